This design comes from an exercise in tuning for small area on the open sky130 flow, not from production work. RTL that was checked went through simulation tests only; none was proved equivalent to the original. The runs stand in the order in which they began. Some may have run side by side, so a run need not build on the results above it, and the first need not be the original design. The series may have gaps, and a smaller design here may also do less where the tests do not look. No functional check of the RTL was part of runs 2 to 4 and 9. Power is estimated from default activity; no workload was simulated.

===== flow/run.sh =====
#!/bin/bash
# synth_recipe.tcl (not shown) runs the flow's synth.tcl, then flattens the netlist and writes it again
# the make line also repeats each setting of config.mk as NAME=value (left out here)
make -C /OpenROAD-flow-scripts/flow DESIGN_CONFIG=/design/flow/config.mk WORK_HOME=/design/flow/orfs CLKGATE_MAP_FILE= SYNTH_SCRIPT=/design/flow/synth_recipe.tcl finish

===== flow/config.mk =====
export PLATFORM = sky130hd
export DESIGN_NAME = mnist_pixel_loader
export DESIGN_NICKNAME = mnist_pixel_loader
export VERILOG_FILES = /design/flow/design.v
export SDC_FILE = /design/flow/constraint.sdc
export NUM_CORES = 4
export LEC_CHECK = 0
export CAP_MARGIN = 20
export CORE_MARGIN = 2
export CORE_UTILIZATION = 40
export SLEW_MARGIN = 20

===== flow/constraint.sdc =====
create_clock -name core_clock -period 5.0 [get_ports {clk}]
set_input_delay 1.0000 -clock core_clock [delete_from_list [all_inputs] [get_ports {clk}]]
set_output_delay 1.0000 -clock core_clock [all_outputs]
set_load 0.01 [all_outputs]

===== flow/design.v =====
module mnist_pixel_loader #(
  parameter int NUM_PIXELS = 784,
  parameter int PIX_W      = 8,
  parameter int THRESH     = 128,
  parameter int TIMEOUT    = 20000
) (
  input  logic                  clk,
  input  logic                  rst_n,
  input  logic                  pix_valid,
  output logic                  pix_ready,
  input  logic [PIX_W-1:0]      pix_data,
  input  logic                  pix_last,
  output logic [NUM_PIXELS-1:0] image_bits,
  output logic                  fp_start,
  input  logic                  fp_done,
  output logic                  busy,
  output logic                  frame_err,
  output logic                  fp_timeout,
  output logic [15:0]           frame_count
);
  localparam int CNT_W = (NUM_PIXELS > 1) ? $clog2(NUM_PIXELS) : 1;
  localparam int WD_W  = (TIMEOUT > 1) ? $clog2(TIMEOUT) : 1;
  localparam logic [CNT_W-1:0] LAST_IDX = CNT_W'(NUM_PIXELS - 1);
  localparam logic [WD_W-1:0]  WD_LIMIT = (TIMEOUT > 0) ? WD_W'(TIMEOUT - 1) : '0;
  localparam logic [PIX_W-1:0] THR      = PIX_W'(THRESH);
  typedef enum logic [1:0] {
    S_FILL,
    S_DROP,
    S_LAUNCH,
    S_WAIT_DONE
  } state_t;
  state_t                  state_q, state_d;
  logic [CNT_W-1:0]        cnt_q, cnt_d;
  logic [WD_W-1:0]         wd_q, wd_d;
  logic [NUM_PIXELS-1:0]   image_q, image_d;
  logic [15:0]             frame_count_q, frame_count_d;
  logic                    pix_ready_q, pix_ready_d;
  logic                    busy_q, busy_d;
  logic                    fp_start_q, fp_start_d;
  logic                    frame_err_q, frame_err_d;
  logic                    fp_timeout_q, fp_timeout_d;
  logic                    xfer;
  assign xfer = pix_valid & pix_ready_q;
  always_comb begin
    state_d       = state_q;
    cnt_d         = cnt_q;
    wd_d          = wd_q;
    image_d       = image_q;
    frame_count_d = frame_count_q;
    frame_err_d   = 1'b0;
    fp_timeout_d  = 1'b0;
    unique case (state_q)
      S_FILL: begin
        if (xfer) begin
          image_d[cnt_q] = (pix_data >= THR);
          if (pix_last) begin
            cnt_d = '0;
            if (cnt_q == LAST_IDX) begin
              state_d = S_LAUNCH;
              wd_d    = '0;
            end else begin
              frame_err_d = 1'b1;
            end
          end else if (cnt_q == LAST_IDX) begin
            frame_err_d = 1'b1;
            cnt_d       = '0;
            state_d     = S_DROP;
          end else begin
            cnt_d = cnt_q + 1'b1;
          end
        end
      end
      S_DROP: begin
        if (xfer && pix_last) begin
          state_d = S_FILL;
          cnt_d   = '0;
        end
      end
      S_LAUNCH: begin
        state_d = S_WAIT_DONE;
        if (TIMEOUT != 0) begin
          wd_d = wd_q + 1'b1;
        end
      end
      S_WAIT_DONE: begin
        if (fp_done) begin
          frame_count_d = frame_count_q + 16'd1;
          state_d       = S_FILL;
        end else if ((TIMEOUT != 0) && (wd_q >= WD_LIMIT)) begin
          fp_timeout_d = 1'b1;
          state_d      = S_FILL;
        end else if (TIMEOUT != 0) begin
          wd_d = wd_q + 1'b1;
        end
      end
      default: begin
        state_d = S_FILL;
        cnt_d   = '0;
      end
    endcase
    pix_ready_d = (state_d == S_FILL) || (state_d == S_DROP);
    busy_d      = (state_d != S_FILL);
    fp_start_d  = (state_d == S_LAUNCH);
  end
  always_ff @(posedge clk or negedge rst_n) begin
    if (!rst_n) begin
      state_q       <= S_FILL;
      cnt_q         <= '0;
      wd_q          <= '0;
      image_q       <= '0;
      frame_count_q <= '0;
      pix_ready_q   <= 1'b1;
      busy_q        <= 1'b0;
      fp_start_q    <= 1'b0;
      frame_err_q   <= 1'b0;
      fp_timeout_q  <= 1'b0;
    end else begin
      state_q       <= state_d;
      cnt_q         <= cnt_d;
      wd_q          <= wd_d;
      image_q       <= image_d;
      frame_count_q <= frame_count_d;
      pix_ready_q   <= pix_ready_d;
      busy_q        <= busy_d;
      fp_start_q    <= fp_start_d;
      frame_err_q   <= frame_err_d;
      fp_timeout_q  <= fp_timeout_d;
    end
  end
  assign pix_ready   = pix_ready_q;
  assign image_bits  = image_q;
  assign fp_start    = fp_start_q;
  assign busy        = busy_q;
  assign frame_err   = frame_err_q;
  assign fp_timeout  = fp_timeout_q;
  assign frame_count = frame_count_q;
endmodule

==> results by group, run 1 <==
Yosys
  • Ys flop type: dfrtp_1
  • Sequential area share after synthesis: 57.72%
  • Top-area cell type share of the netlist area: 57.65%
  • Cell accounting for the most synthesized area: dfrtp_1
  • Number of synthesized flops with an enable pin: 0
  • Syn nets: 3210
  • Asr flop ratio synth: 100.0%
  • FF+latch count, synth: 832
  • Cells taking the most area after synthesis: dfrtp_1 (58%), o31ai_1 (10%), o21ai_0 (6.3%)
  • Yosys Warn Count: 1
  • Mapped Area: 0.03607 mm2
  • Syn avg cell area: 11.31 um2
  • Count of different cell masters after synthesis: 78
  • Mapped Cells: 3190

Timing
  • Final Worst Setup Slack: 0.8542 ns
  • Number of hold violations in the final report: 0
  • Max frequency: 241.2 MHz
  • Slew margin rel.: 20.07%
  • Setup Skew: 0.02283 ns
  • Final Max Slew Viols: 0
  • Setup_tns: 0 ns
  • Final period utilization: 82.92%
  • # setup viols final: 0
  • Min Tclk post-route: 4.146 ns
  • RSZ-0062 raised after global routing: no
  • Slew @ Worst Pin: 1.194 ns

Pwr
  • Switching Fraction: 29.90%
  • Cell Pwr Density: 347.6 mW/mm2
  • Flop pwr share: 42.8%
  • Peak VDD IR: 283.9 uV
  • Gate power share: 16.4%
  • Clock power share: 40.9%
  • Design internal power: 11.75 mW
  • Net Sw Power: 5.009 mW
  • Leak: 19.39 nW

Floorplanning
  • Std-Cell Rows: 110
  • Die X-Extent: 304.3 um
  • Ports: 818
  • Placeable Area: 0.08974 mm2
  • Die Area: 0.09260 mm2
  • Die Y: 304.3 um
  • Starting Density: 40.20%

CTS
  • H-Tree Depth: 3
  • Clock Tree Buf Depth: 3
  • Hold-fix buffers, CTS: 0
  • Total CTS buffers: 91
  • Clock slew at reported path FFs: 0.06 ns
  • CTS tree: built
  • Worst-Skew Late Latency: 0.67 ns
  • Root Buffer: clkbuf_16
  • Post-CTS Setup Bufs: 0
  • PostCTS Resize Cnt: 0
  • Total clock sinks: 832

Worst setup path
  • Reg-to-Reg Start: cnt_q[1]
  • Critical-path cell list: inv_1 > ha_1 > o21ai_0 > o32ai_4 > o2111ai_2 > nor4_1 > mux2_2
  • Crit path kind: flip-flop to flip-flop
  • Critical path startpoint category: flip-flop
  • R2R Setup Slk: 0.85 ns
  • CP max stage cell: o32ai_4
  • Worst reg-to-reg path cell count: 7
  • Required time of the critical path: 5.53 ns
  • Reg-to-Reg End: image_q[232]
  • CP max stage delay: 0.71 ns
  • CP Capture Type: flip-flop
  • Crit-path max FO: 15
  • WP data arrival: 4.67 ns

Place
  • Setup slack at placement: 0.9352 ns
  • Dpl cell area: 0.04520 mm2
  • Placed insts: 4896
  • Port Buffers: 810
  • Final GP Congestion: 0.8756
  • Dpl hpwl: 105.4 mm

Detailed routing
  • 1st-pass router iterations: 5
  • Via count: 31.52k
  • DR WL/cell: 31.72 um
  • # DRC: 0
  • Antenna-violating nets left: 0
  • Post-DR vias/cell: 6.232
  • Initial drt markers: 3065
  • Total Wirelength: 160.5 mm

GRT
  • GRT Util Overall: 33.94%
  • Largest net degree at the start of global routing: 108
  • Total grt overflow: 0
  • Global-route wire length before repair: 233.4 mm
  • Antenna violations before repair: 1
  • Vias in the first global route: 30.97k

Layout
  • Fin cells: 5058
  • Post-route cell area: 0.04820 mm2
  • Layout cell share with drive strength beyond 1: 13.79%
  • Fin nets: 3833
  • Synthesis-to-finish area growth: 33.61%

Min path
  • Worst hold path class: primary input to asynchronous set/reset pin

Status
  • Run status: timing/DRC/antenna clean

Job
  • Max-cap check violation count: 0
==> critical path: cells and delay by family, from the launching register on <==
| kind | cells | cell delay (ns) |
|---|---|---|
| muxes | 1 | 0.38 |
| AOI/OAI and AO/OA | 3 | 1.94 |
| adders and majority gates | 1 | 0.50 |
| DFF | 1 | 0.50 |
| buffers and inverters | 1 | 0.16 |
| and+or+nand+nor | 1 | 0.53 |
==> registers in the layout, summed over array words and instances (netlist names) <==
register	count
cnt_q	10
frame_count_q	16
fp_timeout_q	1
wd_q	15
fp_start_q	1
state_q	2
busy_q	1
image_q	784
pix_ready_q	1
frame_err_q	1
==> power by group through the flow <==
stage | Sequential, mW | Clock, mW | Combinational (mW)
floorplan | 7.37 | 0 | 1.20
global placement | 7.27 | 0 | 2.71
detailed placement | 7.28 | 0 | 2.72
CTS | 7.16 | 6.93 | 2.73
global route | 7.19 | 7.20 | 2.89
finish | 7.16 | 6.85 | 2.74
==> area by class of cell <==
cell class / instances / area, um2
Fill cell: 7882 / 41540
Sequential cell: 832 / 20820
Multi-Input combinational cell: 1947 / 13740
Timing Repair Buffer: 931 / 9131
Clock buffer: 136 / 2689
Tap cell: 1176 / 1471
Clock inverter: 25 / 309.0
Inverter: 10 / 37.54
Antenna cell: 1 / 2.502
==> per-layer routing <==
layer	GRT usage (%)	vias to the layer above	share of wire [%]
met1	44.12	16225	40
met3	10.29	318	9.9
met5	0	-	0
met4	13.97	0	4.5
met2	52.89	1670	46
li1	-	13310	-
==> metrics by stage <==
step           utilization (%)  power (mW)  hold WS, ns
3_5_place_dp             50.37       9.998       0.4700
3_3_place_gp             50.35       9.979       0.4669
5_1_grt                  53.71       17.27       0.4339
4_1_cts                  53.71       16.81       0.4004
2_1_floorplan                -       8.562       0.4479
6_report                 53.71       16.75       0.4114
==> cells by family (layout without fill, tap and decap cells) <==
logic type	after synthesis	count (layout)	share of synthesized area (%)
compound gates	1284	1284	22.86
flops	832	832	57.72
simple gates	430	430	6.725
buf+inv	411	1102	5.563
mux	202	202	6.288
xor+xnor	24	24	0.6035
fa+ha+maj	7	7	0.2428
other cells	0	1	0
==> placed cells by master (no fill, tap or decap), types with 10 or more instances in the layout <==
| master | n |
|---|---|
| nand3_1 | 22 |
| clkbuf_16 | 93 |
| a21oi_1 | 11 |
| or3_1 | 15 |
| and3_1 | 10 |
| o21ai_0 | 447 |
| mux2_1 | 17 |
| nand2_1 | 52 |
| clkinv_2 | 15 |
| xnor2_1 | 16 |
| o21ai_1 | 167 |
| clkbuf_8 | 20 |
| o31ai_1 | 484 |
| dfrtp_1 | 831 |
| nor3_1 | 134 |
| o41ai_1 | 108 |
| nor2_1 | 25 |
| nand2_2 | 12 |
| or2_1 | 16 |
| nor4_1 | 70 |
| buf_4 | 113 |
| inv_1 | 10 |
| clkbuf_1 | 23 |
| mux2_2 | 180 |
| clkdlybuf4s50_1 | 808 |
| o21ai_4 | 20 |
==> worst max-delay path by stage <==
stage                  start  slack [ns]  cells after the start      endpoint
CTS                 cnt_q[1]        0.87                      7  image_q[232]
finish              cnt_q[1]        0.85                      7  image_q[232]
detailed placement  cnt_q[1]        0.94                      7  image_q[232]
global route        cnt_q[1]        0.61                      7  image_q[232]
global placement    cnt_q[1]        0.68                      8  image_q[771]
floorplan           cnt_q[0]        2.16                     10  image_q[236]
==> synth_stat cells (19+ instances only) <==
cell type and number:
o21ai_0 454, mux2_2 180, nor4_1 70, buf_2 141, buf_4 38, dfrtp_1 831
buf_6 19, clkbuf_1 192, nand3_1 22, o41ai_1 108, nand2_1 62, o21ai_1 182
o31ai_1 484, nor3_1 136, nor2_1 26
==> run 2: changes to the inputs <==
==> flow/design.v (replaced) <==
module mnist_pixel_loader #(
  parameter int NUM_PIXELS = 784,
  parameter int PIX_W      = 8,
  parameter int THRESH     = 128,
  parameter int TIMEOUT    = 20000
) (
  input  logic                  clk,
  input  logic                  rst_n,
  input  logic                  pix_valid,
  output logic                  pix_ready,
  input  logic [PIX_W-1:0]      pix_data,
  input  logic                  pix_last,
  output logic [NUM_PIXELS-1:0] image_bits,
  output logic                  fp_start,
  input  logic                  fp_done,
  output logic                  busy,
  output logic                  frame_err,
  output logic                  fp_timeout,
  output logic [15:0]           frame_count
);
  localparam int N = 28;   
  localparam logic [4:0] L_LAST = 5'h06;
  localparam logic [4:0] WD_E = 5'h09, WD_R = 5'h15, WD_C = 5'h12;
  function automatic logic [4:0] lfsr(input logic [4:0] x);
    lfsr = {x[3:0], ~(x[4] ^ x[2])};
  endfunction
  function automatic logic [N-1:0] decode(input logic [4:0] x);
    logic [N-1:0] sel;
    sel = '0;
    case (x)
      5'h00: sel[0] = 1'b1;
      5'h01: sel[1] = 1'b1;
      5'h03: sel[2] = 1'b1;
      5'h07: sel[3] = 1'b1;
      5'h0e: sel[4] = 1'b1;
      5'h1c: sel[5] = 1'b1;
      5'h19: sel[6] = 1'b1;
      5'h12: sel[7] = 1'b1;
      5'h04: sel[8] = 1'b1;
      5'h08: sel[9] = 1'b1;
      5'h11: sel[10] = 1'b1;
      5'h02: sel[11] = 1'b1;
      5'h05: sel[12] = 1'b1;
      5'h0a: sel[13] = 1'b1;
      5'h15: sel[14] = 1'b1;
      5'h0b: sel[15] = 1'b1;
      5'h17: sel[16] = 1'b1;
      5'h0f: sel[17] = 1'b1;
      5'h1e: sel[18] = 1'b1;
      5'h1d: sel[19] = 1'b1;
      5'h1b: sel[20] = 1'b1;
      5'h16: sel[21] = 1'b1;
      5'h0d: sel[22] = 1'b1;
      5'h1a: sel[23] = 1'b1;
      5'h14: sel[24] = 1'b1;
      5'h09: sel[25] = 1'b1;
      5'h13: sel[26] = 1'b1;
      5'h06: sel[27] = 1'b1;
      default: sel = '0;
    endcase
    decode = sel;
  endfunction
  logic [NUM_PIXELS-1:0] image_q;
  logic [4:0]            col_q, row_q, ext_q;
  logic [15:0]           frame_count_q;
  logic                  pix_ready_q, busy_q, fp_start_q, frame_err_q, fp_timeout_q;
  logic s_fill, s_drop, s_wait;
  logic xfer, wr, col_end, row_end, hit_pix, hit_wd;
  logic launch_d, stay_wait, adv, clr, keep;
  logic [N-1:0] row_sel, col_set;
  assign s_fill = pix_ready_q & ~busy_q;
  assign s_drop = pix_ready_q & busy_q;
  assign s_wait = ~pix_ready_q & ~fp_start_q;
  assign xfer    = pix_valid & pix_ready_q;
  assign wr      = s_fill & xfer;
  assign col_end = col_q == L_LAST;
  assign row_end = row_q == L_LAST;
  assign hit_pix = col_end & row_end;
  assign hit_wd  = (ext_q == WD_E) & (row_q == WD_R) & (col_q == WD_C);
  assign launch_d  = wr & pix_last & hit_pix;
  assign stay_wait = s_wait & ~fp_done & ~hit_wd;
  assign adv       = (wr & ~pix_last & ~hit_pix) | fp_start_q | stay_wait;
  assign clr       = (wr & (pix_last | hit_pix)) | (s_wait & ~stay_wait);
  always_ff @(posedge clk or negedge rst_n) begin
    if (!rst_n) begin
      col_q <= '0;
      row_q <= '0;
      ext_q <= '0;
    end else if (clr) begin
      col_q <= '0;
      row_q <= '0;
      ext_q <= '0;
    end else if (adv) begin
      col_q <= col_end ? 5'd0 : lfsr(col_q);
      if (col_end) begin
        row_q <= row_end ? 5'd0 : lfsr(row_q);
        if (row_end) ext_q <= lfsr(ext_q);
      end
    end
  end
  assign keep    = ~(wr & (col_q == 5'd0) & (row_q == 5'd0));
  assign row_sel = decode(row_q);
  assign col_set = decode(col_q) & {N{wr & pix_data >= PIX_W'(THRESH)}};
  always_ff @(posedge clk) begin
    for (int r = 0; r < N; r++)
      for (int c = 0; c < N; c++)
        image_q[r*N+c] <= (image_q[r*N+c] & keep) | (row_sel[r] & col_set[c]);
  end
  always_ff @(posedge clk or negedge rst_n) begin
    if (!rst_n) begin
      frame_count_q <= '0;
      pix_ready_q   <= 1'b1;
      busy_q        <= 1'b0;
      fp_start_q    <= 1'b0;
      frame_err_q   <= 1'b0;
      fp_timeout_q  <= 1'b0;
    end else begin
      if (s_wait & fp_done) frame_count_q <= frame_count_q + 16'd1;
      fp_start_q    <= launch_d;
      pix_ready_q   <= ~(launch_d | fp_start_q | stay_wait);
      busy_q        <= launch_d | fp_start_q | stay_wait |
                       (wr & ~pix_last & hit_pix) |
                       (s_drop & ~(xfer & pix_last));
      frame_err_q   <= wr & (pix_last ^ hit_pix);
      fp_timeout_q  <= s_wait & ~fp_done & hit_wd;
    end
  end
  assign pix_ready   = pix_ready_q;
  assign image_bits  = image_q;
  assign fp_start    = fp_start_q;
  assign busy        = busy_q;
  assign frame_err   = frame_err_q;
  assign fp_timeout  = fp_timeout_q;
  assign frame_count = frame_count_q;
endmodule
==> results by group, run 2 <==
Place
  • Dpl hpwl: 72.69 mm
  • Final GP Congestion: 0.8267
  • Port Buffers: 810

Yosys
  • Cells taking the most area after synthesis: dfxtp_1 (60%), a22o_1 (17%), o21ai_0 (5.4%)
  • Asr flop ratio synth: 4.390%
  • Yosys Warn Count: 1
  • Post-synth top cells: dfxtp_1 (784), a22o_1 (503), nand2_1 (331), o21ai_0 (283), buf_2 (82)
  • Syn avg cell area: 11.18 um2
  • Number of synthesized flops with an enable pin: 0
  • Most common cell in the netlist: dfxtp_1
  • Top-area cell type share of the netlist area: 60.12%
  • Mapped Cells: 2335
  • Ys flop type: dfxtp_1
  • Syn nets: 2350
  • Cell accounting for the most synthesized area: dfxtp_1
  • Count of different cell masters after synthesis: 54
  • FF+latch count, synth: 820
  • Mapped Area: 0.02611 mm2
  • Sequential area share after synthesis: 63.58%

Worst setup path
  • Cell family with most CP delay: simple AND/OR/NAND/NOR gates
  • Critical path startpoint category: flip-flop
  • Crit path kind: flip-flop to flip-flop
  • WP data arrival: 3.92 ns
  • Reg-to-Reg Start: row_q[0]
  • Critical Path Start: row_q[0]
  • CP Capture Type: flip-flop
  • Required time of the critical path: 5.50 ns
  • Buf/Inv on CP: 2
  • CP max stage cell: nand4_1
  • Critical-path cell list: or2_2 > nor2_8 > nand4_1 > buf_4 > buf_12 > a22o_1
  • Crit-path max FO: 101
  • CP max stage delay: 0.75 ns

Detailed routing
  • Total Wirelength: 105.3 mm
  • Via count: 21.99k
  • # DRC: 0
  • Post-DR vias/cell: 5.476
  • Metal-1 WL: 41.43 mm
  • Top layer in use: met4
  • DR WL met2: 49.58 mm
  • Initial drt markers: 1946
  • 1st-pass router iterations: 7
  • DR WL/cell: 26.22 um
  • Met3 WL post-DR: 9.451 mm
  • Antenna-violating nets left: 0

CTS
  • H-Tree Depth: 3
  • Clock slew at reported path FFs: 0.06 ns
  • Clock Tree Buf Depth: 3
  • CTS tree: built
  • PostCTS Resize Cnt: 0
  • Total clock sinks: 820
  • Root Buffer: clkbuf_16
  • Hold-fix buffers, CTS: 0
  • Worst-Skew Late Latency: 0.63 ns
  • Total CTS buffers: 85
  • Post-CTS Setup Bufs: 0

Timing
  • Final period utilization: 68.30%
  • Number of hold violations in the final report: 0
  • # setup viols final: 0
  • Max frequency: 292.8 MHz
  • Slew margin rel.: 30.00%
  • Setup_tns: 0 ns
  • Slew @ Worst Pin: 1.050 ns
  • Final Max Slew Viols: 0
  • RSZ-0062 raised after global routing: no
  • Min Tclk post-route: 3.415 ns
  • Setup Skew: 0.02432 ns

Pwr
  • Leak: 13.89 nW
  • Cell Pwr Density: 356.4 mW/mm2
  • Peak VDD IR: 269.1 uV
  • Total Power: 13.41 mW

Layout
  • Fin nets: 3108
  • Fill cell count: 5370
  • Max reg flops: 784
  • Largest regs: image_q (784), frame_count_q (16)
  • Commonest non-fill, non-tap cell in the layout: clkdlybuf4s50_1
  • Layout cell share with drive strength beyond 1: 7.695%
  • Most frequent cells in the layout: clkdlybuf4s50_1 (809), dfxtp_1 (784), a22o_1 (503), nand2_1 (330), o21ai_0 (283)
  • Synthesis-to-finish area growth: 44.14%
  • Reg with most FFs: image_q

Floorplanning
  • Die Area: 0.06732 mm2
  • Starting Density: 40.50%
  • Die X-Extent: 259.5 um
  • Placeable Area: 0.06446 mm2
  • Std-Cell Rows: 93
  • Die Y: 259.5 um
  • Ports: 818

GRT
  • Total grt overflow: 0
  • Largest net degree at the start of global routing: 133
  • Antenna violations before repair: 2
  • Vias in the first global route: 20.84k
  • GRT Util Overall: 30.02%
  • Global-route wire length before repair: 150.7 mm

Min path
  • Hold Crit Start: image_q[720]
  • Worst hold path class: flip-flop to flip-flop

Job
  • Max-cap check violation count: 0

Status
  • Run status: timing/DRC/antenna clean
## run 2: final timing paths
| check | end | slack (ns) | depth (start not counted) |
|---|---|---|---|
| max | image_q[179] | 1.59 | 6 |
| min | image_q[720] | 0.45 | 2 |
| max reg2reg | image_q[179] | 1.59 | 6 |
| min reg2reg | image_q[720] | 0.45 | 2 |
| max in group asynchronous | col_q[3] | 3.98 | 1 |
| min in group asynchronous | frame_count_q[12] | 0.47 | 1 |
## run 2: kinds of logic after synthesis
kind of cell,count (synthesis),synth area share (%)
DFF,820,63.58
AOI/OAI and AO/OA,810,23.00
and+or+nand+nor,477,7.999
buffers and inverters,204,4.563
xor gates and xnor gates,18,0.6039
muxes,4,0.1582
adders and majority gates,2,0.09584
## run 2: stage by stage
stage          setup slack [ns]  cell area (um2)  utilization (%)  hold WS, ns  cells
3_5_place_dp              1.085            34810            53.99       0.4415   3861
6_report                  1.585            37630            58.37       0.4518   4015
5_1_grt                   1.452            37620            58.36       0.4681   4013
4_1_cts                   1.631            37620            58.36       0.4543   4013
3_3_place_gp              1.224            34790            53.96       0.4345   3860
2_1_floorplan             2.627            26110                -       0.4737   2335
## run 2: report_power, final
part / internal [mW] / switching, mW / total, mW
Sequential: 6.55 / 0.0195 / 6.57
Combinational: 0.0896 / 0.382 / 0.472
Clock: 3.74 / 2.62 / 6.37
Total: 10.4 / 3.03 / 13.4
## run 2: cell type report
cell class,instances,area [um2],share of cell area [%]
Clock inverter,30,345.3,0.9178
Tap cell,855,1070,2.843
Sequential cell,820,16600,44.11
Timing Repair Buffer,872,8681,23.07
Inverter,3,11.26,0.02993
Multi-Input combinational cell,1311,8451,22.46
Clock buffer,122,2467,6.557
Antenna cell,2,5.005,0.01330
## run 2: metal layers
metal  vias up  track usage, %
li1       9898               -
met1     10876           36.51
met2      1019           49.10
met3       194           9.119
met4         0           13.15
met5         -               0
## run 2: worst min-delay path, delay by kind of cell (launching register included)
family	cells	cell delay (ns)
AOI/OAI and AO/OA	1	0.05
DFF	1	0.32
and+or+nand+nor	1	0.05
==> run 3: changes to the inputs <==
==> flow/flow/run.sh (new file) <==
#!/bin/bash
set -euo pipefail
bash standard.sh BUFFER_PORTS_ARGS="-buffer_cell sky130_fd_sc_hd__buf_1" finish > flow_run.log 2>&1
==> flow/standard.sh (new file) <==
#!/bin/bash
# synth_recipe.tcl (not shown) runs the flow's synth.tcl, then flattens the netlist and writes it again
# the make line also repeats each setting of config.mk as NAME=value (left out here)
make -C /OpenROAD-flow-scripts/flow DESIGN_CONFIG=/design/flow/config.mk WORK_HOME=/design/flow/orfs CLKGATE_MAP_FILE= SYNTH_SCRIPT=/design/flow/synth_recipe.tcl "${@:-finish}"
--- a/flow/config.mk
+++ b/flow/config.mk
@@ -9,3 +9,5 @@
 export CORE_MARGIN = 2
 export CORE_UTILIZATION = 40
+export CTS_BUF_LIST = sky130_fd_sc_hd__clkbuf_4 sky130_fd_sc_hd__clkbuf_8
+export CTS_CLUSTER_SIZE = 20
 export SLEW_MARGIN = 20
removed: flow/run.sh
==> results by group, run 3 <==
Floorplanning
  • Ports: 818
  • Die Y: 259.5 um
  • Std-Cell Rows: 93
  • Placeable Area: 0.06446 mm2
  • Starting Density: 40.50%
  • Die Area: 0.06732 mm2
  • Die X-Extent: 259.5 um

GRT
  • Vias in the first global route: 21.25k
  • GRT Util Overall: 27.65%
  • GR Util met1: 33.33%
  • GR peak layer: met2
  • Total grt overflow: 0
  • Antenna violations before repair: 3
  • Met3 Usage GRT: 8.123%
  • Routing usage on met2: 45.16%
  • Global-route wire length before repair: 140.8 mm
  • Largest net degree at the start of global routing: 236

Place
  • Dpl cell area: 0.02952 mm2
  • Port Buffers: 810
  • Final GP Congestion: 0.8725
  • Dpl hpwl: 65.00 mm

CTS
  • Post-CTS Setup Bufs: 0
  • Total CTS buffers: 133
  • Clock Tree Buf Depth: 3
  • Total clock sinks: 820
  • H-Tree Depth: 4
  • Root Buffer: clkbuf_8
  • Hold-fix buffers, CTS: 0
  • CTS tree: built
  • Worst-Skew Late Latency: 0.78 ns
  • Clock slew at reported path FFs: 0.07 ns
  • PostCTS Resize Cnt: 0

Layout
  • Synthesis-to-finish area growth: 23.88%
  • Most frequent cells in the layout: buf_1 (809), dfxtp_1 (784), a22o_1 (503), nand2_1 (331), o21ai_0 (283)
  • Reg with most FFs: image_q
  • Commonest non-fill, non-tap cell in the layout: buf_1
  • Post-route cell area: 0.03234 mm2
  • Fin nets: 3135
  • Fill cell count: 5975
  • Layout cell share with drive strength beyond 1: 9.922%
  • Largest regs: image_q (784), frame_count_q (16)
  • Max reg flops: 784

Timing
  • Max frequency: 285.9 MHz
  • Setup_tns: 0 ns
  • Number of hold violations in the final report: 0
  • Slew @ Worst Pin: 1.224 ns
  • Final period utilization: 69.95%
  • Setup Skew: 0.03544 ns
  • RSZ-0062 raised after global routing: no
  • # setup viols final: 0
  • Final Max Slew Viols: 0
  • Slew margin rel.: 18.38%
  • Min Tclk post-route: 3.497 ns

Yosys
  • FF+latch count, synth: 820
  • Mapped Cells: 2335
  • Mapped Area: 0.02611 mm2
  • Post-synth top cells: dfxtp_1 (784), a22o_1 (503), nand2_1 (331), o21ai_0 (283), buf_2 (82)
  • Cells taking the most area after synthesis: dfxtp_1 (60%), a22o_1 (17%), o21ai_0 (5.4%)
  • Number of synthesized flops with an enable pin: 0
  • Sequential area share after synthesis: 63.58%
  • Top-area cell type share of the netlist area: 60.12%
  • Syn nets: 2350
  • Syn avg cell area: 11.18 um2
  • Count of different cell masters after synthesis: 54
  • Asr flop ratio synth: 4.390%
  • Cell accounting for the most synthesized area: dfxtp_1
  • Most common cell in the netlist: dfxtp_1
  • Ys flop type: dfxtp_1
  • Yosys Warn Count: 1

Worst setup path
  • Critical path startpoint category: flip-flop
  • WP data arrival: 4.19 ns
  • CP Capture Type: flip-flop
  • Crit-path max FO: 235
  • Required time of the critical path: 5.69 ns
  • Crit path kind: flip-flop to flip-flop

Min path
  • Worst hold path class: primary input to asynchronous set/reset pin

Detailed routing
  • DR WL/cell: 23.97 um
  • 1st-pass router iterations: 6
  • Total Wirelength: 97.64 mm
  • Antenna-violating nets left: 0
  • # DRC: 0
  • Post-DR vias/cell: 5.477
  • Initial drt markers: 2213
  • Via count: 22.31k

Status
  • Run status: timing/DRC/antenna clean

Pwr
  • Leak: 12.05 nW
  • Peak VDD IR: 217.8 uV
  • Cell Pwr Density: 399.9 mW/mm2

Job
  • Max-cap check violation count: 0
[run 3: final cells by class]
| type | instances | area, um2 | area share [%] |
|---|---|---|---|
| Sequential cell | 820 | 16600 | 51.32 |
| Multi-Input combinational cell | 1311 | 8461 | 26.16 |
| Timing Repair Buffer | 851 | 3440 | 10.64 |
| Clock buffer | 207 | 2561 | 7.920 |
| Tap cell | 855 | 1070 | 3.308 |
| Clock inverter | 23 | 190.2 | 0.5881 |
| Inverter | 3 | 11.26 | 0.03482 |
| Antenna cell | 4 | 10.01 | 0.03095 |
[run 3: worst max-delay path: stages, from the launching register on]
cell and delay, ns:
dfrtp_1 0.70, or3_1 0.38, nor2_8 0.14, nand4_1 0.18, buf_12 0.63, buf_12 0.74, a22o_1 0.27
[run 3: final timing paths]
path                                   start                to  slack, ns  cells after the start
max in group asynchronous              rst_n          col_q[0]       4.02                      1
worst min register to register  image_q[678]      image_q[678]       0.45                      2
worst min-delay path                   rst_n  frame_count_q[1]       0.36                      1
worst max-delay path                row_q[3]       image_q[49]       1.50                      6
min in group core_clock         image_q[678]      image_q[678]       0.45                      2
worst max register to register      row_q[3]       image_q[49]       1.50                      6
[run 3: per-stage QoR]
| stage | hold slack (ns) | worst slack (ns) | std cells | util [%] | power, mW |
|---|---|---|---|---|---|
| 4_1_cts | 0.3260 | 1.708 | 4068 | 50.07 | 13.02 |
| 2_1_floorplan | 0.4737 | 2.627 | 2335 | - | 7.111 |
| 6_report | 0.3557 | 1.503 | 4074 | 50.17 | 12.93 |
| 5_1_grt | 0.3956 | 1.464 | 4074 | 50.17 | 13.34 |
| 3_3_place_gp | 0.4361 | 1.468 | 3837 | 45.77 | 7.106 |
| 3_5_place_dp | 0.4403 | 1.351 | 3838 | 45.80 | 7.119 |
[run 3: cell families (layout without fill, tap and decap cells)]
family                   count (synthesis)  in the layout  share of synthesized area [%]
AND/OR/NAND/NOR                        477            477                          7.999
buffers and inverters                  204           1084                          4.563
AO/OA/AOI/OAI                          810            810                          23.00
flip-flops                             820            820                          63.58
other                                    0              4                              0
multiplexers                             4              4                         0.1582
XOR/XNOR                                18             18                         0.6039
adder cells (fa/ha/maj)                  2              2                        0.09584
[run 3: per-layer routing]
metal | vias up | share of wire (%)
met3 | 247 | 8.8
li1 | 9964 | -
met4 | 0 | 4.5
met5 | - | 0
met1 | 10933 | 39
met2 | 1169 | 47
[run 3: where the power goes]
| part | switching, mW | total, mW | internal [mW] |
|---|---|---|---|
| logic | 0.364 | 0.411 | 0.0477 |
| registers | 0.0204 | 6.57 | 6.55 |
| clock network | 2.67 | 5.95 | 3.28 |
==> run 4: changes to the inputs <==
--- a/flow/config.mk
+++ b/flow/config.mk
@@ -9,5 +9,3 @@
 export CORE_MARGIN = 2
 export CORE_UTILIZATION = 40
-export CTS_BUF_LIST = sky130_fd_sc_hd__clkbuf_4 sky130_fd_sc_hd__clkbuf_8
-export CTS_CLUSTER_SIZE = 20
 export SLEW_MARGIN = 20
==> results by group, run 4 <==
Status
  • Run status: timing/DRC/antenna clean

Layout
  • Reg with most FFs: image_q
  • Largest regs: image_q (784), frame_count_q (16)
  • Final Util: 50.12%
  • Fill cell count: 5963
  • Synthesis-to-finish area growth: 23.77%
  • Layout cell share with drive strength beyond 1: 6.922%
  • Commonest non-fill, non-tap cell in the layout: buf_1
  • Max reg flops: 784
  • Fin cells: 3990
  • Fin nets: 3085
  • Most frequent cells in the layout: buf_1 (809), dfxtp_1 (784), a22o_1 (503), nand2_1 (331), o21ai_0 (283)
  • Register cell area after layout: 0.01660 mm2
  • N_diodes: 0
  • Multi-input gate area: 0.008461 mm2
  • Post-route cell area: 0.03231 mm2

Yosys
  • Top-area cell type share of the netlist area: 60.12%
  • Most common cell in the netlist: dfxtp_1
  • Syn avg cell area: 11.18 um2
  • Sequential area share after synthesis: 63.58%
  • FF+latch count, synth: 820
  • Syn nets: 2350
  • Asr flop ratio synth: 4.390%
  • Ys flop type: dfxtp_1
  • Count of different cell masters after synthesis: 54
  • Number of synthesized flops with an enable pin: 0
  • Cells taking the most area after synthesis: dfxtp_1 (60%), a22o_1 (17%), o21ai_0 (5.4%)
  • Mapped Area: 0.02611 mm2
  • Post-synth top cells: dfxtp_1 (784), a22o_1 (503), nand2_1 (331), o21ai_0 (283), buf_2 (82)
  • Yosys Warn Count: 1
  • Mapped Cells: 2335
  • Cell accounting for the most synthesized area: dfxtp_1

Timing
  • Min Tclk post-route: 3.427 ns
  • Max frequency: 291.8 MHz
  • Setup Skew: 0.02837 ns
  • # setup viols final: 0
  • Minimum hold slack: 0.4507 ns
  • Final Max Slew Viols: 0
  • Slew @ Worst Pin: 1.218 ns
  • Number of hold violations in the final report: 0
  • Slew margin rel.: 18.81%
  • Setup_tns: 0 ns
  • RSZ-0062 raised after global routing: no
  • Final Worst Setup Slack: 1.573 ns
  • Final period utilization: 68.54%

CTS
  • CTS tree: built
  • PostCTS Resize Cnt: 0
  • Clock Tree Buf Depth: 3
  • Total clock sinks: 820
  • Hold-fix buffers, CTS: 0
  • Worst-Skew Late Latency: 0.63 ns
  • Total CTS buffers: 83
  • H-Tree Depth: 3
  • Root Buffer: clkbuf_16
  • Post-CTS Setup Bufs: 0
  • Clock slew at reported path FFs: 0.06 ns

Detailed routing
  • Via count: 22.05k
  • # DRC: 0
  • DR WL/cell: 24.37 um
  • 1st-pass router iterations: 5
  • Antenna-violating nets left: 0
  • Initial drt markers: 2118
  • Post-DR vias/cell: 5.526
  • Total Wirelength: 97.23 mm

Floorplanning
  • Starting Density: 40.50%
  • Die Area: 0.06732 mm2
  • Die X-Extent: 259.5 um
  • Std-Cell Rows: 93
  • Ports: 818
  • Placeable Area: 0.06446 mm2
  • Die Y: 259.5 um

Min path
  • Worst hold path class: flip-flop to flip-flop

Worst setup path
  • Critical path startpoint category: flip-flop
  • WP data arrival: 3.99 ns
  • Crit path kind: flip-flop to flip-flop
  • CP Capture Type: flip-flop
  • Crit-path max FO: 235
  • Required time of the critical path: 5.56 ns

Pwr
  • Clock power share: 47.0%
  • Total Power: 13.17 mW
  • Switching Fraction: 22.49%
  • Leak: 11.95 nW
  • Gate power share: 3.1%
  • Cell Pwr Density: 407.6 mW/mm2
  • Flop pwr share: 49.9%
  • Net Sw Power: 2.961 mW
  • Peak VDD IR: 240.0 uV
  • Design internal power: 10.21 mW

Place
  • Dpl cell area: 0.02952 mm2
  • Final GP Congestion: 0.8725
  • Placed insts: 3838
  • Setup slack at placement: 1.351 ns
  • Port Buffers: 810
  • Dpl hpwl: 65.00 mm

GRT
  • Antenna violations before repair: 1
  • Global-route wire length before repair: 140.3 mm
  • Total grt overflow: 0
  • Vias in the first global route: 20.98k
  • Largest net degree at the start of global routing: 236
  • GRT Util Overall: 27.43%

Job
  • Max-cap check violation count: 0
run 4: path summary, 6_finish.rpt:
| kind | start | endpoint | slack, ns | depth (start not counted) |
|---|---|---|---|---|
| max in group asynchronous | rst_n | row_q[2] | 3.87 | 1 |
| setup reg to reg | row_q[3] | image_q[113] | 1.57 | 6 |
| setup / recovery | row_q[3] | image_q[113] | 1.57 | 6 |
| hold / removal | image_q[678] | image_q[678] | 0.45 | 2 |
| min in group asynchronous | rst_n | frame_count_q[6] | 0.51 | 1 |
| hold reg to reg | image_q[678] | image_q[678] | 0.45 | 2 |
run 4: final cells by class:
cell class / count / share of cell area (%)
Inverter: 3 / 0.03485
Multi-Input combinational cell: 1311 / 26.19
Clock buffer: 125 / 7.606
Sequential cell: 820 / 51.37
Tap cell: 855 / 3.311
Timing Repair Buffer: 851 / 10.65
Clock inverter: 25 / 0.8481
run 4: worst max-delay path: stages (launching register included):
cell	delay [ns]
dfrtp_1	0.69
or3_1	0.38
nor2_8	0.14
nand4_1	0.18
buf_12	0.63
buf_12	0.75
a22o_1	0.28
run 4: power by group through the flow:
stage / logic, mW / clock network (mW) / registers [mW]
6_report: 0.412 / 6.19 / 6.57
5_1_grt: 0.444 / 6.51 / 6.57
4_1_cts: 0.404 / 6.26 / 6.57
3_5_place_dp: 0.404 / 0 / 6.72
3_3_place_gp: 0.393 / 0 / 6.71
2_1_floorplan: 0.402 / 0 / 6.71
run 4: cell families (layout without fill, tap and decap cells):
logic type	Yosys count	after routing	share of synthesized area [%]
flip-flops	820	820	63.58
AND/OR/NAND/NOR	477	477	7.999
buffers and inverters	204	1004	4.563
multiplexers	4	4	0.1582
XOR/XNOR	18	18	0.6039
AO/OA/AOI/OAI	810	810	23.00
adder cells (fa/ha/maj)	2	2	0.09584
run 4: layer usage:
metal,vias up,routed length (um),global-route usage (%)
met5,-,0,0
met4,0,4726,13.59
met3,229,8163,6.962
met2,1083,45680,44.97
met1,10898,38670,33.54
li1,9840,-,-
==> run 5: changes to the inputs <==
--- a/flow/design.v
+++ b/flow/design.v
@@ -20,6 +20,8 @@
 );
   localparam int N = 28;   
-  localparam logic [4:0] L_LAST = 5'h06;
-  localparam logic [4:0] WD_E = 5'h09, WD_R = 5'h15, WD_C = 5'h12;
+  localparam logic [4:0] L_LAST = 5'h06, M_LAST = 5'h1f;
+  localparam logic [4:0] WD_E = 5'h09, M_E = 5'h1f;
+  localparam logic [4:0] WD_R = 5'h15, M_R = 5'h15;
+  localparam logic [4:0] WD_C = 5'h12, M_C = 5'h12;
   function automatic logic [4:0] lfsr(input logic [4:0] x);
     lfsr = {x[3:0], ~(x[4] ^ x[2])};
@@ -74,8 +76,9 @@
   assign xfer    = pix_valid & pix_ready_q;
   assign wr      = s_fill & xfer;
-  assign col_end = col_q == L_LAST;
-  assign row_end = row_q == L_LAST;
+  assign col_end = ((col_q ^ L_LAST) & M_LAST) == '0;
+  assign row_end = ((row_q ^ L_LAST) & M_LAST) == '0;
   assign hit_pix = col_end & row_end;
-  assign hit_wd  = (ext_q == WD_E) & (row_q == WD_R) & (col_q == WD_C);
+  assign hit_wd  = (((ext_q ^ WD_E) & M_E) == '0) & (((row_q ^ WD_R) & M_R) == '0) &
+                   (((col_q ^ WD_C) & M_C) == '0);
   assign launch_d  = wr & pix_last & hit_pix;
   assign stay_wait = s_wait & ~fp_done & ~hit_wd;
@@ -86,16 +89,15 @@
       col_q <= '0;
       row_q <= '0;
-      ext_q <= '0;
     end else if (clr) begin
       col_q <= '0;
       row_q <= '0;
-      ext_q <= '0;
     end else if (adv) begin
       col_q <= col_end ? 5'd0 : lfsr(col_q);
-      if (col_end) begin
-        row_q <= row_end ? 5'd0 : lfsr(row_q);
-        if (row_end) ext_q <= lfsr(ext_q);
-      end
+      if (col_end) row_q <= row_end ? 5'd0 : lfsr(row_q);
     end
+  end
+  always_ff @(posedge clk) begin
+    if (clr) ext_q <= '0;
+    else if (adv & col_end & row_end) ext_q <= lfsr(ext_q);
   end
   assign keep    = ~(wr & (col_q == 5'd0) & (row_q == 5'd0));
==> flow/flow/run.sh (replaced) <==
#!/bin/bash
# The standard layout (standard.sh: the standard synthesis, floorplan, placement, CTS,
# routing) with two changes:
#  - port buffers are the smallest buffer, buf_1, instead of the cell buffer_ports picks;
#  - clock tree: clkbuf_8 leaf clusters of at most 16 sinks and 60 um, no dummy loads.
# All make/tool output goes to flow_run.log here; ORFS's per-step logs are under orfs/logs/.
set -euo pipefail
bash standard.sh \
  BUFFER_PORTS_ARGS="-buffer_cell sky130_fd_sc_hd__buf_1" \
  CTS_ARGS="-sink_clustering_enable -repair_clock_nets -dont_use_dummy_load -buf_list sky130_fd_sc_hd__clkbuf_8 -sink_clustering_size 16 -sink_clustering_max_diameter 60" \
  finish > flow_run.log 2>&1
--- a/flow/config.mk
+++ b/flow/config.mk
@@ -8,4 +8,4 @@
 export CAP_MARGIN = 20
 export CORE_MARGIN = 2
-export CORE_UTILIZATION = 40
+export CORE_UTILIZATION = 60
 export SLEW_MARGIN = 20
==> results by group, run 5 <==
Status
  • Run status: stopped before the end
  • Last flow stage reached: I/O pin placement (3_2_place_iop)
  • Err: [ERROR PPL-0024] Number of IO pins (818) exceeds maximum number of available positions (762). Increase the die perimeter from 850.44um to 1112.48um.

Yosys
  • Number of synthesized flops with an enable pin: 0
  • Most common cell in the netlist: nand2_1
  • Yosys Warn Count: 1
  • Count of different cell masters after synthesis: 47
  • Cell accounting for the most synthesized area: dfxtp_1
  • Mapped Cells: 2807
  • Sequential area share after synthesis: 63.47%
  • Ys flop type: dfxtp_1
  • Syn avg cell area: 9.302 um2
  • Asr flop ratio synth: 3.780%
  • Top-area cell type share of the netlist area: 60.49%
  • Mapped Area: 0.02611 mm2
  • Cells taking the most area after synthesis: dfxtp_1 (60%), nand2_1 (12%), o21ai_0 (8.8%)
  • FF+latch count, synth: 820
  • Syn nets: 2822
  • Post-synth top cells: nand2_1 (857), dfxtp_1 (789), o21ai_0 (458), o21ai_1 (326), clkbuf_1 (119)

Floorplanning
  • Std-Cell Rows: 76
  • Die Y: 212.6 um
  • Starting Density: 60.75%
  • Die X-Extent: 212.6 um
-- run 5: cell families after synthesis --
kind of cell / after synthesis / share of synthesized area (%)
multiplexers: 16 / 0.6373
buffers and inverters: 217 / 5.520
XOR/XNOR: 18 / 0.6038
adder cells (fa/ha/maj): 2 / 0.09582
flip-flops: 820 / 63.47
AND/OR/NAND/NOR: 941 / 14.39
AO/OA/AOI/OAI: 793 / 15.28
==> run 6: changes to the inputs <==
--- a/flow/config.mk
+++ b/flow/config.mk
@@ -8,4 +8,5 @@
 export CAP_MARGIN = 20
 export CORE_MARGIN = 2
-export CORE_UTILIZATION = 60
+export CORE_UTILIZATION = 40
+export PLACE_DENSITY = 0.85
 export SLEW_MARGIN = 20
==> results by group, run 6 <==
Floorplanning
  • Ports: 818
  • Die X-Extent: 259.5 um
  • Starting Density: 40.51%
  • Placeable Area: 0.06446 mm2
  • Die Area: 0.06734 mm2
  • Die Y: 259.5 um
  • Std-Cell Rows: 93

Yosys
  • Top-area cell type share of the netlist area: 60.49%
  • Most common cell in the netlist: nand2_1
  • Largest family of logic cells by synthesized area: compound AO/OA/AOI/OAI gates
  • Simple-gate share of the synthesized area: 14.39%
  • Compound-Gate Fraction of Synth Area: 15.28%
  • Mux contribution to synthesized area: 0.6373%
  • Ys flop type: dfxtp_1
  • Post-synth top cells: nand2_1 (857), dfxtp_1 (789), o21ai_0 (458), o21ai_1 (326), clkbuf_1 (119)
  • Syn avg cell area: 9.302 um2
  • Yosys Warn Count: 1
  • Cells taking the most area after synthesis: dfxtp_1 (60%), nand2_1 (12%), o21ai_0 (8.8%)
  • FF+latch count, synth: 820
  • Asr flop ratio synth: 3.780%
  • Syn nets: 2822
  • Xor-xnor portion of the synthesized cell area: 0.6038%
  • Number of synthesized flops with an enable pin: 0
  • Cell accounting for the most synthesized area: dfxtp_1
  • Count of different cell masters after synthesis: 47
  • Adder-cell share of the synthesized area: 0.09584%
  • Mapped Cells: 2807
  • Sequential area share after synthesis: 63.47%
  • Mapped Area: 0.02611 mm2

Timing
  • Setup Skew: 0.07405 ns
  • # setup viols final: 0
  • Setup_tns: 0 ns
  • Slew margin rel.: 21.52%
  • Final Max Slew Viols: 0
  • Final period utilization: 65.72%
  • RSZ-0062 raised after global routing: no
  • Number of hold violations in the final report: 0
  • Slew @ Worst Pin: 1.173 ns
  • Min Tclk post-route: 3.286 ns
  • Max frequency: 304.3 MHz

CTS
  • PostCTS Resize Cnt: 0
  • Worst-Skew Late Latency: 0.69 ns
  • H-Tree Depth: 2
  • Post-CTS Setup Bufs: 0
  • Clock slew at reported path FFs: 0.10 ns
  • Total CTS buffers: 59
  • Hold-fix buffers, CTS: 0
  • Clock Tree Buf Depth: 3
  • CTS tree: built
  • Root Buffer: clkbuf_8
  • Total clock sinks: 820

GRT
  • Global-route wire length before repair: 131.8 mm
  • Antenna violations before repair: 5
  • Largest net degree at the start of global routing: 168
  • Total grt overflow: 0
  • GRT Util Overall: 25.80%
  • Vias in the first global route: 21.29k

Layout
  • Fill cell count: 6005
  • Fin nets: 3511
  • Commonest non-fill, non-tap cell in the layout: nand2_1
  • Synthesis-to-finish area growth: 14.90%
  • Max reg flops: 784
  • Register cell area after layout: 0.01657 mm2
  • Largest regs: image_q (784), frame_count_q (16)
  • Layout cell share with drive strength beyond 1: 3.807%
  • Multi-input gate area: 0.008173 mm2
  • Reg with most FFs: image_q
  • Fin cells: 4351
  • Final Util: 46.54%
  • Most frequent cells in the layout: nand2_1 (829), buf_1 (810), dfxtp_1 (789), o21ai_0 (458), o21ai_1 (326)

Detailed routing
  • Post-DR vias/cell: 5.373
  • 1st-pass router iterations: 8
  • Initial drt markers: 2986
  • Via count: 23.38k
  • Antenna-violating nets left: 0
  • # DRC: 0
  • DR WL/cell: 21.45 um
  • Total Wirelength: 93.33 mm

Pwr
  • Net Sw Power: 2.451 mW
  • Gate power share: 5.1%
  • Leak: 10.11 nW
  • Design internal power: 7.677 mW
  • Flop pwr share: 64.9%
  • Total Power: 10.13 mW
  • Peak VDD IR: 282.5 uV
  • Clock power share: 30.0%
  • Cell Pwr Density: 337.6 mW/mm2
  • Switching Fraction: 24.20%

Place
  • Port Buffers: 810
  • Dpl hpwl: 59.24 mm
  • Final GP Congestion: 0.8494
  • Placed insts: 4288

Job
  • Max-cap check violation count: 0

Min path
  • Worst hold path class: primary input to asynchronous set/reset pin

Worst setup path
  • Required time of the critical path: 5.47 ns
  • Crit path kind: flip-flop to flip-flop
  • Critical path startpoint category: flip-flop
  • WP data arrival: 3.75 ns
  • CP Capture Type: flip-flop
  • Crit-path max FO: 167

Status
  • Run status: timing/DRC/antenna clean
-- run 6: path summary, 6_finish.rpt --
check / startpoint / cells after the start / slack (ns) / end
max: row_q[4] / 6 / 1.71 / image_q[356]
min: rst_n / 2 / 0.32 / frame_count_q[8]
max reg2reg: row_q[4] / 6 / 1.71 / image_q[356]
min reg2reg: image_q[462] / 2 / 0.45 / image_q[462]
max in group asynchronous: rst_n / 2 / 4.36 / pix_ready_q
min in group core_clock: image_q[462] / 2 / 0.45 / image_q[462]
-- run 6: kinds of logic (layout without fill, tap and decap cells) --
kind of cell,Yosys count,count (layout)
multiplexers,16,16
adder cells (fa/ha/maj),2,2
XOR/XNOR,18,18
AO/OA/AOI/OAI,793,793
other,0,2
buffers and inverters,217,904
flip-flops,820,820
AND/OR/NAND/NOR,941,941
-- run 6: area by class of cell --
class,count,share of cell area [%]
diodes,2,0.01668
clock buffers,59,2.707
inverters,4,0.05004
multi-input cells,1770,27.24
flip-flops and latches,820,55.24
well taps,855,3.566
repair buffers,841,11.18
-- run 6: stage by stage --
step	hold WS (ns)	area [um2]	setup slack, ns
after detailed placement	0.4397	29150	1.720
final	0.3183	30000	1.714
after CTS	0.2674	29960	1.821
after global routing	0.3254	30000	1.585
after floorplan	0.4738	26110	2.780
after global placement	0.4314	29150	1.784
-- run 6: critical path, cell delays in order, from the launching register on --
cell and delay, ns:
dfrtp_1 0.49, nor2_4 0.30, nand2_2 0.55, or3_4 0.92, buf_12 0.37, nand2_1 0.20
o21ai_0 0.10
-- run 6: layer usage --
layer | GRT usage (%) | part of all wire [%]
met4 | 14.11 | 6.0
met1 | 29.35 | 36
met2 | 43.32 | 47
met5 | 0 | 0.015
met3 | 7.821 | 11
-- run 6: power groups by stage --
stage          Clock [mW]  Sequential, mW  Combinational (mW)
2_1_floorplan           0            6.72               0.555
3_3_place_gp            0            6.72               0.498
3_5_place_dp            0            6.72               0.500
4_1_cts              3.04            6.57               0.500
5_1_grt              3.25            6.58               0.548
6_report             3.04            6.57               0.514
==> run 7: changes to the inputs <==
--- a/flow/config.mk
+++ b/flow/config.mk
@@ -9,4 +9,3 @@
 export CORE_MARGIN = 2
 export CORE_UTILIZATION = 40
-export PLACE_DENSITY = 0.85
 export SLEW_MARGIN = 20
==> results by group, run 7 <==
Detailed routing
  • Post-DR vias/cell: 5.090
  • DR WL/cell: 22.70 um
  • DR WL met2: 46.38 mm
  • 1st-pass router iterations: 5
  • Antenna-violating nets left: 0
  • # DRC: 0
  • Met3 WL post-DR: 9.002 mm
  • Metal-1 WL: 39.57 mm
  • Top layer in use: met4
  • Initial drt markers: 2074
  • Via count: 22.18k
  • Total Wirelength: 98.91 mm

CTS
  • Worst-Skew Late Latency: 0.67 ns
  • H-Tree Depth: 2
  • Clock Tree Buf Depth: 3
  • Total clock sinks: 820
  • PostCTS Resize Cnt: 0
  • Hold-fix buffers, CTS: 0
  • Post-CTS Setup Bufs: 0
  • Total CTS buffers: 60
  • Root Buffer: clkbuf_8
  • CTS tree: built
  • Clock slew at reported path FFs: 0.10 ns

Layout
  • Fin cells: 4357
  • Largest regs: image_q (784), frame_count_q (16)
  • Post-route cell area: 0.03001 mm2
  • Synthesis-to-finish area growth: 14.92%
  • Max reg flops: 784
  • Layout cell share with drive strength beyond 1: 3.858%
  • Final Util: 46.55%
  • Commonest non-fill, non-tap cell in the layout: nand2_1
  • Fin nets: 3516
  • Most frequent cells in the layout: nand2_1 (833), buf_1 (809), dfxtp_1 (789), o21ai_0 (458), o21ai_1 (326)
  • Reg with most FFs: image_q

GRT
  • Antenna violations before repair: 5
  • Largest net degree at the start of global routing: 152
  • Vias in the first global route: 20.21k
  • Global-route wire length before repair: 140.7 mm
  • GRT Util Overall: 28.02%
  • Total grt overflow: 0

Floorplanning
  • Die X-Extent: 259.5 um
  • Die Area: 0.06734 mm2
  • Placeable Area: 0.06446 mm2
  • Starting Density: 40.51%
  • Ports: 818
  • Std-Cell Rows: 93
  • Die Y: 259.5 um

Timing
  • Slew @ Worst Pin: 1.093 ns
  • Final Worst Setup Slack: 1.780 ns
  • Min Tclk post-route: 3.220 ns
  • Final Max Slew Viols: 0
  • # setup viols final: 0
  • Number of hold violations in the final report: 0
  • Slew margin rel.: 26.93%
  • Max frequency: 310.6 MHz
  • RSZ-0062 raised after global routing: no
  • Minimum hold slack: 0.4144 ns
  • Setup Skew: 0.06181 ns
  • Final period utilization: 64.40%
  • Setup_tns: 0 ns

Yosys
  • Mux contribution to synthesized area: 0.6373%
  • Compound-Gate Fraction of Synth Area: 15.28%
  • Yosys Warn Count: 1
  • Post-synth top cells: nand2_1 (857), dfxtp_1 (789), o21ai_0 (458), o21ai_1 (326), clkbuf_1 (119)
  • Count of different cell masters after synthesis: 47
  • Cells taking the most area after synthesis: dfxtp_1 (60%), nand2_1 (12%), o21ai_0 (8.8%)
  • Ys flop type: dfxtp_1
  • Simple-gate share of the synthesized area: 14.39%
  • Sequential area share after synthesis: 63.47%
  • Adder-cell share of the synthesized area: 0.09584%
  • Mapped Area: 0.02611 mm2
  • Number of synthesized flops with an enable pin: 0
  • Top-area cell type share of the netlist area: 60.49%
  • Xor-xnor portion of the synthesized cell area: 0.6038%
  • Most common cell in the netlist: nand2_1
  • Mapped Cells: 2807
  • Asr flop ratio synth: 3.780%
  • Cell accounting for the most synthesized area: dfxtp_1
  • FF+latch count, synth: 820
  • Syn nets: 2822
  • Largest family of logic cells by synthesized area: compound AO/OA/AOI/OAI gates
  • Syn avg cell area: 9.302 um2

Pwr
  • Cell Pwr Density: 340.0 mW/mm2
  • Peak VDD IR: 219.1 uV
  • Total Power: 10.20 mW
  • Leak: 10.12 nW

Worst setup path
  • CP Capture Type: flip-flop
  • Setup crit end: image_q[374]
  • Critical path startpoint category: flip-flop
  • Required time of the critical path: 5.51 ns
  • R2R Setup Slk: 1.78 ns
  • Crit-path max FO: 151
  • Crit path kind: flip-flop to flip-flop
  • Critical Path Start: row_q[1]
  • Reg-to-Reg Start: row_q[1]
  • WP data arrival: 3.73 ns
  • Worst reg-to-reg path cell count: 6
  • Reg-to-Reg End: image_q[374]

Min path
  • Worst hold path class: primary input to asynchronous set/reset pin

Place
  • Port Buffers: 810
  • Setup slack at placement: 1.712 ns
  • Placed insts: 4294
  • Final GP Congestion: 0.8383
  • Dpl cell area: 0.02917 mm2
  • Dpl hpwl: 65.62 mm

Job
  • Max-cap check violation count: 0

Status
  • Run status: timing/DRC/antenna clean
[run 7: how the worst min path moves through the flow]
stage,to,start
3_3_place_gp,image_q[160],image_q[160]
3_5_place_dp,image_q[194],image_q[194]
5_1_grt,frame_count_q[11],rst_n
4_1_cts,frame_count_q[11],rst_n
6_report,frame_count_q[12],rst_n
2_1_floorplan,image_q[100],image_q[100]
[run 7: final cells by class]
| type | instances | area (um2) |
|---|---|---|
| Antenna cell | 3 | 7.507 |
| Clock buffer | 60 | 825.8 |
| Fill cell | 6603 | 34460 |
| Inverter | 4 | 15.01 |
| Multi-Input combinational cell | 1770 | 8163 |
| Sequential cell | 820 | 16570 |
| Tap cell | 855 | 1070 |
| Timing Repair Buffer | 845 | 3354 |
[run 7: report_power, final]
part | internal (mW) | switching, mW | total [mW]
Clock | 1.07 | 2.03 | 3.10
Sequential | 6.55 | 0.0249 | 6.58
Combinational | 0.0721 | 0.453 | 0.525
[run 7: logic make-up (layout without fill, tap and decap cells)]
logic type | count (synthesis) | after routing
buf+inv | 217 | 909
xor+xnor | 18 | 18
mux | 16 | 16
compound gates | 793 | 793
fa+ha+maj | 2 | 2
flops | 820 | 820
other cells | 0 | 3
simple gates | 941 | 941
[run 7: layer usage]
metal / global-route usage, % / vias to the layer above
met3: 7.840 / 199
li1: - / 10526
met2: 46.24 / 945
met1: 34.70 / 10508
met4: 10.84 / 0
met5: 0 / -
[run 7: critical path, stage by stage (launching register included)]
cell and delay [ns]:
dfrtp_1 0.52, nor3_4 0.31, nand2_2 0.52, or3_4 0.91
buf_12 0.37, nand2_1 0.16, o21ai_0 0.09
==> run 8: changes to the inputs <==
--- a/flow/config.mk
+++ b/flow/config.mk
@@ -6,6 +6,6 @@
 export NUM_CORES = 4
 export LEC_CHECK = 0
-export CAP_MARGIN = 20
+export CAP_MARGIN = 5
 export CORE_MARGIN = 2
 export CORE_UTILIZATION = 40
-export SLEW_MARGIN = 20
+export SLEW_MARGIN = 5
==> results by group, run 8 <==
Place
  • Final GP Congestion: 0.8383
  • Port Buffers: 810
  • Placed insts: 4294
  • Dpl cell area: 0.02917 mm2
  • Dpl hpwl: 65.62 mm

Timing
  • Slew @ Worst Pin: 1.093 ns
  • Final period utilization: 64.40%
  • Max frequency: 310.6 MHz
  • Setup_tns: 0 ns
  • Number of hold violations in the final report: 0
  • Setup Skew: 0.06181 ns
  • # setup viols final: 0
  • Final Max Slew Viols: 0
  • RSZ-0062 raised after global routing: no
  • Slew margin rel.: 26.93%
  • Min Tclk post-route: 3.220 ns

Worst setup path
  • Critical Path Start: row_q[1]
  • CP max stage cell: or3_4
  • Reg-to-Reg Start: row_q[1]
  • Critical-path cell list: nor3_4 > nand2_2 > or3_4 > buf_12 > nand2_1 > o21ai_0
  • CP Capture Type: flip-flop
  • Worst reg-to-reg path cell count: 6
  • Required time of the critical path: 5.51 ns
  • CP max stage delay: 0.91 ns
  • Critical path startpoint category: flip-flop
  • Crit path kind: flip-flop to flip-flop
  • Crit-path max FO: 151
  • WP data arrival: 3.73 ns

Detailed routing
  • Total Wirelength: 98.91 mm
  • Post-DR vias/cell: 5.090
  • 1st-pass router iterations: 5
  • # DRC: 0
  • Via count: 22.18k
  • DR WL/cell: 22.70 um
  • Antenna-violating nets left: 0
  • Initial drt markers: 2074

Layout
  • Final Util: 46.55%
  • Fill cell count: 6603
  • Post-route cell area: 0.03001 mm2
  • Fin cells: 4357
  • Largest regs: image_q (784), frame_count_q (16)
  • Layout cell share with drive strength beyond 1: 3.858%
  • Commonest non-fill, non-tap cell in the layout: nand2_1
  • Fin nets: 3516
  • Max reg flops: 784
  • Most frequent cells in the layout: nand2_1 (833), buf_1 (809), dfxtp_1 (789), o21ai_0 (458), o21ai_1 (326)
  • Synthesis-to-finish area growth: 14.92%
  • Reg with most FFs: image_q

GRT
  • Largest net degree at the start of global routing: 152
  • GRT Util Overall: 28.02%
  • Vias in the first global route: 20.21k
  • Antenna violations before repair: 5
  • Total grt overflow: 0
  • Global-route wire length before repair: 140.7 mm

Yosys
  • Mapped Area: 0.02611 mm2
  • Sequential area share after synthesis: 63.47%
  • Xor-xnor portion of the synthesized cell area: 0.6038%
  • Number of synthesized flops with an enable pin: 0
  • Ys flop type: dfxtp_1
  • Simple-gate share of the synthesized area: 14.39%
  • Mapped Cells: 2807
  • Yosys Warn Count: 1
  • Asr flop ratio synth: 3.780%
  • Top-area cell type share of the netlist area: 60.49%
  • Syn nets: 2822
  • FF+latch count, synth: 820
  • Compound-Gate Fraction of Synth Area: 15.28%
  • Cells taking the most area after synthesis: dfxtp_1 (60%), nand2_1 (12%), o21ai_0 (8.8%)
  • Count of different cell masters after synthesis: 47
  • Syn avg cell area: 9.302 um2
  • Post-synth top cells: nand2_1 (857), dfxtp_1 (789), o21ai_0 (458), o21ai_1 (326), clkbuf_1 (119)
  • Mux contribution to synthesized area: 0.6373%
  • Adder-cell share of the synthesized area: 0.09584%
  • Largest family of logic cells by synthesized area: compound AO/OA/AOI/OAI gates
  • Cell accounting for the most synthesized area: dfxtp_1
  • Most common cell in the netlist: nand2_1

Floorplanning
  • Die Y: 259.5 um
  • Die X-Extent: 259.5 um
  • Placeable Area: 0.06446 mm2
  • Die Area: 0.06734 mm2
  • Ports: 818
  • Std-Cell Rows: 93
  • Starting Density: 40.51%

Pwr
  • Clock power share: 30.4%
  • Net Sw Power: 2.509 mW
  • Leak: 10.12 nW
  • Peak VDD IR: 219.1 uV
  • Switching Fraction: 24.59%
  • Cell Pwr Density: 340.0 mW/mm2
  • Flop pwr share: 64.5%
  • Design internal power: 7.693 mW
  • Gate power share: 5.1%

CTS
  • Clock Tree Buf Depth: 3
  • CTS tree: built
  • Clock slew at reported path FFs: 0.10 ns
  • Worst-Skew Late Latency: 0.67 ns
  • Post-CTS Setup Bufs: 0
  • PostCTS Resize Cnt: 0
  • Total CTS buffers: 60
  • Hold-fix buffers, CTS: 0
  • Root Buffer: clkbuf_8
  • Total clock sinks: 820
  • H-Tree Depth: 2

Status
  • Run status: timing/DRC/antenna clean

Min path
  • Worst hold path class: primary input to asynchronous set/reset pin

Job
  • Max-cap check violation count: 0
run 8: cell counts after synthesis:
No cell type changed its count.
run 8: through the flow:
step / total power [mW] / worst slack, ns / hold slack (ns)
floorplan: 7.277 / 2.780 / 0.4738
global placement: 7.251 / 1.735 / 0.4329
detailed placement: 7.245 / 1.712 / 0.4398
CTS: 10.26 / 1.796 / 0.3531
global route: 10.53 / 1.567 / 0.4342
finish: 10.20 / 1.780 / 0.4144
run 8: area by class of cell:
type / count / area (um2) / area share, %
multi-input cells: 1770 / 8163 / 27.20
inverters: 4 / 15.01 / 0.05004
clock buffers: 60 / 825.8 / 2.752
diodes: 3 / 7.507 / 0.02502
flip-flops and latches: 820 / 16570 / 55.23
repair buffers: 845 / 3354 / 11.18
well taps: 855 / 1070 / 3.565
run 8: power groups by stage:
stage          logic (mW)  registers (mW)  clock network [mW]
6_report            0.525            6.58                3.10
5_1_grt             0.567            6.58                3.38
4_1_cts             0.520            6.58                3.16
3_5_place_dp        0.520            6.73                   0
3_3_place_gp        0.526            6.72                   0
2_1_floorplan       0.555            6.72                   0
run 8: final timing paths:
kind                                     endpoint  slack, ns
worst max-delay path                 image_q[374]       1.78
worst min-delay path            frame_count_q[12]       0.41
worst min register to register       image_q[556]       0.44
max in group asynchronous                col_q[0]       4.05
min in group core_clock              image_q[556]       0.44
worst max register to register       image_q[374]       1.78
run 8: logic make-up after synthesis:
logic type,count (synthesis)
AND/OR/NAND/NOR,941
adder cells (fa/ha/maj),2
buffers and inverters,217
flip-flops,820
multiplexers,16
XOR/XNOR,18
AO/OA/AOI/OAI,793
run 8: worst max-delay path, delay by kind of cell (launching register included):
family	cells	cell delay [ns]
AOI/OAI and AO/OA	1	0.09
buffers and inverters	1	0.37
DFF	1	0.52
and+or+nand+nor	4	1.90
run 8: per-layer routing:
layer | up-vias | GRT usage [%] | part of all wire (%)
li1 | 10526 | - | -
met1 | 10508 | 34.70 | 40
met2 | 945 | 46.24 | 47
met3 | 199 | 7.840 | 9.1
met4 | 0 | 10.84 | 4.0
met5 | - | 0 | 0
==> run 9: changes to the inputs <==
--- a/flow/design.v
+++ b/flow/design.v
@@ -69,6 +69,6 @@
   logic s_fill, s_drop, s_wait;
   logic xfer, wr, col_end, row_end, hit_pix, hit_wd;
-  logic launch_d, stay_wait, adv, clr, keep;
-  logic [N-1:0] row_sel, col_set;
+  logic launch_d, stay_wait, adv, clr;
+  logic [N-1:0] row_sel, row_keep, col_set;
   assign s_fill = pix_ready_q & ~busy_q;
   assign s_drop = pix_ready_q & busy_q;
@@ -101,11 +101,11 @@
     else if (adv & col_end & row_end) ext_q <= lfsr(ext_q);
   end
-  assign keep    = ~(wr & (col_q == 5'd0) & (row_q == 5'd0));
-  assign row_sel = decode(row_q);
-  assign col_set = decode(col_q) & {N{wr & pix_data >= PIX_W'(THRESH)}};
+  assign row_sel  = decode(row_q);
+  assign row_keep = ~(row_sel & {N{wr & (col_q == 5'd0)}});
+  assign col_set  = decode(col_q) & {N{wr & pix_data >= PIX_W'(THRESH)}};
   always_ff @(posedge clk) begin
     for (int r = 0; r < N; r++)
       for (int c = 0; c < N; c++)
-        image_q[r*N+c] <= (image_q[r*N+c] & keep) | (row_sel[r] & col_set[c]);
+        image_q[r*N+c] <= (image_q[r*N+c] & row_keep[r]) | (row_sel[r] & col_set[c]);
   end
   always_ff @(posedge clk or negedge rst_n) begin
--- a/flow/config.mk
+++ b/flow/config.mk
@@ -6,6 +6,6 @@
 export NUM_CORES = 4
 export LEC_CHECK = 0
-export CAP_MARGIN = 5
+export CAP_MARGIN = 20
 export CORE_MARGIN = 2
 export CORE_UTILIZATION = 40
-export SLEW_MARGIN = 5
+export SLEW_MARGIN = 20
==> results by group, run 9 <==
Status
  • Run status: timing/DRC/antenna clean

Timing
  • Number of hold violations in the final report: 0
  • # setup viols final: 0
  • RSZ-0062 raised after global routing: no
  • Max frequency: 282.9 MHz
  • Slew @ Worst Pin: 1.144 ns
  • Setup Skew: 0.07964 ns
  • Final Max Slew Viols: 0
  • Min Tclk post-route: 3.535 ns
  • Slew margin rel.: 23.57%
  • Setup_tns: 0 ns
  • Final period utilization: 70.69%

Worst setup path
  • CP max stage delay: 0.88 ns
  • Critical path startpoint category: flip-flop
  • Levels on crit path: 4
  • CP max stage cell: nor2_1
  • Crit path kind: flip-flop to flip-flop
  • Critical-path cell list: nand3b_1 > nor2_1 > nand2_2 > mux2_2
  • WP data arrival: 4.13 ns
  • Buf/Inv on CP: 0
  • Worst reg-to-reg path cell count: 4
  • Reg-to-Reg End: image_q[588]
  • R2R Setup Slk: 1.47 ns
  • Cell family with most CP delay: simple AND/OR/NAND/NOR gates
  • Reg-to-Reg Start: row_q[2]
  • Required time of the critical path: 5.59 ns
  • Crit-path max FO: 28
  • CP Capture Type: flip-flop

CTS
  • PostCTS Resize Cnt: 0
  • H-Tree Depth: 2
  • CTS tree: built
  • Total CTS buffers: 60
  • Root Buffer: clkbuf_8
  • Clock Tree Buf Depth: 3
  • Post-CTS Setup Bufs: 0
  • Worst-Skew Late Latency: 0.72 ns
  • Hold-fix buffers, CTS: 0
  • Total clock sinks: 820
  • Clock slew at reported path FFs: 0.10 ns

Floorplanning
  • Die Area: 0.06685 mm2
  • Placeable Area: 0.06423 mm2
  • Die X-Extent: 258.6 um
  • Ports: 818
  • Std-Cell Rows: 93
  • Starting Density: 40.35%
  • Die Y: 258.6 um

Layout
  • Largest regs: image_q (784), frame_count_q (16)
  • Synthesis-to-finish area growth: 17.66%
  • Final Util: 47.48%
  • Fill cell count: 6205
  • Reg with most FFs: image_q
  • Fin cells: 4031
  • Fin nets: 3192
  • Commonest non-fill, non-tap cell in the layout: buf_1
  • Most frequent cells in the layout: buf_1 (809), dfxtp_1 (789), nand2_1 (456), o21ai_0 (379), a22o_1 (309)
  • Layout cell share with drive strength beyond 1: 5.701%
  • Max reg flops: 784

Detailed routing
  • 1st-pass router iterations: 5
  • Initial drt markers: 2346
  • Antenna-violating nets left: 0
  • Post-DR vias/cell: 5.601
  • Total Wirelength: 105.8 mm
  • # DRC: 0
  • DR WL/cell: 26.26 um
  • Via count: 22.58k

GRT
  • Antenna violations before repair: 9
  • GRT Util Overall: 30.23%
  • Largest net degree at the start of global routing: 32
  • Total grt overflow: 0
  • Vias in the first global route: 21.49k
  • Global-route wire length before repair: 150.3 mm

Yosys
  • Top-area cell type share of the netlist area: 60.94%
  • Ys flop type: dfxtp_1
  • Cell accounting for the most synthesized area: dfxtp_1
  • FF+latch count, synth: 820
  • Post-synth top cells: dfxtp_1 (789), nand2_1 (464), o21ai_0 (379), a22o_1 (309), clkbuf_1 (108)
  • Syn avg cell area: 10.63 um2
  • Count of different cell masters after synthesis: 47
  • Asr flop ratio synth: 3.780%
  • Number of synthesized flops with an enable pin: 0
  • Sequential area share after synthesis: 63.94%
  • Syn nets: 2453
  • Mapped Area: 0.02592 mm2
  • Cells taking the most area after synthesis: dfxtp_1 (61%), a22o_1 (10%), o21ai_0 (7.3%)
  • Yosys Warn Count: 1
  • Mapped Cells: 2438
  • Most common cell in the netlist: dfxtp_1

Pwr
  • Cell Pwr Density: 323.0 mW/mm2
  • Peak VDD IR: 227.0 uV
  • Total Power: 9.850 mW
  • Leak: 10.81 nW

Place
  • Final GP Congestion: 0.8880
  • Placed insts: 3966
  • Dpl hpwl: 73.94 mm
  • Port Buffers: 810

Min path
  • Worst hold path class: primary input to asynchronous set/reset pin

Job
  • Max-cap check violation count: 0
## run 9: routing by layer
layer,global-route usage [%],share of wire [%],vias to the layer above
li1,-,-,9975
met1,36.83,39,11035
met2,49.84,47,1305
met3,8.128,9.6,264
met4,14.07,4.8,0
met5,0,0,-
## run 9: worst max-delay path by stage
stage,startpoint,to,slack (ns)
after floorplan,pix_valid,image_q[563],2.55
after CTS,row_q[2],image_q[588],1.49
after global routing,row_q[2],image_q[588],1.34
final,row_q[2],image_q[588],1.47
after detailed placement,pix_valid,image_q[420],1.37
after global placement,pix_valid,image_q[308],1.42
## run 9: kinds of logic (layout without fill, tap and decap cells)
| kind of cell | after synthesis | in the layout | synth area share [%] |
|---|---|---|---|
| simple gates | 615 | 615 | 10.31 |
| mux | 43 | 43 | 1.801 |
| fa+ha+maj | 2 | 2 | 0.09653 |
| flops | 820 | 820 | 63.94 |
| xor+xnor | 18 | 18 | 0.6083 |
| compound gates | 766 | 766 | 20.34 |
| buf+inv | 174 | 911 | 2.906 |
| other cells | 0 | 1 | 0 |
## run 9: layout make-up
class                           instances  area [um2]  share of cell area (%)
Tap cell                              855        1070                   3.508
Clock buffer                           60       825.8                   2.708
Timing Repair Buffer                  847        3379                   11.08
Sequential cell                       820       16570                   54.34
Inverter                                4       15.01                 0.04923
Multi-Input combinational cell       1444        8632                   28.30
Antenna cell                            1       2.502                0.008205
## run 9: per-stage QoR
stage	setup WS [ns]	hold slack, ns	area, um2
final	1.465	0.3228	30500
after global routing	1.339	0.3269	30500
after CTS	1.486	0.2768	30400
after detailed placement	1.372	0.4398	29570
after global placement	1.423	0.4369	29570
after floorplan	2.548	0.4739	25920
## run 9: power by group
group	switching (mW)	total, mW	internal, mW
sequential	0.0285	6.58	6.55
combinational	0.138	0.183	0.0448
clock	2.02	3.08	1.07
total	2.18	9.85	7.67
==> run 10: changes to the inputs <==
--- a/flow/design.v
+++ b/flow/design.v
@@ -69,6 +69,6 @@
   logic s_fill, s_drop, s_wait;
   logic xfer, wr, col_end, row_end, hit_pix, hit_wd;
-  logic launch_d, stay_wait, adv, clr;
-  logic [N-1:0] row_sel, row_keep, col_set;
+  logic launch_d, stay_wait, adv, clr, keep;
+  logic [N-1:0] row_sel, col_set;
   assign s_fill = pix_ready_q & ~busy_q;
   assign s_drop = pix_ready_q & busy_q;
@@ -101,11 +101,11 @@
     else if (adv & col_end & row_end) ext_q <= lfsr(ext_q);
   end
-  assign row_sel  = decode(row_q);
-  assign row_keep = ~(row_sel & {N{wr & (col_q == 5'd0)}});
-  assign col_set  = decode(col_q) & {N{wr & pix_data >= PIX_W'(THRESH)}};
+  assign keep    = ~(wr & (col_q == 5'd0) & (row_q == 5'd0));
+  assign row_sel = decode(row_q);
+  assign col_set = decode(col_q) & {N{wr & pix_data >= PIX_W'(THRESH)}};
   always_ff @(posedge clk) begin
     for (int r = 0; r < N; r++)
       for (int c = 0; c < N; c++)
-        image_q[r*N+c] <= (image_q[r*N+c] & row_keep[r]) | (row_sel[r] & col_set[c]);
+        image_q[r*N+c] <= (image_q[r*N+c] & keep) | (row_sel[r] & col_set[c]);
   end
   always_ff @(posedge clk or negedge rst_n) begin
==> flow/flow/run.sh (replaced) <==
#!/bin/bash
# The standard layout (standard.sh: the standard synthesis, floorplan, placement, CTS,
# routing) with two changes:
#  - port buffers are the smallest buffer, buf_1, instead of the cell buffer_ports picks;
#  - clock tree: clkbuf_8 leaf clusters of at most 17 sinks and 60 um, no dummy loads.
# All make/tool output goes to flow_run.log here; ORFS's per-step logs are under orfs/logs/.
set -euo pipefail
bash standard.sh \
  BUFFER_PORTS_ARGS="-buffer_cell sky130_fd_sc_hd__buf_1" \
  CTS_ARGS="-sink_clustering_enable -repair_clock_nets -dont_use_dummy_load -buf_list sky130_fd_sc_hd__clkbuf_8 -sink_clustering_size 17 -sink_clustering_max_diameter 60" \
  finish > flow_run.log 2>&1
==> results by group, run 10 <==
Status
  • Run status: timing/DRC/antenna clean

Floorplanning
  • Std-Cell Rows: 93
  • Ports: 818
  • Placeable Area: 0.06446 mm2
  • Starting Density: 40.51%
  • Die X-Extent: 259.5 um
  • Die Area: 0.06734 mm2
  • Die Y: 259.5 um

CTS
  • CTS tree: built
  • Clock Tree Buf Depth: 3
  • Root Buffer: clkbuf_8
  • Hold-fix buffers, CTS: 0
  • H-Tree Depth: 2
  • Total clock sinks: 820
  • PostCTS Resize Cnt: 0
  • Clock slew at reported path FFs: 0.11 ns
  • Total CTS buffers: 56
  • Post-CTS Setup Bufs: 0
  • Worst-Skew Late Latency: 0.70 ns

Worst setup path
  • Required time of the critical path: 5.51 ns
  • CP Capture Type: flip-flop
  • WP data arrival: 3.78 ns
  • Crit-path max FO: 151
  • Critical path startpoint category: flip-flop
  • Crit path kind: flip-flop to flip-flop
  • Reg-to-Reg Start: row_q[1]
  • Critical Path Start: row_q[1]

Timing
  • Setup_tns: 0 ns
  • RSZ-0062 raised after global routing: no
  • Slew margin rel.: 29.63%
  • Setup Skew: 0.08101 ns
  • Final Worst Setup Slack: 1.723 ns
  • Slew @ Worst Pin: 1.052 ns
  • # setup viols final: 0
  • Number of hold violations in the final report: 0
  • Final period utilization: 65.55%
  • Final Max Slew Viols: 0
  • Max frequency: 305.1 MHz
  • Min Tclk post-route: 3.277 ns

Layout
  • Reg with most FFs: image_q
  • Fin nets: 3512
  • Largest regs: image_q (784), frame_count_q (16)
  • Commonest non-fill, non-tap cell in the layout: nand2_1
  • Fin cells: 4352
  • Max reg flops: 784
  • Layout cell share with drive strength beyond 1: 3.748%
  • Synthesis-to-finish area growth: 14.70%
  • Most frequent cells in the layout: nand2_1 (833), buf_1 (809), dfxtp_1 (789), o21ai_0 (458), o21ai_1 (326)

Yosys
  • Mapped Cells: 2807
  • Number of synthesized flops with an enable pin: 0
  • Most common cell in the netlist: nand2_1
  • FF+latch count, synth: 820
  • Syn nets: 2822
  • Post-synth top cells: nand2_1 (857), dfxtp_1 (789), o21ai_0 (458), o21ai_1 (326), clkbuf_1 (119)
  • Count of different cell masters after synthesis: 47
  • Ys flop type: dfxtp_1
  • Yosys Warn Count: 1
  • Sequential area share after synthesis: 63.47%
  • Cells taking the most area after synthesis: dfxtp_1 (60%), nand2_1 (12%), o21ai_0 (8.8%)
  • Syn avg cell area: 9.302 um2
  • Top-area cell type share of the netlist area: 60.49%
  • Mapped Area: 0.02611 mm2
  • Asr flop ratio synth: 3.780%
  • Cell accounting for the most synthesized area: dfxtp_1

Place
  • Setup slack at placement: 1.712 ns
  • Port Buffers: 810
  • Dpl hpwl: 65.62 mm
  • Final GP Congestion: 0.8383
  • Placed insts: 4294

Pwr
  • Clock power share: 29.8%
  • Cell Pwr Density: 337.9 mW/mm2
  • Design internal power: 7.627 mW
  • Net Sw Power: 2.494 mW
  • Gate power share: 5.2%
  • Peak VDD IR: 229.1 uV
  • Switching Fraction: 24.64%
  • Leak: 10.09 nW
  • Flop pwr share: 65.0%

Detailed routing
  • Antenna-violating nets left: 0
  • # DRC: 0
  • Total Wirelength: 98.96 mm
  • 1st-pass router iterations: 5
  • DR WL/cell: 22.74 um
  • Post-DR vias/cell: 5.092
  • Via count: 22.16k
  • Initial drt markers: 2057

GRT
  • GRT Util Overall: 28.00%
  • GR Util met1: 34.94%
  • Antenna violations before repair: 5
  • Largest net degree at the start of global routing: 152
  • Met3 Usage GRT: 7.518%
  • Vias in the first global route: 20.17k
  • Global-route wire length before repair: 140.6 mm
  • Routing usage on met2: 46.36%
  • GR peak layer: met2
  • Total grt overflow: 0

Job
  • Max-cap check violation count: 0

Min path
  • Worst hold path class: primary input to asynchronous set/reset pin
## run 10: cell count changes after synthesis, sizes merged, moves of 31 or more
cell | before | now
a22o | 309 | 0
buf | 62 | 93
nand2 | 475 | 858
nor2 | 72 | 28
o21ai | 379 | 784
o2bb2ai | 70 | 2
## run 10: worst max-delay path, cell delays in order, from the launching register on
cell and delay (ns):
dfrtp_1 0.53, nor3_4 0.33, nand2_2 0.52, or3_4 0.91, buf_12 0.35, nand2_1 0.17
o21ai_0 0.09
## run 10: metrics by stage
step | power [mW] | hold slack, ns | util (%) | area (um2)
after global routing | 10.45 | 0.4261 | 46.46 | 29950
after floorplan | 7.277 | 0.4738 | - | 26110
after CTS | 10.17 | 0.3630 | 46.45 | 29950
after detailed placement | 7.245 | 0.4398 | 45.26 | 29170
after global placement | 7.251 | 0.4329 | 45.26 | 29170
final | 10.12 | 0.4188 | 46.46 | 29950
## run 10: worst paths after layout
| path | cells past startpoint | endpoint | slack, ns |
|---|---|---|---|
| max | 6 | image_q[374] | 1.72 |
| min | 1 | frame_count_q[3] | 0.42 |
| max reg2reg | 6 | image_q[374] | 1.72 |
| min reg2reg | 2 | image_q[384] | 0.45 |
| max in group asynchronous | 1 | col_q[4] | 4.01 |
| min in group core_clock | 2 | image_q[384] | 0.45 |
## run 10: layout make-up
cell class              instances  area [um2]
fillers                      6613       34510
flip-flops and latches        820       16570
multi-input cells            1770        8163
repair buffers                845        3354
well taps                     855        1070
clock buffers                  56       770.7
inverters                       4       15.01
diodes                          2       5.005
## run 10: routing by layer
layer,routed length [um],share of wire (%)
met3,8743,8.8
met4,3687,3.7
met1,39980,40
met5,0,0
met2,46550,47
## run 10: logic make-up after synthesis
kind of cell	Yosys count	synth area share [%]
AOI/OAI and AO/OA	793	15.28
DFF	820	63.47
buffers and inverters	217	5.520
xor gates and xnor gates	18	0.6038
muxes	16	0.6373
adders and majority gates	2	0.09582
and+or+nand+nor	941	14.39
## run 10: power groups by stage
stage / clock network, mW / logic [mW] / registers [mW]
after global routing: 3.30 / 0.567 / 6.58
after floorplan: 0 / 0.555 / 6.72
final: 3.02 / 0.527 / 6.58
after detailed placement: 0 / 0.520 / 6.73
after CTS: 3.07 / 0.520 / 6.58
after global placement: 0 / 0.526 / 6.72
==> run 11: changes to the inputs <==
==> flow/flow/run.sh (replaced) <==
#!/bin/bash
# The standard layout (standard.sh: the standard synthesis, floorplan, placement, CTS,
# routing) with two changes:
#  - port buffers are the smallest buffer, buf_1, instead of the cell buffer_ports picks;
#  - clock tree: clkbuf_8 leaf clusters of at most 16 sinks and 60 um, no dummy loads.
# All make/tool output goes to flow_run.log here; ORFS's per-step logs are under orfs/logs/.
set -euo pipefail
bash standard.sh \
  BUFFER_PORTS_ARGS="-buffer_cell sky130_fd_sc_hd__buf_1" \
  CTS_ARGS="-sink_clustering_enable -repair_clock_nets -dont_use_dummy_load -buf_list sky130_fd_sc_hd__clkbuf_8 -sink_clustering_size 16 -sink_clustering_max_diameter 60" \
  finish > flow_run.log 2>&1
--- a/flow/config.mk
+++ b/flow/config.mk
@@ -9,3 +9,4 @@
 export CORE_MARGIN = 2
 export CORE_UTILIZATION = 40
+export GPL_TIMING_DRIVEN = 0
 export SLEW_MARGIN = 20
==> results by group, run 11 <==
GRT
  • Antenna violations before repair: 4
  • GRT Util Overall: 31.38%
  • Largest net degree at the start of global routing: 27
  • Global-route wire length before repair: 154.1 mm
  • Total grt overflow: 0
  • Vias in the first global route: 21.19k

Layout
  • Fill cell count: 6590
  • Synthesis-to-finish area growth: 19.00%
  • Largest regs: image_q (784), frame_count_q (16)
  • Multi-input gate area: 0.008098 mm2
  • Max reg flops: 784
  • Fin nets: 3695
  • Register cell area after layout: 0.01657 mm2
  • Layout cell share with drive strength beyond 1: 4.595%
  • Fin cells: 4535
  • Most frequent cells in the layout: nand2_1 (857), buf_1 (810), dfxtp_1 (789), o21ai_0 (458), o21ai_1 (326)
  • Commonest non-fill, non-tap cell in the layout: nand2_1
  • Reg with most FFs: image_q

Yosys
  • Yosys Warn Count: 1
  • Cell accounting for the most synthesized area: dfxtp_1
  • Count of different cell masters after synthesis: 47
  • Mapped Cells: 2807
  • Ys flop type: dfxtp_1
  • Most common cell in the netlist: nand2_1
  • Cells taking the most area after synthesis: dfxtp_1 (60%), nand2_1 (12%), o21ai_0 (8.8%)
  • Asr flop ratio synth: 3.780%
  • Post-synth top cells: nand2_1 (857), dfxtp_1 (789), o21ai_0 (458), o21ai_1 (326), clkbuf_1 (119)
  • Syn avg cell area: 9.302 um2
  • Sequential area share after synthesis: 63.47%
  • Mapped Area: 0.02611 mm2
  • FF+latch count, synth: 820
  • Number of synthesized flops with an enable pin: 0
  • Top-area cell type share of the netlist area: 60.49%
  • Syn nets: 2822

CTS
  • H-Tree Depth: 2
  • Root Buffer: clkbuf_8
  • Worst-Skew Late Latency: 0.71 ns
  • Clock Tree Buf Depth: 3
  • Total clock sinks: 820
  • Post-CTS Setup Bufs: 0
  • Clock slew at reported path FFs: 0.11 ns
  • Hold-fix buffers, CTS: 0
  • CTS tree: built
  • Total CTS buffers: 60
  • PostCTS Resize Cnt: 0

Pwr
  • Cell Pwr Density: 340.8 mW/mm2
  • Total Power: 10.59 mW
  • Peak VDD IR: 233.7 uV
  • Leak: 10.61 nW

Worst setup path
  • Crit path kind: flip-flop to flip-flop
  • Required time of the critical path: 5.62 ns
  • Reg-to-Reg Start: pix_ready_q
  • WP data arrival: 3.58 ns
  • Most frequent CP cell: nand2_1
  • R2R Setup Slk: 2.03 ns
  • CP max stage delay: 0.78 ns
  • Worst reg-to-reg path cell count: 6
  • Crit-path max FO: 10
  • Reg-to-Reg End: image_q[371]
  • CP max stage cell: nand2_1
  • Critical-path cell list: and3b_1 > nand2_1 > nor3_4 > nand2_1 > clkbuf_1 > o21ai_0
  • CP Capture Type: flip-flop
  • Critical Path Start: pix_ready_q
  • Critical path startpoint category: flip-flop

Timing
  • Setup Skew: 0.07367 ns
  • Final Max Slew Viols: 0
  • Final Worst Setup Slack: 2.032 ns
  • Final period utilization: 59.35%
  • Setup_tns: 0 ns
  • Min Tclk post-route: 2.968 ns
  • # setup viols final: 0
  • Max frequency: 337.0 MHz
  • Number of hold violations in the final report: 0
  • Slew margin rel.: 22.09%
  • Slew @ Worst Pin: 1.166 ns
  • RSZ-0062 raised after global routing: no

Floorplanning
  • Std-Cell Rows: 93
  • Die Y: 259.5 um
  • Placeable Area: 0.06446 mm2
  • Starting Density: 40.51%
  • Ports: 818
  • Die X-Extent: 259.5 um
  • Die Area: 0.06734 mm2

Job
  • Max-cap check violation count: 0

Place
  • Dpl hpwl: 81.87 mm
  • Port Buffers: 810
  • Final GP Congestion: 0.9133
  • Setup slack at placement: 1.556 ns
  • Placed insts: 4473

Detailed routing
  • Via count: 23.44k
  • Post-DR vias/cell: 5.169
  • # DRC: 0
  • 1st-pass router iterations: 5
  • Total Wirelength: 110.2 mm
  • DR WL/cell: 24.29 um
  • Initial drt markers: 1863
  • Antenna-violating nets left: 0

Status
  • Run status: timing/DRC/antenna clean

Min path
  • Worst hold path class: primary input to asynchronous set/reset pin
==> run 11: cell counts after synthesis <==
No cell type changed its count.
==> run 11: metrics by stage <==
step | utilization [%] | hold slack, ns | instance area [um2]
6_report | 48.20 | 0.1380 | 31070
4_1_cts | 48.19 | 0.09247 | 31070
3_3_place_gp | 46.88 | 0.4326 | 30220
3_5_place_dp | 46.91 | 0.4395 | 30240
5_1_grt | 48.20 | 0.1055 | 31070
2_1_floorplan | - | 0.4738 | 26110
==> run 11: kinds of logic after synthesis <==
kind of cell	count (synthesis)	share of synthesized area (%)
buffers and inverters	217	5.520
AOI/OAI and AO/OA	793	15.28
adders and majority gates	2	0.09582
xor gates and xnor gates	18	0.6038
muxes	16	0.6373
DFF	820	63.47
and+or+nand+nor	941	14.39
==> run 11: worst max-delay path by stage <==
stage / to / cells after the start
6_report: image_q[371] / 6
5_1_grt: image_q[204] / 6
3_5_place_dp: image_q[204] / 7
4_1_cts: image_q[204] / 6
3_3_place_gp: image_q[764] / 7
2_1_floorplan: frame_count_q[13] / 5
==> run 11: metal layers <==
metal / vias up / part of all wire [%] / GRT usage [%]
met5: - / 0 / 0
met4: 0 / 4.3 / 12.26
met3: 213 / 9.4 / 9.061
met2: 1032 / 48 / 53.09
met1: 11286 / 39 / 37.53
li1: 10911 / - / -
==> run 11: worst max-delay path, delay by kind of cell (launching register included) <==
kind,cells,cell delay (ns)
flip-flops,1,0.64
buffers and inverters,1,0.52
AND/OR/NAND/NOR,4,1.48
AO/OA/AOI/OAI,1,0.25
==> run 11: final cells by class <==
cell class	instances	area share, %
plain buffers	213	4.590
repair buffers	811	9.853
diodes	2	0.01611
flip-flops and latches	820	53.33
clock buffers	60	2.658
inverters	4	0.04832
well taps	855	3.443
multi-input cells	1770	26.06
==> run 11: power by group <==
part	internal (mW)	switching [mW]
clock	1.07	2.08
combinational	0.265	0.615
sequential	6.55	0.0138

-- afterwards: timing with drivers on the ports --
No port has a modelled driver above. Below, the same layouts with a new extraction and two added sets of constraints. Step 1 sets driving cells, clkbuf_16 on the clock port and buf_2 on the other inputs (assumed; they add their load-dependent delay and slew). Step 2, shift: input delay + t, output delay - t, t = (earliest + latest rising clock arrival at the registers) / 2. This alone moves slack from input paths to output paths. a / b / c = no drivers / after step 1 / after step 2; a / b = the first two.
run	t (ns)	slack for setup (ns)	hold slack, ns	latest minus earliest clock arrival (ns)	worst data-port slew with drivers (ns)
run 1	0.712	0.854 / 0.854 / 0.854	0.411 / 0.396 / 0.486	0.035 / 0.035	0.06
run 2	0.681	1.585 / 1.585 / 1.007	0.452 / 0.452 / 0.452	0.030 / 0.030	0.12
run 3	0.828	1.503 / 1.503 / 1.189	0.356 / 0.324 / 0.450	0.036 / 0.037	0.08
run 4	0.682	1.573 / 1.573 / 1.228	0.451 / 0.451 / 0.451	0.028 / 0.029	0.08
run 6	0.726	1.714 / 1.714 / 1.567	0.318 / 0.286 / 0.451	0.107 / 0.107	0.05
run 7	0.710	1.780 / 1.780 / 1.619	0.414 / 0.391 / 0.444	0.083 / 0.083	0.06
run 8	0.710	1.780 / 1.780 / 1.619	0.414 / 0.391 / 0.444	0.083 / 0.083	0.06
run 9	0.740	1.465 / 1.465 / 1.310	0.323 / 0.282 / 0.457	0.086 / 0.085	0.06
run 10	0.714	1.723 / 1.723 / 1.638	0.419 / 0.396 / 0.449	0.108 / 0.108	0.06
run 11	0.729	2.032 / 2.032 / 1.484	0.138 / 0.110 / 0.446	0.089 / 0.089	0.07
After both steps setup and hold are still met in every run listed. The setup slack of run 2, which loses most, moves by 0.000 ns with the drivers and by -0.578 ns with both steps.
